Source: an optimization exercise on an open RTL-to-GDS flow (aim: a short achievable clock period and few clock cycles per item). Production flows keep margins and buffers that such runs may drop.
At most, simulation tests tie the RTL to the original design; equivalence was not proved.
The runs stand in the order in which they began. Some may have run side by side, so a run need not build on the results above it, and the first need not be the original design.
The series may have gaps, and a smaller design here may also do less where the tests do not look.
For run 2, only the layout was checked, not whether the RTL still works.

==> design/flow/design.v <==
package rv_pkg;
    typedef logic [31:0] word_t;      
    typedef logic [4:0]  reg_addr_t;
    typedef enum logic [6:0] {
        OP_REG    = 7'b0110011,
        OP_IMM    = 7'b0010011,
        OP_LOAD   = 7'b0000011,
        OP_STORE  = 7'b0100011,
        OP_BRANCH = 7'b1100011
    } opcode_e;
    typedef enum logic [2:0] {
        ALU_ADD,
        ALU_SUB,
        ALU_AND,
        ALU_OR,
        ALU_XOR,
        ALU_SLT
    } alu_op_e;
    typedef enum logic [1:0] {
        FWD_NONE,   
        FWD_MEM,    
        FWD_WB      
    } fwd_sel_e;
    localparam int OPCODE_LSB = 0;
    localparam int OPCODE_MSB = 6;
    localparam int RD_LSB     = 7;
    localparam int RD_MSB     = 11;
    localparam int FUNCT3_LSB = 12;
    localparam int FUNCT3_MSB = 14;
    localparam int RS1_LSB    = 15;
    localparam int RS1_MSB    = 19;
    localparam int RS2_LSB    = 20;
    localparam int RS2_MSB    = 24;
    localparam int FUNCT7_LSB = 25;
    localparam int FUNCT7_MSB = 31;
endpackage
`timescale 1ns/1ps
module reg_file (
    input  logic      clk,
    input  logic      rst,
    input  rv_pkg::reg_addr_t rs1_addr_i,
    input  rv_pkg::reg_addr_t rs2_addr_i,
    input  logic      we_i,
    input  rv_pkg::reg_addr_t rd_i,
    input  rv_pkg::word_t     rd_data_i,
    output rv_pkg::word_t     rs1_data_o,
    output rv_pkg::word_t     rs2_data_o
);
    rv_pkg::word_t regs [32];
    always_ff @(posedge clk) begin
        if (rst) begin
            for (int i = 0; i < 32; i++) begin
                regs[i] <= '0;
            end
        end else if (we_i && rd_i != '0) begin   
            regs[rd_i] <= rd_data_i;
        end
    end
    assign rs1_data_o = (rs1_addr_i == '0) ? '0 :
                        (we_i && rd_i == rs1_addr_i) ? rd_data_i : regs[rs1_addr_i];
    assign rs2_data_o = (rs2_addr_i == '0) ? '0 :
                        (we_i && rd_i == rs2_addr_i) ? rd_data_i : regs[rs2_addr_i];
endmodule
`timescale 1ns/1ps
module fetch_stage #(
    parameter int IMEM_DEPTH = 64
) (
    input  logic                          clk,
    input  logic                          rst,
    input  logic                          run_i,
    input  logic                          stall_i,
    input  logic                          flush_i,
    input  logic                          branch_taken_i,
    input  rv_pkg::word_t                         branch_target_i,
    input  logic                          imem_we_i,
    input  logic [$clog2(IMEM_DEPTH)-1:0] imem_addr_i,
    input  rv_pkg::word_t                         imem_wdata_i,
    output rv_pkg::word_t                         if_pc_o,
    output rv_pkg::word_t                         if_instr_o
);
    localparam int IA_W = $clog2(IMEM_DEPTH);
    rv_pkg::word_t imem [IMEM_DEPTH];
    rv_pkg::word_t pc_q;
    rv_pkg::word_t pc_next;
    rv_pkg::word_t fetch_word;
    always_ff @(posedge clk) begin
        if (imem_we_i) begin
            imem[imem_addr_i] <= imem_wdata_i;
        end
    end
    assign fetch_word = imem[pc_q[IA_W+1:2]];   
    always_comb begin
        if (branch_taken_i) begin
            pc_next = branch_target_i;   
        end else if (stall_i || !run_i) begin
            pc_next = pc_q;
        end else begin
            pc_next = pc_q + 32'd4;
        end
    end
    always_ff @(posedge clk) begin
        if (rst) begin
            pc_q       <= '0;
            if_pc_o    <= '0;
            if_instr_o <= '0;
        end else begin
            pc_q <= pc_next;
            if (flush_i) begin
                if_instr_o <= '0;   
            end else if (!stall_i) begin
                if_pc_o    <= pc_q;
                if_instr_o <= run_i ? fetch_word : '0;
            end
        end
    end
endmodule
`timescale 1ns/1ps
module decode_stage (
    input  logic      clk,
    input  logic      rst,
    input  rv_pkg::word_t     if_pc_i,
    input  rv_pkg::word_t     if_instr_i,
    input  logic      bubble_i,
    input  logic      wb_we_i,
    input  rv_pkg::reg_addr_t wb_rd_i,
    input  rv_pkg::word_t     wb_data_i,
    output rv_pkg::reg_addr_t id_rs1_addr_o,
    output rv_pkg::reg_addr_t id_rs2_addr_o,
    output rv_pkg::word_t     ex_pc_o,
    output rv_pkg::word_t     ex_rs1_data_o,
    output rv_pkg::word_t     ex_rs2_data_o,
    output rv_pkg::word_t     ex_imm_o,
    output rv_pkg::reg_addr_t ex_rs1_addr_o,
    output rv_pkg::reg_addr_t ex_rs2_addr_o,
    output rv_pkg::reg_addr_t ex_rd_o,
    output rv_pkg::alu_op_e   ex_alu_op_o,
    output logic      ex_use_imm_o,
    output logic      ex_mem_read_o,
    output logic      ex_mem_write_o,
    output logic      ex_reg_write_o,
    output logic      ex_branch_o,
    output logic      ex_branch_ne_o
);
    rv_pkg::opcode_e    opcode;
    logic [2:0] funct3;
    logic [6:0] funct7;
    rv_pkg::word_t      imm_i, imm_s, imm_b, imm;
    rv_pkg::word_t      rs1_data, rs2_data;
    rv_pkg::alu_op_e    alu_op;
    logic       use_imm, mem_read, mem_write, reg_write, branch, uses_rs2;
    assign opcode = rv_pkg::opcode_e'(if_instr_i[rv_pkg::OPCODE_MSB:rv_pkg::OPCODE_LSB]);
    assign funct3 = if_instr_i[rv_pkg::FUNCT3_MSB:rv_pkg::FUNCT3_LSB];
    assign funct7 = if_instr_i[rv_pkg::FUNCT7_MSB:rv_pkg::FUNCT7_LSB];
    assign imm_i = {{20{if_instr_i[31]}}, if_instr_i[31:20]};
    assign imm_s = {{20{if_instr_i[31]}}, if_instr_i[31:25], if_instr_i[11:7]};
    assign imm_b = {{19{if_instr_i[31]}}, if_instr_i[31], if_instr_i[7],
                    if_instr_i[30:25], if_instr_i[11:8], 1'b0};
    assign id_rs1_addr_o = if_instr_i[rv_pkg::RS1_MSB:rv_pkg::RS1_LSB];
    assign id_rs2_addr_o = uses_rs2 ? if_instr_i[rv_pkg::RS2_MSB:rv_pkg::RS2_LSB] : '0;
    reg_file u_reg_file (
        .clk        (clk),
        .rst        (rst),
        .rs1_addr_i (id_rs1_addr_o),
        .rs2_addr_i (id_rs2_addr_o),
        .we_i       (wb_we_i),
        .rd_i       (wb_rd_i),
        .rd_data_i  (wb_data_i),
        .rs1_data_o (rs1_data),
        .rs2_data_o (rs2_data)
    );
    always_comb begin
        alu_op    = rv_pkg::ALU_ADD;
        use_imm   = 1'b0;
        mem_read  = 1'b0;
        mem_write = 1'b0;
        reg_write = 1'b0;
        branch    = 1'b0;
        uses_rs2  = 1'b0;
        imm       = '0;
        case (opcode)
            rv_pkg::OP_REG: begin
                reg_write = 1'b1;
                uses_rs2  = 1'b1;
                case (funct3)
                    3'b000:  alu_op = funct7[5] ? rv_pkg::ALU_SUB : rv_pkg::ALU_ADD;
                    3'b010:  alu_op = rv_pkg::ALU_SLT;
                    3'b100:  alu_op = rv_pkg::ALU_XOR;
                    3'b110:  alu_op = rv_pkg::ALU_OR;
                    3'b111:  alu_op = rv_pkg::ALU_AND;
                    default: alu_op = rv_pkg::ALU_ADD;
                endcase
            end
            rv_pkg::OP_IMM: begin   
                reg_write = 1'b1;
                use_imm   = 1'b1;
                imm       = imm_i;
            end
            rv_pkg::OP_LOAD: begin
                reg_write = 1'b1;
                mem_read  = 1'b1;
                use_imm   = 1'b1;
                imm       = imm_i;
            end
            rv_pkg::OP_STORE: begin
                mem_write = 1'b1;
                use_imm   = 1'b1;
                uses_rs2  = 1'b1;
                imm       = imm_s;
            end
            rv_pkg::OP_BRANCH: begin
                branch   = 1'b1;
                uses_rs2 = 1'b1;
                imm      = imm_b;
            end
            default: ;   
        endcase
    end
    always_ff @(posedge clk) begin
        if (rst) begin
            ex_pc_o        <= '0;
            ex_rs1_data_o  <= '0;
            ex_rs2_data_o  <= '0;
            ex_imm_o       <= '0;
            ex_rs1_addr_o  <= '0;
            ex_rs2_addr_o  <= '0;
            ex_rd_o        <= '0;
            ex_alu_op_o    <= rv_pkg::ALU_ADD;
            ex_use_imm_o   <= 1'b0;
            ex_branch_ne_o <= 1'b0;
            ex_mem_read_o  <= 1'b0;
            ex_mem_write_o <= 1'b0;
            ex_reg_write_o <= 1'b0;
            ex_branch_o    <= 1'b0;
        end else begin
            ex_pc_o        <= if_pc_i;
            ex_rs1_data_o  <= rs1_data;
            ex_rs2_data_o  <= rs2_data;
            ex_imm_o       <= imm;
            ex_rs1_addr_o  <= id_rs1_addr_o;
            ex_rs2_addr_o  <= id_rs2_addr_o;
            ex_rd_o        <= if_instr_i[rv_pkg::RD_MSB:rv_pkg::RD_LSB];
            ex_alu_op_o    <= alu_op;
            ex_use_imm_o   <= use_imm;
            ex_branch_ne_o <= funct3[0];   
            ex_mem_read_o  <= mem_read  & ~bubble_i;
            ex_mem_write_o <= mem_write & ~bubble_i;
            ex_reg_write_o <= reg_write & ~bubble_i;
            ex_branch_o    <= branch    & ~bubble_i;
        end
    end
endmodule
`timescale 1ns/1ps
module execute_stage (
    input  logic      clk,
    input  logic      rst,
    input  rv_pkg::word_t     ex_pc_i,
    input  rv_pkg::word_t     ex_rs1_data_i,
    input  rv_pkg::word_t     ex_rs2_data_i,
    input  rv_pkg::word_t     ex_imm_i,
    input  rv_pkg::reg_addr_t ex_rd_i,
    input  rv_pkg::alu_op_e   ex_alu_op_i,
    input  logic      ex_use_imm_i,
    input  logic      ex_mem_read_i,
    input  logic      ex_mem_write_i,
    input  logic      ex_reg_write_i,
    input  logic      ex_branch_i,
    input  logic      ex_branch_ne_i,
    input  rv_pkg::fwd_sel_e  fwd_a_i,
    input  rv_pkg::fwd_sel_e  fwd_b_i,
    input  rv_pkg::word_t     wb_data_i,
    output logic      branch_taken_o,
    output rv_pkg::word_t     branch_target_o,
    output rv_pkg::word_t     mem_alu_o,
    output rv_pkg::word_t     mem_store_data_o,
    output rv_pkg::reg_addr_t mem_rd_o,
    output logic      mem_read_o,
    output logic      mem_write_o,
    output logic      mem_reg_write_o
);
    rv_pkg::word_t op_a;
    rv_pkg::word_t op_b_reg;   
    rv_pkg::word_t op_b;
    rv_pkg::word_t alu_res;
    always_comb begin
        case (fwd_a_i)
            rv_pkg::FWD_MEM: op_a = mem_alu_o;
            rv_pkg::FWD_WB:  op_a = wb_data_i;
            default: op_a = ex_rs1_data_i;
        endcase
        case (fwd_b_i)
            rv_pkg::FWD_MEM: op_b_reg = mem_alu_o;
            rv_pkg::FWD_WB:  op_b_reg = wb_data_i;
            default: op_b_reg = ex_rs2_data_i;
        endcase
    end
    assign op_b = ex_use_imm_i ? ex_imm_i : op_b_reg;
    always_comb begin
        case (ex_alu_op_i)
            rv_pkg::ALU_SUB: alu_res = op_a - op_b;
            rv_pkg::ALU_AND: alu_res = op_a & op_b;
            rv_pkg::ALU_OR:  alu_res = op_a | op_b;
            rv_pkg::ALU_XOR: alu_res = op_a ^ op_b;
            rv_pkg::ALU_SLT: alu_res = ($signed(op_a) < $signed(op_b)) ? 32'd1 : 32'd0;
            default: alu_res = op_a + op_b;
        endcase
    end
    assign branch_taken_o  = ex_branch_i & ((op_a == op_b_reg) ^ ex_branch_ne_i);
    assign branch_target_o = ex_pc_i + ex_imm_i;
    always_ff @(posedge clk) begin
        if (rst) begin
            mem_alu_o        <= '0;
            mem_store_data_o <= '0;
            mem_rd_o         <= '0;
            mem_read_o       <= 1'b0;
            mem_write_o      <= 1'b0;
            mem_reg_write_o  <= 1'b0;
        end else begin
            mem_alu_o        <= alu_res;
            mem_store_data_o <= op_b_reg;
            mem_rd_o         <= ex_rd_i;
            mem_read_o       <= ex_mem_read_i;
            mem_write_o      <= ex_mem_write_i;
            mem_reg_write_o  <= ex_reg_write_i;
        end
    end
endmodule
`timescale 1ns/1ps
module memory_stage #(
    parameter int DMEM_DEPTH = 64
) (
    input  logic      clk,
    input  logic      rst,
    input  rv_pkg::word_t     mem_alu_i,
    input  rv_pkg::word_t     mem_store_data_i,
    input  rv_pkg::reg_addr_t mem_rd_i,
    input  logic      mem_read_i,
    input  logic      mem_write_i,
    input  logic      mem_reg_write_i,
    output logic      wb_we_o,
    output rv_pkg::reg_addr_t wb_rd_o,
    output rv_pkg::word_t     wb_data_o
);
    localparam int DA_W = $clog2(DMEM_DEPTH);
    rv_pkg::word_t dmem [DMEM_DEPTH];
    rv_pkg::word_t load_data;
    rv_pkg::word_t wb_alu_q;
    rv_pkg::word_t wb_load_q;
    logic  wb_is_load_q;
    logic  wb_write_q;
    assign load_data = dmem[mem_alu_i[DA_W+1:2]];   
    always_ff @(posedge clk) begin
        if (mem_write_i) begin
            dmem[mem_alu_i[DA_W+1:2]] <= mem_store_data_i;
        end
    end
    always_ff @(posedge clk) begin
        if (rst) begin
            wb_alu_q     <= '0;
            wb_load_q    <= '0;
            wb_rd_o      <= '0;
            wb_is_load_q <= 1'b0;
            wb_write_q   <= 1'b0;
        end else begin
            wb_alu_q     <= mem_alu_i;
            wb_load_q    <= load_data;
            wb_rd_o      <= mem_rd_i;
            wb_is_load_q <= mem_read_i;
            wb_write_q   <= mem_reg_write_i;
        end
    end
    assign wb_data_o = wb_is_load_q ? wb_load_q : wb_alu_q;
    assign wb_we_o   = wb_write_q && (wb_rd_o != '0);   
endmodule
`timescale 1ns/1ps
module hazard_unit (
    input  rv_pkg::reg_addr_t id_rs1_addr_i,
    input  rv_pkg::reg_addr_t id_rs2_addr_i,
    input  rv_pkg::reg_addr_t ex_rs1_addr_i,
    input  rv_pkg::reg_addr_t ex_rs2_addr_i,
    input  rv_pkg::reg_addr_t ex_rd_i,
    input  logic      ex_mem_read_i,
    input  logic      branch_taken_i,
    input  rv_pkg::reg_addr_t mem_rd_i,
    input  rv_pkg::reg_addr_t wb_rd_i,
    input  logic      mem_reg_write_i,
    input  logic      wb_we_i,
    output logic      stall_o,
    output logic      flush_o,
    output rv_pkg::fwd_sel_e  fwd_a_o,
    output rv_pkg::fwd_sel_e  fwd_b_o
);
    assign stall_o = ex_mem_read_i && (ex_rd_i != '0) &&
                     (ex_rd_i == id_rs1_addr_i || ex_rd_i == id_rs2_addr_i);
    assign flush_o = branch_taken_i;
    always_comb begin
        fwd_a_o = rv_pkg::FWD_NONE;
        if (mem_reg_write_i && mem_rd_i != '0 && mem_rd_i == ex_rs1_addr_i) begin
            fwd_a_o = rv_pkg::FWD_MEM;
        end else if (wb_we_i && wb_rd_i != '0 && wb_rd_i == ex_rs1_addr_i) begin
            fwd_a_o = rv_pkg::FWD_WB;
        end
        fwd_b_o = rv_pkg::FWD_NONE;
        if (mem_reg_write_i && mem_rd_i != '0 && mem_rd_i == ex_rs2_addr_i) begin
            fwd_b_o = rv_pkg::FWD_MEM;
        end else if (wb_we_i && wb_rd_i != '0 && wb_rd_i == ex_rs2_addr_i) begin
            fwd_b_o = rv_pkg::FWD_WB;
        end
    end
endmodule
`timescale 1ns/1ps
module rv_core_top #(
    parameter int IMEM_DEPTH = 64,
    parameter int DMEM_DEPTH = 64
) (
    input  logic                          clk,
    input  logic                          rst,
    input  logic                          run_i,
    input  logic                          imem_we_i,
    input  logic [$clog2(IMEM_DEPTH)-1:0] imem_addr_i,
    input  rv_pkg::word_t                         imem_wdata_i,
    output logic                          wb_valid_o,
    output rv_pkg::reg_addr_t                     wb_rd_o,
    output rv_pkg::word_t                         wb_data_o
);
    rv_pkg::word_t     if_pc, if_instr;
    rv_pkg::reg_addr_t id_rs1_addr, id_rs2_addr;
    rv_pkg::word_t     ex_pc, ex_rs1_data, ex_rs2_data, ex_imm;
    rv_pkg::reg_addr_t ex_rs1_addr, ex_rs2_addr, ex_rd;
    rv_pkg::alu_op_e   ex_alu_op;
    logic      ex_use_imm, ex_mem_read, ex_mem_write, ex_reg_write;
    logic      ex_branch, ex_branch_ne;
    logic      branch_taken;
    rv_pkg::word_t     branch_target;
    rv_pkg::word_t     mem_alu, mem_store_data;
    rv_pkg::reg_addr_t mem_rd;
    logic      mem_read, mem_write, mem_reg_write;
    logic      wb_we;
    rv_pkg::reg_addr_t wb_rd;
    rv_pkg::word_t     wb_data;
    logic      stall, flush, id_bubble;
    rv_pkg::fwd_sel_e  fwd_a, fwd_b;
    assign id_bubble = stall | flush;
    assign wb_valid_o = wb_we;
    assign wb_rd_o    = wb_rd;
    assign wb_data_o  = wb_data;
    fetch_stage #(.IMEM_DEPTH(IMEM_DEPTH)) u_fetch (
        .clk             (clk),
        .rst             (rst),
        .run_i           (run_i),
        .stall_i         (stall),
        .flush_i         (flush),
        .branch_taken_i  (branch_taken),
        .branch_target_i (branch_target),
        .imem_we_i       (imem_we_i),
        .imem_addr_i     (imem_addr_i),
        .imem_wdata_i    (imem_wdata_i),
        .if_pc_o         (if_pc),
        .if_instr_o      (if_instr)
    );
    decode_stage u_decode (
        .clk            (clk),
        .rst            (rst),
        .if_pc_i        (if_pc),
        .if_instr_i     (if_instr),
        .bubble_i       (id_bubble),
        .wb_we_i        (wb_we),
        .wb_rd_i        (wb_rd),
        .wb_data_i      (wb_data),
        .id_rs1_addr_o  (id_rs1_addr),
        .id_rs2_addr_o  (id_rs2_addr),
        .ex_pc_o        (ex_pc),
        .ex_rs1_data_o  (ex_rs1_data),
        .ex_rs2_data_o  (ex_rs2_data),
        .ex_imm_o       (ex_imm),
        .ex_rs1_addr_o  (ex_rs1_addr),
        .ex_rs2_addr_o  (ex_rs2_addr),
        .ex_rd_o        (ex_rd),
        .ex_alu_op_o    (ex_alu_op),
        .ex_use_imm_o   (ex_use_imm),
        .ex_mem_read_o  (ex_mem_read),
        .ex_mem_write_o (ex_mem_write),
        .ex_reg_write_o (ex_reg_write),
        .ex_branch_o    (ex_branch),
        .ex_branch_ne_o (ex_branch_ne)
    );
    execute_stage u_execute (
        .clk              (clk),
        .rst              (rst),
        .ex_pc_i          (ex_pc),
        .ex_rs1_data_i    (ex_rs1_data),
        .ex_rs2_data_i    (ex_rs2_data),
        .ex_imm_i         (ex_imm),
        .ex_rd_i          (ex_rd),
        .ex_alu_op_i      (ex_alu_op),
        .ex_use_imm_i     (ex_use_imm),
        .ex_mem_read_i    (ex_mem_read),
        .ex_mem_write_i   (ex_mem_write),
        .ex_reg_write_i   (ex_reg_write),
        .ex_branch_i      (ex_branch),
        .ex_branch_ne_i   (ex_branch_ne),
        .fwd_a_i          (fwd_a),
        .fwd_b_i          (fwd_b),
        .wb_data_i        (wb_data),
        .branch_taken_o   (branch_taken),
        .branch_target_o  (branch_target),
        .mem_alu_o        (mem_alu),
        .mem_store_data_o (mem_store_data),
        .mem_rd_o         (mem_rd),
        .mem_read_o       (mem_read),
        .mem_write_o      (mem_write),
        .mem_reg_write_o  (mem_reg_write)
    );
    memory_stage #(.DMEM_DEPTH(DMEM_DEPTH)) u_memory (
        .clk              (clk),
        .rst              (rst),
        .mem_alu_i        (mem_alu),
        .mem_store_data_i (mem_store_data),
        .mem_rd_i         (mem_rd),
        .mem_read_i       (mem_read),
        .mem_write_i      (mem_write),
        .mem_reg_write_i  (mem_reg_write),
        .wb_we_o          (wb_we),
        .wb_rd_o          (wb_rd),
        .wb_data_o        (wb_data)
    );
    hazard_unit u_hazard (
        .id_rs1_addr_i   (id_rs1_addr),
        .id_rs2_addr_i   (id_rs2_addr),
        .ex_rs1_addr_i   (ex_rs1_addr),
        .ex_rs2_addr_i   (ex_rs2_addr),
        .ex_rd_i         (ex_rd),
        .ex_mem_read_i   (ex_mem_read),
        .branch_taken_i  (branch_taken),
        .mem_rd_i        (mem_rd),
        .wb_rd_i         (wb_rd),
        .mem_reg_write_i (mem_reg_write),
        .wb_we_i         (wb_we),
        .stall_o         (stall),
        .flush_o         (flush),
        .fwd_a_o         (fwd_a),
        .fwd_b_o         (fwd_b)
    );
endmodule
==> design/flow/run.sh <==
#!/bin/bash
# synth_recipe.tcl (not shown) runs the flow's synth.tcl, then flattens the netlist and writes it again
# the make line also repeats each setting of config.mk as NAME=value (left out here)
make -C /OpenROAD-flow-scripts/flow DESIGN_CONFIG=/design/flow/config.mk WORK_HOME=/design/flow/orfs CLKGATE_MAP_FILE= SYNTH_SCRIPT=/design/flow/synth_recipe.tcl finish
==> design/flow/config.mk <==
export PLATFORM = sky130hd
export DESIGN_NAME = rv_core_top
export DESIGN_NICKNAME = rv_core_top
export VERILOG_FILES = /design/flow/design.v
export SDC_FILE = /design/flow/constraint.sdc
export NUM_CORES = 4
export LEC_CHECK = 0
export CAP_MARGIN = 20
export CORE_MARGIN = 2
export CORE_UTILIZATION = 40
export SLEW_MARGIN = 20
==> design/flow/constraint.sdc <==
create_clock -name core_clock -period 10.0 [get_ports {clk}]
set_input_delay 2.0000 -clock core_clock [delete_from_list [all_inputs] [get_ports {clk}]]
set_output_delay 2.0000 -clock core_clock [all_outputs]
set_load 0.01 [all_outputs]
==> flow_summary.toml, run 1 <==
[worst_setup_path]
critPathMaxFanout = 33
crit_type = "reg2reg"
cp_slowest_cell = "mux2i_4"
critical_path_depth = 18
endpoint = "u_execute.mem_alu_o[0]"
worstPathArrival_ps = 7740
crit_family = "compound AO/OA/AOI/OAI gates"
cpPeakStageDelay_ps = 980
path_cells = "buf_4 -> mux2i_4 -> inv_1 -> nor3_1 -> o31ai_1 -> o21a_1 -> ha_1 -> nor3b_1 -> nor3_1 -> nor2_1 -> o21ai_0 -> a21oi_1 -> o21ai_0 -> and3_1 -> o41ai_1 -> a21boi_0 -> nor3_1 -> o22ai_1"
path_buf_inv = 2
worstPathRequired_ps = 10940
r2r_end = "u_execute.mem_alu_o[0]"
setup.worst_path.start = "u_memory.wb_is_load_q"
r2r_start = "u_memory.wb_is_load_q"
r2r_cells = 18
critPathLaunchType = "register"
end_kind = "register"
reg2reg_setup_slack_ps = 3200
cpMostUsedCell = "nor3_1"

[sta]
slew_viol_final = 0
relSlewSlack_pct = 13.42
skew_ps = 121.5
period_share_pct = 67.95
fmax_ghz = 0.1472
rsz0062_at_grt = "no"
setup_viol = 0
worst_slew_pin_slew_ps = 1287
fin_crit_ps = 6795
final_hold_viol_count = 0
final.setup.tns_ps = 0

[clock_tree]
cts_resized = 0
numCtsBuffers = 568
clock_path_buffers = 4
cts_sinks = 5426
cts-hold-fix-buffers = 0
cts.clk_slew.worst_paths_ps = 60
cts_max_level = 6
cts-root-buf = "clkbuf_16"
tritoncts = "built"
clk-insertion-delay-late_ps = 1110
postCtsSetupBuffers = 0

[route]
drt-initial-drc-count = 18976
avgRoutedWirePerCell_um = 33.15
num_vias = 132597
route.detailed.drc = 0
vias_per_cell = 6.243
ant_nets = 0
drt_wl_total_mm = 704.2
drtPass1Iterations = 8

[final_layout]
area_delta_synth_final_pct = 13.31
nNetsFinal = 13624
seq_area_um2 = 160000
drive_gt1_share_pct = 19.37
layout.cells.most_common_list = "edfxtp_1 (5,120), nor2_1 (1,268), mux4_2 (919)"
multi_input_area_um2 = 59360
layout_commonest_cell = "edfxtp_1"
fill_cells = 47194

[die]
die_w_um = 748.8
core_um2 = 552700
dieArea_um2 = 560700
io_pins = 80
core.rowCount = 273
start_util_pct = 40.15
die_y_um = 748.8

[global_route]
use_met3_pct = 4.959
first_global_vias = 128460
grt_max_degree = 149
grt_overflow_total = 0
gr-usage-met2_pct = 37.20
antenna_found_initial = 39
grt.met1_usage_pct = 34.11
top_usage_layer = "met2"
grt_pass1_wl_mm = 984.1
grt_usage_pct = 24.32

[synthesis]
yosysSeqAreaShare_pct = 72.05
yosys_warnings = 6
synth_cell_type_count = 87
syn-mean-instance-area_um2 = 16.50
synth_edf_count = 5120
synth_cells = 13448
synth_ff_type = "edfxtp_1"
async_flop_share_pct = 0
ys_ff_latch = 5426
syn-cell-area_um2 = 221900

[run]
max_cap_viol_count = 0

[min_path]
hp-class = "reg2reg"

[place]
post-dp-hpwl_mm = 386.0
numPortBuffers = 79
routabilityCongestion = 0.9355

[run_status]
outcome = "finished clean"
[final cells by class]
cell class              instances  share of cell area, %
flip-flops and latches       5426                  63.64
multi-input cells            6835                  23.61
clock buffers                 745                  6.054
well taps                    7287                  3.626
repair buffers                507                  1.817
clock inverters               281                  1.028
inverters                     137                 0.2050
diodes                         22                0.02190
[routing by layer]
| layer | vias to the layer above | routed length [um] |
|---|---|---|
| li1 | 53959 | - |
| met1 | 69108 | 279500 |
| met2 | 8020 | 318200 |
| met3 | 1492 | 73480 |
| met4 | 18 | 32950 |
| met5 | - | 115 |
[cells in the mapped netlist, drive strengths merged, types with 30 or more instances]
cell type / n / area share [%]
mux2: 205 / 1.0
nand3: 78 / 0.18
o211ai: 37 / 0.13
o221ai: 149 / 0.59
a41oi: 59 / 0.23
a311oi: 35 / 0.14
a211oi: 76 / 0.26
a22oi: 588 / 2.0
o21a: 33 / 0.11
and2: 52 / 0.15
o31ai: 73 / 0.34
nor3: 164 / 0.37
a31oi: 313 / 0.88
a22o: 161 / 0.64
a21oi: 410 / 0.92
xor2: 30 / 0.12
nor2b: 94 / 0.27
nor4: 77 / 0.22
o22ai: 37 / 0.10
o21ai: 150 / 0.34
a221oi: 259 / 1.0
inv: 137 / 0.23
mux2i: 230 / 1.0
nand4: 90 / 0.25
buf: 208 / 0.37
and3: 46 / 0.13
dfxtp: 306 / 2.8
clkbuf: 873 / 1.5
mux4: 919 / 9.3
nand2: 676 / 1.1
edfxtp: 5120 / 69
xnor2: 82 / 0.32
ha: 104 / 0.59
nor2: 1400 / 2.4
[worst register-to-register path: cells and delay by family (launching register included)]
family / cells / cell delay, ps
AO/OA/AOI/OAI: 8 / 2230
AND/OR/NAND/NOR: 6 / 1230
buffers and inverters: 2 / 880
flip-flops: 1 / 890
adder cells (fa/ha/maj): 1 / 430
multiplexers: 1 / 1000
[registers in the layout (all words and copies together), names as in the netlist, 13 cells and up, named ones only]
name and cells:
u_decode.ex_imm_o 13, u_decode.ex_rs1_data_o 32, u_decode.ex_rs2_data_o 32, u_decode.u_reg_file.regs 1024, u_execute.mem_alu_o 32, u_execute.mem_store_data_o 32
u_fetch.if_instr_o 32, u_fetch.imem 2048, u_memory.dmem 2048, u_memory.wb_alu_q 32, u_memory.wb_load_q 32
[how the worst min path moves through the flow]
stage	depth (start not counted)	start	end	slack [ps]
floorplan	1	u_decode.ex_reg_write_o	u_execute.mem_reg_write_o	410
global placement	1	u_execute.mem_read_o	u_memory.wb_is_load_q	420
detailed placement	1	u_execute.mem_read_o	u_memory.wb_is_load_q	440
CTS	1	u_fetch.if_pc_o[5]	u_decode.ex_pc_o[5]	410
global route	1	u_fetch.if_pc_o[5]	u_decode.ex_pc_o[5]	430
finish	1	u_fetch.if_pc_o[5]	u_decode.ex_pc_o[5]	380
[metrics by stage]
step / cells / hold WS, ps / utilization [%] / worst slack [ps] / area, um^2
4_1_cts: 21205 / 412.2 / 45.41 / 3262 / 251000
5_1_grt: 21222 / 426.6 / 45.48 / 2973 / 251400
6_report: 21240 / 380.2 / 45.49 / 3205 / 251400
3_5_place_dp: 20179 / 435.1 / 42.19 / 3470 / 233200
3_3_place_gp: 20172 / 418.1 / 42.16 / 3438 / 233000
2_1_floorplan: 13479 / 413.8 / - / 4692 / 222000
[logic make-up (layout without fill, tap and decap cells)]
kind of cell | count (synthesis) | in the layout | synth area share [%]
muxes | 1354 | 1354 | 11.41
xor gates and xnor gates | 112 | 112 | 0.4421
DFF | 5426 | 5426 | 72.05
adders and majority gates | 107 | 107 | 0.6135
other | 1 | 54 | 0.001690
AOI/OAI and AO/OA | 2480 | 2480 | 8.082
buffers and inverters | 1218 | 1670 | 2.084
and+or+nand+nor | 2750 | 2750 | 5.315
Testbench counts, summed over its fixed seeds: cycles 17,843, instrs 14,019.
Power of run 1 is not shown: the default activity estimate is doubtful for this run.
==> inputs of run 2 (changes only) <==
==> design/flow/design.v (replaced) <==
package rv_pkg;
    localparam logic [6:0] OP_REG    = 7'b0110011;
    localparam logic [6:0] OP_IMM    = 7'b0010011;
    localparam logic [6:0] OP_LOAD   = 7'b0000011;
    localparam logic [6:0] OP_STORE  = 7'b0100011;
    localparam logic [6:0] OP_BRANCH = 7'b1100011;
endpackage
`timescale 1ns/1ps
module rv_core_top #(
    parameter int IMEM_DEPTH = 64,
    parameter int DMEM_DEPTH = 64
) (
    input  logic                          clk,
    input  logic                          rst,
    input  logic                          run_i,
    input  logic                          imem_we_i,
    input  logic [$clog2(IMEM_DEPTH)-1:0] imem_addr_i,
    input  logic [31:0]                   imem_wdata_i,
    output logic                          wb_valid_o,
    output logic [4:0]                    wb_rd_o,
    output logic [31:0]                   wb_data_o
);
    logic [31:0] imem  [64];
    logic        pd_t  [64];    
    logic [5:0]  pd_tg [64];    
    logic        wr_pt;
    logic [5:0]  wr_tg;
    assign wr_pt = (imem_wdata_i[6:0] == rv_pkg::OP_BRANCH) &
                   ((imem_wdata_i[19:15] == imem_wdata_i[24:20]) ^ imem_wdata_i[12]);
    assign wr_tg = imem_addr_i + {imem_wdata_i[27:25], imem_wdata_i[11:9]};
    always_ff @(posedge clk) begin
        if (imem_we_i) begin
            imem[imem_addr_i]  <= imem_wdata_i;
            pd_t[imem_addr_i]  <= wr_pt;
            pd_tg[imem_addr_i] <= wr_tg;
        end else if (e_v && e_br) begin
            pd_t[e_pc] <= taken;
        end
    end
    logic [5:0]  pc_q;
    logic        d_v;
    logic [31:0] d_ins;
    logic [5:0]  d_alt;       
    logic [5:0]  d_pc;
    logic        d_pt;
    logic        e_v;
    logic [31:0] e_a, e_b, e_imm;
    logic [4:0]  e_rd;
    logic        e_wr, e_ld, e_st, e_br, e_ne, e_pt, e_imm_sel;
    logic [2:0]  e_op;        
    logic        e_fa, e_fb;  
    logic [31:0] e_alt_ins;   
    logic [5:0]  e_alt_idx;
    logic [5:0]  e_alt_next;  
    logic [5:0]  e_alt_alt;   
    logic        e_alt_pt;
    logic [5:0]  e_pc;
    logic        w_v;
    logic [4:0]  w_rd;
    logic [31:0] w_data;
    logic [31:0] regs [32];
    logic [31:0] dmem [64];
    logic [31:0] op_a, op_b_reg, op_b, sum, diff, alu, ld_data;
    logic [5:0]  d_addr;
    logic        slt, eq, taken, mispred;
    assign op_a     = e_fa ? w_data : e_a;
    assign op_b_reg = e_fb ? w_data : e_b;
    assign op_b     = e_imm_sel ? e_imm : op_b_reg;
    assign sum  = op_a + op_b;
    assign diff = op_a - op_b;
    assign slt  = (op_a[31] ^ op_b[31]) ? op_a[31] : diff[31];
    always_comb begin
        case (e_op)
            3'd1:    alu = diff;
            3'd2:    alu = {31'd0, slt};
            3'd3:    alu = op_a ^ op_b;
            3'd4:    alu = op_a | op_b;
            3'd5:    alu = op_a & op_b;
            default: alu = sum;
        endcase
    end
    assign eq      = (op_a == op_b_reg);
    assign taken   = eq ^ e_ne;
    assign mispred = e_v & e_br & (taken ^ e_pt);
    logic [7:0] addr8;
    assign addr8   = op_a[7:0] + e_imm[7:0];
    assign d_addr  = addr8[7:2];
    assign ld_data = dmem[d_addr];
    logic [6:0]  d_opc;
    logic [4:0]  d_rs1, d_rs2, d_rd;
    logic        d_isr, d_isi, d_isl, d_iss, d_isb;
    logic        d_wr;
    logic [31:0] d_imm;
    logic [2:0]  d_op;
    logic [31:0] rf_a, rf_b;
    assign d_opc = d_ins[6:0];
    assign d_rd  = d_ins[11:7];
    assign d_rs1 = d_ins[19:15];
    assign d_rs2 = d_ins[24:20];
    assign d_isr = (d_opc == rv_pkg::OP_REG);
    assign d_isi = (d_opc == rv_pkg::OP_IMM);
    assign d_isl = (d_opc == rv_pkg::OP_LOAD);
    assign d_iss = (d_opc == rv_pkg::OP_STORE);
    assign d_isb = (d_opc == rv_pkg::OP_BRANCH);
    assign d_wr  = (d_isr | d_isi | d_isl) & (d_rd != 5'd0);
    always_comb begin
        if (d_iss) d_imm = {{20{d_ins[31]}}, d_ins[31:25], d_ins[11:7]};
        else       d_imm = {{20{d_ins[31]}}, d_ins[31:20]};
    end
    always_comb begin
        d_op = 3'd0;
        if (d_isr) begin
            case (d_ins[14:12])
                3'b000:  d_op = d_ins[30] ? 3'd1 : 3'd0;
                3'b010:  d_op = 3'd2;
                3'b100:  d_op = 3'd3;
                3'b110:  d_op = 3'd4;
                3'b111:  d_op = 3'd5;
                default: d_op = 3'd0;
            endcase
        end
    end
    assign rf_a = (d_rs1 == 5'd0) ? 32'd0 :
                  (w_v && w_rd == d_rs1) ? w_data : regs[d_rs1];
    assign rf_b = (d_rs2 == 5'd0) ? 32'd0 :
                  (w_v && w_rd == d_rs2) ? w_data : regs[d_rs2];
    logic [31:0] alt_ins;
    logic        alt_pt;
    logic [5:0]  alt_tg, alt_inc;
    assign alt_ins = imem[d_alt];
    assign alt_pt  = pd_t[d_alt];
    assign alt_tg  = pd_tg[d_alt];
    assign alt_inc = d_alt + 6'd1;
    logic [31:0] f_ins;
    logic        f_pt;
    logic [5:0]  f_tg, f_inc;
    assign f_ins = imem[pc_q];
    assign f_pt  = pd_t[pc_q];
    assign f_tg  = pd_tg[pc_q];
    assign f_inc = pc_q + 6'd1;
    always_ff @(posedge clk) begin
        if (rst) begin
            pc_q <= '0;
            d_v  <= 1'b0;
            e_v  <= 1'b0;
            w_v  <= 1'b0;
        end else begin
            if (mispred) begin
                pc_q <= run_i ? e_alt_next : e_alt_idx;
                d_v  <= run_i;
            end else begin
                if (run_i) pc_q <= f_pt ? f_tg : f_inc;
                d_v <= run_i;
            end
            e_v <= d_v & ~mispred;
            w_v <= e_v & e_wr;
        end
    end
    always_ff @(posedge clk) begin
        if (mispred) begin
            d_ins <= e_alt_ins;
            d_alt <= e_alt_alt;
            d_pc  <= e_alt_idx;
            d_pt  <= e_alt_pt;
        end else begin
            d_ins <= f_ins;
            d_alt <= f_pt ? f_inc : f_tg;
            d_pc  <= pc_q;
            d_pt  <= f_pt;
        end
        e_a        <= rf_a;
        e_b        <= rf_b;
        e_imm      <= d_imm;
        e_rd       <= d_rd;
        e_wr       <= d_wr;
        e_ld       <= d_isl;
        e_st       <= d_v & d_iss & ~mispred;
        e_br       <= d_isb;
        e_ne       <= d_ins[12];
        e_pt       <= d_pt;
        e_pc       <= d_pc;
        e_alt_pt   <= alt_pt;
        e_imm_sel  <= d_isi | d_isl | d_iss;
        e_op       <= d_op;
        e_fa       <= e_v & e_wr & (e_rd == d_rs1);
        e_fb       <= e_v & e_wr & (e_rd == d_rs2);
        e_alt_ins  <= alt_ins;
        e_alt_idx  <= d_alt;
        e_alt_next <= alt_pt ? alt_tg : alt_inc;
        e_alt_alt  <= alt_pt ? alt_inc : alt_tg;
        w_rd   <= e_rd;
        w_data <= e_ld ? ld_data : alu;
    end
    always_ff @(posedge clk) begin
        if (e_v && e_st) dmem[d_addr] <= op_b_reg;
    end
    always_ff @(posedge clk) begin
        if (rst) begin
            for (int i = 0; i < 32; i++) regs[i] <= '0;
        end else if (w_v) begin
            regs[w_rd] <= w_data;
        end
    end
    assign wb_valid_o = w_v;
    assign wb_rd_o    = w_rd;
    assign wb_data_o  = w_data;
endmodule
--- a/design/flow/config.mk
+++ b/design/flow/config.mk
@@ -8,4 +8,5 @@
 export CAP_MARGIN = 20
 export CORE_MARGIN = 2
 export CORE_UTILIZATION = 40
+export SETUP_SLACK_MARGIN = 5
 export SLEW_MARGIN = 20
==> flow_summary.toml, run 2 <==
[run_status]
outcome = "finished clean"

[place]
routabilityCongestion = 0.8844
numPortBuffers = 79
post-dp-hpwl_mm = 473.2
dp_slack_ps = 3043
place_area_um2 = 275300

[clock_tree]
cts.clk_slew.worst_paths_ps = 60
tritoncts = "built"
numCtsBuffers = 618
cts_max_level = 6
cts-root-buf = "clkbuf_16"
clock_path_buffers = 4
cts_sinks = 5815
clk-insertion-delay-late_ps = 1180

[synthesis]
synth-compound-area-share_pct = 3.539
synth_top_area_share_pct = 63.67
syn-mean-instance-area_um2 = 17.31
synth_cells = 15171
syn-cell-area_um2 = 262600
yosys-top-cells-area = "edfxtp_1 (64%), mux4_2 (19%), mux2i_1 (2.4%)"
yosys_warnings = 1
synth_comb_area_leader = "multiplexers"
yosysSeqAreaShare_pct = 65.56
netlist_top_cells_count = "edfxtp_1 (5,568), mux4_2 (2,191), nand2_1 (1,366)"
yosysMostFrequentCell = "edfxtp_1"
synthXorXnorAreaFrac_pct = 0.4098
synthSimpleGateAreaFrac_pct = 6.131
ys_ff_latch = 5815
synth_edf_count = 5568
yosysTopAreaCell = "edfxtp_1"
synth_mux_area_share_pct = 21.67
synth_cell_type_count = 91
synth_ff_type = "edfxtp_1"
synthAdderAreaFrac_pct = 0.5594
async_flop_share_pct = 0

[sta]
period_share_pct = 50.57
fin_crit_ps = 5057
setup_viol = 0
slew_viol_final = 0
timing.hold.ws_ps = 313.1
fmax_ghz = 0.1977
rsz0062_at_grt = "yes"
setup_slack_ps = 4943
worst_slew_pin_slew_ps = 1264
final.setup.tns_ps = 0
skew_ps = 116.3
final_hold_viol_count = 0
relSlewSlack_pct = 15.48

[global_route]
first_global_vias = 150379
grt_overflow_total = 0
grt_max_degree = 131
grt_pass1_wl_mm = 1200
top_usage_layer = "met2"
antenna_found_initial = 63
grt_usage_pct = 25.44
gr-usage-met2_pct = 40.18
grt.met1_usage_pct = 34.58
use_met3_pct = 5.235

[die]
core.rowCount = 297
io_pins = 80
core_um2 = 654000
start_util_pct = 40.15
dieArea_um2 = 663000
die_w_um = 814.2
die_y_um = 814.2

[route]
ant_nets = 0
route.detailed.drc = 0
num_vias = 153689
vias_per_cell = 6.287
avgRoutedWirePerCell_um = 35.69
drt-initial-drc-count = 22974
drtPass1Iterations = 6
drt_wl_total_mm = 872.4

[run]
max_cap_viol_count = 0

[worst_setup_path]
critPathLaunchType = "input pin"
worstPathArrival_ps = 5750
crit_type = "in2reg"
worstPathRequired_ps = 10690
critPathMaxFanout = 29
reg2reg_setup_slack_ps = 4950
end_kind = "register"

[final_layout]
multi_input_area_um2 = 87510
nNetsFinal = 15414
final_area_um2 = 297600
area_delta_synth_final_pct = 13.32
seq_area_um2 = 172300
fill_cells = 55443
layout_commonest_cell = "edfxtp_1"
drive_gt1_share_pct = 26.84
layout.cells.most_common_list = "edfxtp_1 (5,568), mux4_2 (2,191), nand2_1 (1,355)"

[min_path]
hp-class = "reg2reg"
-- run 2: changes by cell type after synthesis, moves of 138 or more --
| cell | change |
|---|---|
| o22ai_1 | +232 |
| edfxtp_1 | +448 |
| mux4_2 | +1272 |
| a21oi_1 | +321 |
| a22oi_1 | -568 |
| nand2_1 | +690 |
| a221oi_1 | -222 |
| buf_2 | +269 |
| and2_1 | +918 |
| nor2_1 | -1007 |
| a22o_1 | -151 |
| a31oi_1 | -297 |
| mux2i_1 | +396 |
| clkbuf_1 | -138 |
-- run 2: worst max-delay path: stages --
cell and delay [ps]:
clkdlybuf4s50_1 880, nor2b_1 460, nand2b_1 580, nor2_4 770, buf_4 900
-- run 2: logic make-up after synthesis --
| group | Yosys count |
|---|---|
| xor+xnor | 119 |
| fa+ha+maj | 115 |
| compound gates | 1548 |
| mux | 2931 |
| buf+inv | 1336 |
| flops | 5815 |
| simple gates | 3307 |
-- run 2: path summary, 6_finish.rpt --
path | from | end | cells past startpoint
hold reg to reg | d_ins[27] | e_imm[7] | 0
hold / removal | d_ins[27] | e_imm[7] | 0
setup / recovery | imem_addr_i[5] | imem[35][18] | 5
setup reg to reg | e_fa | w_data[29] | 13
-- run 2: layout make-up --
type / count / area share [%]
repair buffers: 679 / 2.309
clock buffers: 811 / 5.655
multi-input cells: 8027 / 29.41
diodes: 17 / 0.01430
clock inverters: 311 / 0.9233
flip-flops and latches: 5815 / 57.90
well taps: 8671 / 3.646
inverters: 116 / 0.1463
-- run 2: what timing repair did --
item | 4_1_cts | 5_1_grt
setup buffers | 31 | 22
setup endpoints to repair | 2186 | 347
pin swaps | 18 | 7
hold buffers | 0 | 0
gates resized for setup | 220 | 87
gates cloned | 15 | 9
-- run 2: per-layer routing --
metal	vias up	part of all wire, %	wire [um]
met4	22	5.2	45060
li1	61345	-	-
met3	1755	11	91650
met2	8951	47	406300
met5	-	0.017	152
met1	81616	38	329300
-- run 2: stage by stage --
step,utilization (%),std cells
after floorplan,-,15171
after global placement,42.04,23220
after detailed placement,42.09,23229
after CTS,45.37,24397
after global routing,45.49,24432
final,45.50,24447
Power of run 2 is not shown: the default activity estimate is doubtful for this run.
==> inputs of run 3 (changes only) <==
==> design/flow/design.v (replaced) <==
package rv_pkg;
    localparam logic [6:0] OP_REG    = 7'b0110011;
    localparam logic [6:0] OP_IMM    = 7'b0010011;
    localparam logic [6:0] OP_LOAD   = 7'b0000011;
    localparam logic [6:0] OP_STORE  = 7'b0100011;
    localparam logic [6:0] OP_BRANCH = 7'b1100011;
endpackage
`timescale 1ns/1ps
module rv_core_top #(
    parameter int IMEM_DEPTH = 64,
    parameter int DMEM_DEPTH = 64
) (
    input  logic                          clk,
    input  logic                          rst,
    input  logic                          run_i,
    input  logic                          imem_we_i,
    input  logic [$clog2(IMEM_DEPTH)-1:0] imem_addr_i,
    input  logic [31:0]                   imem_wdata_i,
    output logic                          wb_valid_o,
    output logic [4:0]                    wb_rd_o,
    output logic [31:0]                   wb_data_o
);
    logic [5:0]  pc_q;        
    logic [31:0] d_ins;
    logic [5:0]  d_pc;
    logic        d_pt;        
    logic [5:0]  d_alt;       
    logic        e_v;
    logic [31:0] e_a, e_b, e_opb, e_imm;
    logic [4:0]  e_rd;
    logic        e_wr, e_st, e_br, e_ne, e_pt;
    logic [6:0]  e_sel;       
    logic [5:0]  e_pc;
    logic [31:0] e_alt_ins;   
    logic        e_alt_pt;
    logic [5:0]  e_alt_idx;
    logic [5:0]  e_alt_next;  
    logic [5:0]  e_alt_alt;   
    logic        w_v;
    logic [4:0]  w_rd;
    logic [31:0] w_data;
    logic [31:0] regs [32];
    logic [31:0] rv;          
    logic [31:0] dmem [64];
    logic [31:0] imem  [64];
    logic        pd_t  [64];    
    logic [5:0]  pd_tg [64];    
    logic        wr_pt;
    logic [5:0]  wr_tg;
    logic        taken;
    assign wr_pt = (imem_wdata_i[6:0] == rv_pkg::OP_BRANCH) &
                   ((imem_wdata_i[19:15] == imem_wdata_i[24:20]) ^ imem_wdata_i[12]);
    assign wr_tg = imem_addr_i + {imem_wdata_i[27:25], imem_wdata_i[11:9]};
    always_ff @(posedge clk) begin
        if (imem_we_i) begin
            imem[imem_addr_i]  <= imem_wdata_i;
            pd_t[imem_addr_i]  <= wr_pt;
            pd_tg[imem_addr_i] <= wr_tg;
        end else if (e_v && e_br) begin
            pd_t[e_pc] <= taken;
        end
    end
    logic [31:0] op_b, sum, diff, ld_data, res;
    logic [7:0]  addr8;
    logic [5:0]  addr;
    logic        slt, eq, mispred;
    assign op_b = e_opb;
    assign sum  = e_a + op_b;
    assign diff = e_a - op_b;
    assign slt  = (e_a[31] ^ op_b[31]) ? e_a[31] : diff[31];
    assign eq      = (e_a == e_b);
    assign taken   = eq ^ e_ne;
    assign mispred = e_v & e_br & (taken ^ e_pt);
    assign addr8   = e_a[7:0] + e_imm[7:0];
    assign addr    = addr8[7:2];
    assign ld_data = dmem[addr];
    assign res     = ({32{e_sel[0]}} & sum) |
                     ({32{e_sel[1]}} & diff) |
                     {31'd0, e_sel[2] & slt} |
                     ({32{e_sel[3]}} & (e_a ^ op_b)) |
                     ({32{e_sel[4]}} & (e_a | op_b)) |
                     ({32{e_sel[5]}} & (e_a & op_b)) |
                     ({32{e_sel[6]}} & ld_data);
    logic [6:0]  d_opc;
    logic [4:0]  d_rs1, d_rs2, d_rd;
    logic        d_isr, d_isi, d_isl, d_iss, d_isb;
    logic        d_wr;
    logic [31:0] d_imm;
    logic [6:0]  d_sel;
    logic [31:0] rf_a, rf_b;
    assign d_opc = d_ins[6:0];
    assign d_rd  = d_ins[11:7];
    assign d_rs1 = d_ins[19:15];
    assign d_rs2 = d_ins[24:20];
    assign d_isr = (d_opc == rv_pkg::OP_REG);
    assign d_isi = (d_opc == rv_pkg::OP_IMM);
    assign d_isl = (d_opc == rv_pkg::OP_LOAD);
    assign d_iss = (d_opc == rv_pkg::OP_STORE);
    assign d_isb = (d_opc == rv_pkg::OP_BRANCH);
    assign d_wr  = (d_isr | d_isi | d_isl) & (d_rd != 5'd0);
    always_comb begin
        if (d_iss) d_imm = {{20{d_ins[31]}}, d_ins[31:25], d_ins[11:7]};
        else       d_imm = {{20{d_ins[31]}}, d_ins[31:20]};
    end
    always_comb begin
        d_sel = 7'b0000001;
        if (d_isl) begin
            d_sel = 7'b1000000;
        end else if (d_isr) begin
            case (d_ins[14:12])
                3'b000:  d_sel = d_ins[30] ? 7'b0000010 : 7'b0000001;
                3'b010:  d_sel = 7'b0000100;
                3'b100:  d_sel = 7'b0001000;
                3'b110:  d_sel = 7'b0010000;
                3'b111:  d_sel = 7'b0100000;
                default: d_sel = 7'b0000001;
            endcase
        end
    end
    assign rf_a = rv[d_rs1] ? regs[d_rs1] : 32'd0;
    assign rf_b = rv[d_rs2] ? regs[d_rs2] : 32'd0;
    logic fwd_a, fwd_b;
    assign fwd_a = e_v & e_wr & (e_rd == d_rs1);
    assign fwd_b = e_v & e_wr & (e_rd == d_rs2);
    logic [31:0] alt_ins;
    logic        alt_pt;
    logic [5:0]  alt_tg, alt_inc;
    assign alt_ins = imem[d_alt];
    assign alt_pt  = pd_t[d_alt];
    assign alt_tg  = pd_tg[d_alt];
    assign alt_inc = d_alt + 6'd1;
    logic [31:0] f_ins;
    logic        f_pt;
    logic [5:0]  f_tg, f_inc;
    assign f_ins = imem[pc_q];
    assign f_pt  = pd_t[pc_q];
    assign f_tg  = pd_tg[pc_q];
    assign f_inc = pc_q + 6'd1;
    logic        z_byp;
    logic [31:0] z_ins;
    logic        z_pt;
    logic [5:0]  z_tg;
    assign z_byp = imem_we_i & (imem_addr_i == 6'd0);
    assign z_ins = z_byp ? imem_wdata_i : imem[0];
    assign z_pt  = z_byp ? wr_pt : pd_t[0];
    assign z_tg  = z_byp ? wr_tg : pd_tg[0];
    always_ff @(posedge clk) begin
        if (rst) begin
            e_v <= 1'b0;
            w_v <= 1'b0;
        end else begin
            e_v <= run_i & ~mispred;
            w_v <= e_v & e_wr;
        end
    end
    always_ff @(posedge clk) begin
        if (rst) begin
            pc_q  <= z_pt ? z_tg : 6'd1;
            d_ins <= z_ins;
            d_pc  <= 6'd0;
            d_pt  <= z_pt;
            d_alt <= z_pt ? 6'd1 : z_tg;
        end else if (mispred) begin
            pc_q  <= e_alt_next;
            d_ins <= e_alt_ins;
            d_pc  <= e_alt_idx;
            d_pt  <= e_alt_pt;
            d_alt <= e_alt_alt;
        end else if (run_i) begin
            pc_q  <= f_pt ? f_tg : f_inc;
            d_ins <= f_ins;
            d_pc  <= pc_q;
            d_pt  <= f_pt;
            d_alt <= f_pt ? f_inc : f_tg;
        end
        e_a        <= fwd_a ? res : rf_a;
        e_b        <= fwd_b ? res : rf_b;
        e_opb      <= (d_isi | d_isl | d_iss) ? d_imm : (fwd_b ? res : rf_b);
        e_imm      <= d_imm;
        e_rd       <= d_rd;
        e_wr       <= d_wr;
        e_st       <= d_iss;
        e_br       <= d_isb;
        e_ne       <= d_ins[12];
        e_pt       <= d_pt;
        e_pc       <= d_pc;
        e_sel      <= d_sel;
        e_alt_ins  <= alt_ins;
        e_alt_pt   <= alt_pt;
        e_alt_idx  <= d_alt;
        e_alt_next <= alt_pt ? alt_tg : alt_inc;
        e_alt_alt  <= alt_pt ? alt_inc : alt_tg;
        if (e_v && e_wr) begin
            w_rd   <= e_rd;
            w_data <= res;
        end
    end
    always_ff @(posedge clk) begin
        if (e_v && e_st) dmem[addr] <= e_b;
    end
    always_ff @(posedge clk) begin
        if (e_v && e_wr) regs[e_rd] <= res;
    end
    always_ff @(posedge clk) begin
        if (rst) rv <= '0;
        else if (e_v && e_wr) rv[e_rd] <= 1'b1;
    end
    assign wb_valid_o = w_v;
    assign wb_rd_o    = w_rd;
    assign wb_data_o  = w_data;
endmodule
==> flow_summary.toml, run 3 <==
[route]
vias_per_cell = 6.332
drt_wl_total_mm = 844.8
drtPass1Iterations = 8
met3RoutedLength_mm = 85.65
num_vias = 149162
avgRoutedWirePerCell_um = 35.86
route.detailed.drc = 0
wl_met2_mm = 398.9
top_layer_used = "met5"
met1_length_mm = 319.6
drt-initial-drc-count = 21524
ant_nets = 0

[worst_setup_path]
reg2reg_setup_slack_ps = 4920
r2r_start = "e_a[3]"
critPathMaxFanout = 32
r2r_end = "regs[27][26]"
worstPathArrival_ps = 5860
r2r_cells = 13
critPathLaunchType = "register"
worstPathRequired_ps = 10770
end_kind = "register"
crit_type = "reg2reg"

[die]
core_um2 = 644500
die_y_um = 807.6
io_pins = 80
core.rowCount = 295
die_w_um = 807.6
dieArea_um2 = 652200
start_util_pct = 40.08

[min_path]
hp-class = "reg2reg"
whs_path_depth = 0
whs_endpoint = "e_pc[5]"
worstHoldStart = "d_pc[5]"

[run]
max_cap_viol_count = 0

[sta]
slew_viol_final = 0
final.setup.tns_ps = 0
period_share_pct = 50.84
worst_slew_pin_slew_ps = 1273
relSlewSlack_pct = 15.15
rsz0062_at_grt = "yes"
skew_ps = 70.73
final_hold_viol_count = 0
fmax_ghz = 0.1967
setup_viol = 0
fin_crit_ps = 5084

[synthesis]
synthAdderAreaFrac_pct = 0.5735
synth_ff_type = "edfxtp_1"
synthXorXnorAreaFrac_pct = 0.3139
yosysTopAreaCell = "edfxtp_1"
synthSimpleGateAreaFrac_pct = 5.148
synth_cells = 14174
synth_cell_type_count = 92
yosysMostFrequentCell = "edfxtp_1"
synth_edf_count = 5650
yosys_warnings = 1
yosysSeqAreaShare_pct = 67.54
syn-mean-instance-area_um2 = 18.22
ys_ff_latch = 5890
async_flop_share_pct = 0
synth_comb_area_leader = "multiplexers"
netlist_top_cells_count = "edfxtp_1 (5,650), mux4_2 (2,288), nand2_1 (1,822)"
synth-compound-area-share_pct = 3.012
syn-cell-area_um2 = 258300
synth_top_area_share_pct = 65.68
synth_mux_area_share_pct = 21.54
yosys-top-cells-area = "edfxtp_1 (66%), mux4_2 (20%), nand2_1 (2.6%)"

[final_layout]
layout.cells.most_common_list = "edfxtp_1 (5,650), mux4_2 (2,288), nand2_1 (1,819)"
fin_cells = 23558
area_delta_synth_final_pct = 13.45
nNetsFinal = 14595
final_area_um2 = 293100
drive_gt1_share_pct = 28.25
layout_commonest_cell = "edfxtp_1"

[run_status]
outcome = "finished clean"

[place]
place_area_um2 = 271200
dp.cells = 22344
numPortBuffers = 79
routabilityCongestion = 0.8870
post-dp-hpwl_mm = 454.4

[global_route]
grt_overflow_total = 0
grt_max_degree = 142
antenna_found_initial = 44
grt_pass1_wl_mm = 1166
grt_usage_pct = 25.16
first_global_vias = 146341

[clock_tree]
cts-root-buf = "clkbuf_16"
cts_max_level = 6
tritoncts = "built"
cts-hold-fix-buffers = 0
clock_path_buffers = 4
clk-insertion-delay-late_ps = 1130
cts.clk_slew.worst_paths_ps = 60
cts_sinks = 5890
numCtsBuffers = 609
run 3: cell count changes after synthesis, moves of 149 or more:
| cell | previous run | this run |
|---|---|---|
| and2_1 | 969 | 6 |
| nand3_1 | 48 | 607 |
| a21oi_1 | 731 | 180 |
| nand2_1 | 1366 | 1822 |
| mux2i_1 | 625 | 340 |
| a31oi_1 | 16 | 286 |
| clkbuf_1 | 735 | 467 |
| o22ai_1 | 269 | 38 |
| a32oi_1 | 3 | 162 |
| nor4_1 | 205 | 56 |
run 3: timing repair:
item                                    in CTS  in global routing
gates cloned                                34                  7
resized for setup                          191                 60
endpoints found under the setup margin    2161                901
setup buffers                               42                 10
pin swaps                                   23                  9
run 3: per-stage QoR:
step                setup WS, ps  hold slack [ps]  util (%)
finish                      4916            362.8     45.47
global route                4895            366.2     45.47
CTS                         4875            354.0     45.38
detailed placement          3443            340.1     42.09
global placement            3409            328.8     42.08
floorplan                   5156            323.3         -
run 3: cell families (layout without fill, tap and decap cells):
logic type,count (synthesis),count (layout)
flip-flops,5890,5890
other,0,14
AO/OA/AOI/OAI,1117,1121
multiplexers,2692,2692
buffers and inverters,1138,1881
AND/OR/NAND/NOR,3130,3140
adder cells (fa/ha/maj),116,116
XOR/XNOR,91,91
run 3: metal layers:
layer  vias to the layer above  track usage (%)
li1                      59044                -
met1                     79490            34.25
met2                      8919            40.22
met3                      1691            4.804
met4                        18            10.02
met5                         -                0
run 3: worst max-delay path by stage:
stage | start | endpoint | cells after the start
4_1_cts | e_a[1] | e_a[4] | 16
3_5_place_dp | e_a[2] | w_data[9] | 11
6_report | e_a[3] | regs[27][26] | 13
5_1_grt | e_a[2] | regs[2][28] | 15
3_3_place_gp | e_a[2] | w_data[10] | 12
2_1_floorplan | imem_we_i | imem[25][0] | 5
run 3: final cells by class:
class,instances,area (um^2)
Fill cell,54446,351400
Clock inverter,302,2820
Clock buffer,803,16630
Timing Repair inverter,12,90.09
Sequential cell,5890,174600
Multi-Input combinational cell,7160,81420
Timing Repair Buffer,634,6167
Inverter,130,540.5
Tap cell,8613,10780
Antenna cell,14,35.03
run 3: worst max-delay path, cell delays in order (launching register included):
cell and delay, ps:
dfxtp_1 400, ha_2 520, o21ai_0 120, and3b_2 330, nor4_4 390, bufbuf_16 460, o21ai_4 90, buf_6 280
a31oi_1 550, a311o_1 530, nor3_1 280, nor3_4 240, buf_12 160, clkinvlp_4 280
Testbench counts for the RTL of run 3, summed over its fixed seeds: cycles 14,403, instrs 14,019.
Power of run 3 is not shown: the default activity estimate is doubtful for this run.
==> inputs of run 4 (changes only) <==
==> design/flow/design.v (replaced) <==
package rv_pkg;
    localparam logic [6:0] OP_REG    = 7'b0110011;
    localparam logic [6:0] OP_IMM    = 7'b0010011;
    localparam logic [6:0] OP_LOAD   = 7'b0000011;
    localparam logic [6:0] OP_STORE  = 7'b0100011;
    localparam logic [6:0] OP_BRANCH = 7'b1100011;
endpackage
`timescale 1ns/1ps
module rv_core_top #(
    parameter int IMEM_DEPTH = 64,
    parameter int DMEM_DEPTH = 64
) (
    input  logic                          clk,
    input  logic                          rst,
    input  logic                          run_i,
    input  logic                          imem_we_i,
    input  logic [$clog2(IMEM_DEPTH)-1:0] imem_addr_i,
    input  logic [31:0]                   imem_wdata_i,
    output logic                          wb_valid_o,
    output logic [4:0]                    wb_rd_o,
    output logic [31:0]                   wb_data_o
);
    function automatic logic [31:0] oh32(input logic [4:0] x);
        oh32 = '0;
        oh32[x] = 1'b1;
    endfunction
    function automatic logic [63:0] oh64(input logic [5:0] x);
        oh64 = '0;
        oh64[x] = 1'b1;
    endfunction
    logic [5:0]  pc_q;        
    logic [31:0] d_ins;
    logic [5:0]  d_pc;
    logic        d_pt;        
    logic [5:0]  d_alt;       
    logic [63:0] d_aoh;       
    logic [31:0] d_r1oh;      
    logic [31:0] d_r2oh;      
    logic        e_v;
    logic [31:0] e_a, e_b, e_opb, e_imm;   
    logic        e_cin;       
    logic [63:0] e_loh;       
    logic [4:0]  e_rd;
    logic        e_wr, e_st, e_br, e_ne, e_pt;
    logic [6:0]  e_sel;       
    logic [5:0]  e_pc;
    logic [31:0] e_alt_ins;   
    logic        e_alt_pt;
    logic [5:0]  e_alt_idx;
    logic [5:0]  e_alt_next;  
    logic [5:0]  e_alt_alt;   
    logic        w_v;
    logic [4:0]  w_rd;
    logic [31:0] w_data;
    logic [31:0] r_woh;       
    logic [4:0]  r_rd;
    logic [31:0] r_data;
    logic [31:0] regs [32];
    logic [31:0] rv;          
    logic [31:0] dmem [64];
    logic [31:0] imem  [64];
    logic        pd_t  [64];    
    logic [5:0]  pd_tg [64];    
    logic        wq_v;
    logic [5:0]  wq_a;
    logic [63:0] wq_oh;       
    logic [31:0] wq_d;
    always_ff @(posedge clk) begin
        wq_v <= imem_we_i;
        wq_a <= imem_addr_i;
        wq_oh <= imem_we_i ? oh64(imem_addr_i) : 64'd0;
        wq_d <= imem_wdata_i;
    end
    logic        wr_pt;
    logic [5:0]  wr_tg;
    logic        taken;
    assign wr_pt = (wq_d[6:0] == rv_pkg::OP_BRANCH) &
                   ((wq_d[19:15] == wq_d[24:20]) ^ wq_d[12]);
    assign wr_tg = wq_a + {wq_d[27:25], wq_d[11:9]};
    always_ff @(posedge clk) begin
        for (int i = 0; i < 64; i++) begin
            if (wq_oh[i]) begin
                imem[i]  <= wq_d;
                pd_t[i]  <= wr_pt;
                pd_tg[i] <= wr_tg;
            end else if (!wq_v && e_v && e_br && e_pc == 6'(i)) begin
                pd_t[i] <= taken;
            end
        end
    end
    logic [31:0] sum, ld_data, res;
    logic        ld_stall;
    logic        slt, eq, mispred;
    assign sum  = e_a + e_opb + {31'd0, e_cin};
    assign slt  = (e_a[31] ^ e_b[31]) ? e_a[31] : sum[31];
    assign eq      = (e_a == e_b);
    assign taken   = eq ^ e_ne;
    assign mispred = e_v & e_br & (taken ^ e_pt);
    always_comb begin
        ld_data = '0;
        for (int i = 0; i < 64; i++) ld_data = ld_data | ({32{e_loh[i]}} & dmem[i]);
    end
    assign res     = ({32{e_sel[0]}} & sum) |
                     {31'd0, e_sel[2] & slt} |
                     ({32{e_sel[3]}} & (e_a ^ e_b)) |
                     ({32{e_sel[4]}} & (e_a | e_b)) |
                     ({32{e_sel[5]}} & (e_a & e_b)) |
                     ({32{e_sel[6]}} & ld_data);
    logic [6:0]  d_opc;
    logic [4:0]  d_rs1, d_rs2, d_rd;
    logic        d_isr, d_isi, d_isl, d_iss, d_isb;
    logic        d_wr;
    logic [31:0] d_imm;
    logic [6:0]  d_sel;
    logic        d_inv;       
    logic [31:0] rf_a, rf_b;
    assign d_opc = d_ins[6:0];
    assign d_rd  = d_ins[11:7];
    assign d_rs1 = d_ins[19:15];
    assign d_rs2 = d_ins[24:20];
    assign d_isr = (d_opc == rv_pkg::OP_REG);
    assign d_isi = (d_opc == rv_pkg::OP_IMM);
    assign d_isl = (d_opc == rv_pkg::OP_LOAD);
    assign d_iss = (d_opc == rv_pkg::OP_STORE);
    assign d_isb = (d_opc == rv_pkg::OP_BRANCH);
    assign d_wr  = (d_isr | d_isi | d_isl) & (d_rd != 5'd0);
    always_comb begin
        if (d_iss) d_imm = {{20{d_ins[31]}}, d_ins[31:25], d_ins[11:7]};
        else       d_imm = {{20{d_ins[31]}}, d_ins[31:20]};
    end
    assign d_inv = d_isr & (((d_ins[14:12] == 3'b000) & d_ins[30]) | (d_ins[14:12] == 3'b010));
    always_comb begin
        d_sel = 7'b0000001;
        if (d_isl) begin
            d_sel = 7'b1000000;
        end else if (d_isr) begin
            case (d_ins[14:12])
                3'b000:  d_sel = 7'b0000001;
                3'b010:  d_sel = 7'b0000100;
                3'b100:  d_sel = 7'b0001000;
                3'b110:  d_sel = 7'b0010000;
                3'b111:  d_sel = 7'b0100000;
                default: d_sel = 7'b0000001;
            endcase
        end
    end
    logic [31:0] rd_a, rd_b;
    always_comb begin
        rd_a = '0;
        rd_b = '0;
        for (int i = 1; i < 32; i++) begin
            rd_a = rd_a | ({32{d_r1oh[i] & rv[i]}} & regs[i]);
            rd_b = rd_b | ({32{d_r2oh[i] & rv[i]}} & regs[i]);
        end
    end
    assign rf_a = (w_v && r_rd == d_rs1) ? r_data : rd_a;
    assign rf_b = (w_v && r_rd == d_rs2) ? r_data : rd_b;
    logic fwd_a, fwd_b;
    assign fwd_a = e_v & e_wr & (e_rd == d_rs1);
    assign fwd_b = e_v & e_wr & (e_rd == d_rs2);
    logic [7:0]  d_la8;
    logic [63:0] d_loh;
    assign ld_stall = (d_isl | d_iss) & fwd_a;
    assign d_la8    = rf_a[7:0] + d_imm[7:0];
    always_comb begin
        d_loh = '0;
        d_loh[d_la8[7:2]] = 1'b1;
    end
    logic [31:0] alt_ins;
    logic        alt_pt;
    logic [5:0]  alt_tg, alt_inc;
    always_comb begin
        alt_ins = '0;
        alt_pt  = 1'b0;
        alt_tg  = '0;
        for (int i = 0; i < 64; i++) begin
            alt_ins = alt_ins | ({32{d_aoh[i]}} & imem[i]);
            alt_pt  = alt_pt  | (d_aoh[i] & pd_t[i]);
            alt_tg  = alt_tg  | ({6{d_aoh[i]}} & pd_tg[i]);
        end
    end
    assign alt_inc = d_alt + 6'd1;
    logic [31:0] f_ins;
    logic        f_pt;
    logic [5:0]  f_tg, f_inc;
    assign f_ins = imem[pc_q];
    assign f_pt  = pd_t[pc_q];
    assign f_tg  = pd_tg[pc_q];
    assign f_inc = pc_q + 6'd1;
    logic        z_byp;
    logic [31:0] z_mem, z_ins;
    assign z_byp = imem_we_i & (imem_addr_i == 6'd0);
    assign z_mem = (wq_v && wq_a == 6'd0) ? wq_d : imem[0];
    assign z_ins = z_byp ? imem_wdata_i : z_mem;
    logic go;
    assign go = run_i & ~wq_v;
    always_ff @(posedge clk) begin
        if (rst) begin
            e_v <= 1'b0;
            w_v <= 1'b0;
        end else begin
            e_v <= go & ~mispred & ~ld_stall;
            w_v <= e_v & e_wr;
        end
    end
    always_ff @(posedge clk) begin
        if (rst) begin
            pc_q  <= 6'd1;
            d_ins <= z_ins;
            d_pc  <= 6'd0;
            d_pt  <= 1'b0;
            d_alt <= {z_ins[27:25], z_ins[11:9]};
            d_aoh <= oh64({z_mem[27:25], z_mem[11:9]});
            d_r1oh <= oh32(z_mem[19:15]);
            d_r2oh <= oh32(z_mem[24:20]);
        end else if (mispred) begin
            pc_q  <= e_alt_next;
            d_ins <= e_alt_ins;
            d_pc  <= e_alt_idx;
            d_pt  <= e_alt_pt;
            d_alt <= e_alt_alt;
            d_aoh <= oh64(e_alt_alt);
            d_r1oh <= oh32(e_alt_ins[19:15]);
            d_r2oh <= oh32(e_alt_ins[24:20]);
        end else if (go && !ld_stall) begin
            pc_q  <= f_pt ? f_tg : f_inc;
            d_ins <= f_ins;
            d_pc  <= pc_q;
            d_pt  <= f_pt;
            d_alt <= f_pt ? f_inc : f_tg;
            d_aoh <= oh64(f_pt ? f_inc : f_tg);
            d_r1oh <= oh32(f_ins[19:15]);
            d_r2oh <= oh32(f_ins[24:20]);
        end else if (wq_v) begin
            d_aoh <= oh64(d_alt);
            d_r1oh <= oh32(d_ins[19:15]);
            d_r2oh <= oh32(d_ins[24:20]);
        end
        e_a        <= fwd_a ? res : rf_a;
        e_b        <= fwd_b ? res : rf_b;
        e_opb      <= (d_isi | d_isl | d_iss) ? d_imm :
                      d_inv ? ~(fwd_b ? res : rf_b) : (fwd_b ? res : rf_b);
        e_cin      <= d_inv;
        e_imm      <= d_imm;
        e_loh      <= d_loh;
        e_rd       <= d_rd;
        e_wr       <= d_wr;
        e_st       <= d_iss;
        e_br       <= d_isb;
        e_ne       <= d_ins[12];
        e_pt       <= d_pt;
        e_pc       <= d_pc;
        e_sel      <= d_sel;
        e_alt_ins  <= alt_ins;
        e_alt_pt   <= alt_pt;
        e_alt_idx  <= d_alt;
        e_alt_next <= alt_pt ? alt_tg : alt_inc;
        e_alt_alt  <= alt_pt ? alt_inc : alt_tg;
        w_rd   <= e_rd;
        w_data <= res;
        r_woh  <= (e_v & e_wr) ? oh32(e_rd) : 32'd0;
        if (e_v && e_wr) begin
            r_rd   <= e_rd;
            r_data <= res;
        end
    end
    always_ff @(posedge clk) begin
        for (int i = 0; i < 64; i++) if (e_v && e_st && e_loh[i]) dmem[i] <= e_b;
    end
    always_ff @(posedge clk) begin
        for (int i = 1; i < 32; i++) if (r_woh[i]) regs[i] <= r_data;
    end
    always_ff @(posedge clk) begin
        if (rst) rv <= '0;
        else if (w_v) rv[r_rd] <= 1'b1;
    end
    assign wb_valid_o = w_v;
    assign wb_rd_o    = w_rd;
    assign wb_data_o  = w_data;
endmodule
==> design/flow/flow/run.sh (new file) <==
#!/bin/bash
# The standard layout (standard.sh: floorplan, placement, CTS,
# routing, finish) with two changes to how hard it works for speed:
# - ORFS's timing repair is asked to leave SETUP_SLACK_MARGIN ns of setup
#   slack at the design's clock period, so it keeps shortening paths well
#   past the point where the 10 ns clock is met;
# - ADDER_MAP_FILE is empty, so synthesis leaves adders to ABC instead of
#   mapping them onto the library's full- and half-adder cells, which are
#   slower. Registers are untouched by this;
# - the port buffers that ORFS puts on every input and output are buf_4
#   (BUFFER_PORTS_ARGS) instead of the slow delay cell it picks by default.
# Same SDC, same scripts otherwise.
set -euo pipefail
export SETUP_SLACK_MARGIN=6.7
export ADDER_MAP_FILE=
export BUFFER_PORTS_ARGS="-buffer_cell sky130_fd_sc_hd__buf_4"
bash standard.sh > standard.log 2>&1
==> design/flow/standard.sh (new file) <==
#!/bin/bash
# synth_recipe.tcl (not shown) runs the flow's synth.tcl, then flattens the netlist and writes it again
# the make line also repeats each setting of config.mk as NAME=value (left out here)
make -C /OpenROAD-flow-scripts/flow DESIGN_CONFIG=/design/flow/config.mk WORK_HOME=/design/flow/orfs CLKGATE_MAP_FILE= SYNTH_SCRIPT=/design/flow/synth_recipe.tcl "${@:-finish}"
--- a/design/flow/config.mk
+++ b/design/flow/config.mk
@@ -7,6 +7,6 @@
 export LEC_CHECK = 0
 export CAP_MARGIN = 20
 export CORE_MARGIN = 2
-export CORE_UTILIZATION = 40
-export SETUP_SLACK_MARGIN = 5
+export CORE_UTILIZATION = 55
 export SLEW_MARGIN = 20
+export TNS_END_PERCENT = 20
removed: design/flow/run.sh
==> flow_summary.toml, run 4 <==
[run_status]
outcome = "stopped before the end"
lastStage = "global routing (5_1_grt)"
tool.error = "[ERROR GRT-0232] Routing congestion too high. Check the congestion heatmap in the GUI."

[clock_tree]
cts_max_level = 6
numCtsBuffers = 629
cts_sinks = 6188
cts-root-buf = "clkbuf_16"
clock_path_buffers = 4

[die]
core.rowCount = 245
io_pins = 80
die_y_um = 671.4
start_util_pct = 55.11
die_w_um = 671.4

[place]
post-dp-hpwl_mm = 805.5
numPortBuffers = 79
routabilityCongestion = 1.077

[synthesis]
yosys_warnings = 6
synth_top_area_share_pct = 70.33
syn-cell-area_um2 = 245000
synth-compound-area-share_pct = 16.49
synth_mux_area_share_pct = 0.3938
yosysMostFrequentCell = "edfxtp_1"
yosysSeqAreaShare_pct = 74.02
yosysTopAreaCell = "edfxtp_1"
synth_edf_count = 5737
async_flop_share_pct = 0
yosys-top-cells-area = "edfxtp_1 (70%), a22oi_1 (5.1%), a221oi_1 (4.6%)"
syn-mean-instance-area_um2 = 15.56
synthSimpleGateAreaFrac_pct = 6.181
synth_cell_type_count = 96
synth_ff_type = "edfxtp_1"
netlist_top_cells_count = "edfxtp_1 (5,737), a22oi_1 (1,674), a221oi_1 (1,277)"
ys_ff_latch = 6188
synthXorXnorAreaFrac_pct = 0.8188
synth_comb_area_leader = "compound AO/OA/AOI/OAI gates"
synth_cells = 15740
synthAdderAreaFrac_pct = 0.1078

[global_route]
grt_max_degree = 85
grt_usage_pct = 74.78
grt_overflow_total = 188
==> run 4: cell families after synthesis <==
logic type               after synthesis
AO/OA/AOI/OAI                       5081
XOR/XNOR                             226
adder cells (fa/ha/maj)               26
buffers and inverters               1269
flip-flops                          6188
multiplexers                          92
AND/OR/NAND/NOR                     2858
==> run 4: worst max-delay path by stage <==
stage | from | cells past startpoint | to
after CTS | e_loh[57] | 12 | e_opb[13]
after detailed placement | pc_q[2] | 16 | d_aoh[62]
after floorplan | rst | 6 | d_aoh[0]
after global placement | pc_q[0] | 16 | d_aoh[62]
==> run 4: timing repair <==
| action | 4_1_cts |
|---|---|
| cloned | 38 |
| gates resized for setup | 792 |
| setup buffers | 530 |
| pin swaps | 179 |
| endpoints found under the setup margin | 1266 |
| hold buffers | 0 |
==> run 4: layer usage <==
| metal | global-route usage (%) | overflow |
|---|---|---|
| met2 | 87.33 | 86 |
| met3 | 63.03 | 15 |
| met4 | 69.80 | 72 |
| met5 | 32.21 | 2 |
| met1 | 77.56 | 13 |
==> run 4: through the flow <==
step                instances  setup WS [ps]  utilization (%)  cell area, um^2  hold WS [ps]
CTS                     22955           5692            64.17           285200         379.8
detailed placement      21240           3560            57.43           255300         365.8
global placement        21230           3582            57.38           255100         358.6
floorplan               15740           2280                -           245200         330.6
Testbench counts for the RTL of run 4, summed over its fixed seeds: cycles 14,521, instrs 14,019.

re-timing with driven ports:
The flow's constraints put no driver on any port. The routed layouts listed below were extracted and timed again, unchanged, in two steps. Step 1 assumes that a clkbuf_16 drives the clock port and a buf_2 every other input. Step 2 adds t to the input delays and takes it off the output delays; t is the mean of the earliest and latest rising clock arrival at the registers after step 1. Input paths then give back, and output paths get back, about the clock's delay inside the block. a / b / c = ideal / step 1 / step 2; a / b = the first two.
| run | shift t [ns] | setup WS [ns] | worst setup path after step 2 | worst slew at a driven data input, ns | cell pins on the clock port's net |
|---|---|---|---|---|---|
| run 1 | 1.158 | 3.205 / 3.205 / 3.205 | register to register | 0.21 | 1 |
| run 2 | 1.252 | 4.943 / 4.949 / 3.732 | input to register | 0.26 | 1 |
| run 3 | 1.227 | 4.916 / 4.916 / 4.017 | input to register | 0.31 | 1 |
After both steps setup and hold are still met in every run listed. The setup slack of run 2, which loses most, moves by +0.006 ns with the drivers and by -1.211 ns with both steps.
